This is an optimization exercise on Yosys and OpenROAD, whose aim is small area, not a production implementation. RTL that was checked went through simulation tests only; none was proved equivalent to the original. Order is by start time. A run may have started before the one above it ended, and the first run may already hold edits. The series may have gaps, and a smaller design here may also do less where the tests do not look. For runs 4 and 5, only the layout was checked, not whether the RTL still works. Power is estimated from default activity; no workload was simulated.

[flow/run.sh]
#!/bin/bash
# synth_recipe.tcl (not shown) runs the flow's synth.tcl, then flattens the netlist and writes it again
# the make line also repeats each setting of config.mk as NAME=value (left out here)
make -C /OpenROAD-flow-scripts/flow DESIGN_CONFIG=/design/flow/config.mk WORK_HOME=/design/flow/orfs CLKGATE_MAP_FILE= SYNTH_SCRIPT=/design/flow/synth_recipe.tcl finish
[flow/config.mk]
export PLATFORM = sky130hd
export DESIGN_NAME = bi_link_top
export DESIGN_NICKNAME = bi_link_top
export VERILOG_FILES = /design/flow/design.v
export SDC_FILE = /design/flow/constraint.sdc
export NUM_CORES = 4
export LEC_CHECK = 0
export CAP_MARGIN = 20
export CORE_MARGIN = 2
export CORE_UTILIZATION = 40
export SLEW_MARGIN = 20
[flow/design.v]
package link_pkg;
    typedef logic [32-1:0] data_word_t;
    typedef struct packed {
        data_word_t           data;
        logic [5-1:0] inv;
    } link_word_t;
endpackage
package stats_pkg;
    typedef logic [11-1:0] bin_count_t;
    typedef struct packed {
        logic [5-1:0] max_bin;
        logic [22-1:0]     weighted_sum;
    } stats_report_t;
    typedef enum logic [1:0] {
        SCAN_IDLE,
        SCAN_RUN,
        SCAN_DONE
    } scan_state_e;
endpackage
module bi_seg_encoder #(
    parameter int SEG_W = 6
) (
    input  logic             clk,
    input  logic             rst_n,
    input  logic             en_i,
    input  logic [SEG_W-1:0] seg_i,
    output logic [SEG_W-1:0] seg_o,
    output logic             inv_o
);
    localparam int DIFF_W = $clog2(SEG_W + 1);
    localparam int HALF = SEG_W / 2;
    localparam bit TIE_HOLD = (SEG_W % 2 == 0);
    logic [SEG_W-1:0]  diff;
    logic [DIFF_W-1:0] diff_cnt;
    logic              inv_next;
    assign diff = seg_i ^ seg_o;
    always_comb begin
        diff_cnt = '0;
        for (int b = 0; b < SEG_W; b++) begin
            diff_cnt = diff_cnt + DIFF_W'(diff[b]);
        end
    end
    assign inv_next = (diff_cnt > HALF) || (TIE_HOLD && (diff_cnt == HALF) && inv_o);
    always_ff @(posedge clk or negedge rst_n) begin
        if (!rst_n) begin
            seg_o <= '0;
            inv_o <= 1'b0;
        end else if (en_i) begin
            seg_o <= inv_next ? ~seg_i : seg_i;
            inv_o <= inv_next;
        end
    end
endmodule
module bi_encoder (
    input  logic                 clk,
    input  logic                 rst_n,
    input  logic                 in_valid_i,
    input  link_pkg::data_word_t data_i,
    output link_pkg::link_word_t link_o,
    output logic                 link_valid_o
);
    localparam int N_WIDE = ((32 + 5) % 5);
    localparam int N_NARROW = 5 - ((32 + 5) % 5);
    localparam int WIDE_W = 7;
    localparam int NARROW_W = 6;
    localparam int NARROW_BASE = N_WIDE * WIDE_W;
    wire [32-1:0] enc_data;
    wire [5-1:0]  enc_inv;
    for (genvar i = 0; i < N_WIDE; i++) begin : g_wide
        bi_seg_encoder #(.SEG_W(WIDE_W)) u_seg (
            .clk   (clk),
            .rst_n (rst_n),
            .en_i  (in_valid_i),
            .seg_i (data_i[i*WIDE_W +: WIDE_W]),
            .seg_o (enc_data[i*WIDE_W +: WIDE_W]),
            .inv_o (enc_inv[i])
        );
    end
    for (genvar j = 0; j < N_NARROW; j++) begin : g_narrow
        bi_seg_encoder #(.SEG_W(NARROW_W)) u_seg (
            .clk   (clk),
            .rst_n (rst_n),
            .en_i  (in_valid_i),
            .seg_i (data_i[NARROW_BASE + j*NARROW_W +: NARROW_W]),
            .seg_o (enc_data[NARROW_BASE + j*NARROW_W +: NARROW_W]),
            .inv_o (enc_inv[N_WIDE + j])
        );
    end
    assign link_o = {enc_data, enc_inv};
    always_ff @(posedge clk or negedge rst_n) begin
        if (!rst_n) begin
            link_valid_o <= 1'b0;
        end else begin
            link_valid_o <= in_valid_i;
        end
    end
endmodule
module bi_decoder (
    input  logic                 clk,
    input  logic                 rst_n,
    input  link_pkg::link_word_t link_i,
    input  logic                 link_valid_i,
    output link_pkg::data_word_t data_o,
    output logic                 out_valid_o
);
    localparam int N_WIDE = ((32 + 5) % 5);
    localparam int N_NARROW = 5 - ((32 + 5) % 5);
    localparam int WIDE_W = 7;
    localparam int NARROW_W = 6;
    localparam int NARROW_BASE = N_WIDE * WIDE_W;
    wire [32-1:0] restored;
    for (genvar i = 0; i < N_WIDE; i++) begin : g_wide
        assign restored[i*WIDE_W +: WIDE_W] =
            link_i.data[i*WIDE_W +: WIDE_W] ^ {WIDE_W{link_i.inv[i]}};
    end
    for (genvar j = 0; j < N_NARROW; j++) begin : g_narrow
        assign restored[NARROW_BASE + j*NARROW_W +: NARROW_W] =
            link_i.data[NARROW_BASE + j*NARROW_W +: NARROW_W] ^ {NARROW_W{link_i.inv[N_WIDE + j]}};
    end
    always_ff @(posedge clk or negedge rst_n) begin
        if (!rst_n) begin
            data_o      <= '0;
            out_valid_o <= 1'b0;
        end else begin
            out_valid_o <= link_valid_i;
            if (link_valid_i) begin
                data_o <= restored;
            end
        end
    end
endmodule
module transition_stats (
    input  logic                     clk,
    input  logic                     rst_n,
    input  link_pkg::link_word_t     link_i,
    input  logic                     link_valid_i,
    input  logic                     report_req_i,
    output stats_pkg::stats_report_t report_o,
    output logic                     report_valid_o
);
    localparam int BUS_W = (32 + 5);
    localparam int BINS = 21;
    localparam int TGL_W = $clog2(BUS_W + 1);
    localparam int IDX_W = 5;
    localparam int SUM_W = 22;
    link_pkg::link_word_t  prev_q;
    logic [BUS_W-1:0]      toggles;
    logic [TGL_W-1:0]      tgl_cnt;
    logic [IDX_W-1:0]      bin_idx;
    stats_pkg::bin_count_t bins_q [BINS];
    stats_pkg::scan_state_e state_q;
    logic [IDX_W-1:0]       scan_idx_q;
    stats_pkg::bin_count_t  scan_cnt;
    stats_pkg::bin_count_t  run_max_q;
    logic [IDX_W-1:0]       max_idx_q;
    logic [SUM_W-1:0]       run_sum_q;
    assign toggles = link_i ^ prev_q;
    always_comb begin
        tgl_cnt = '0;
        for (int b = 0; b < BUS_W; b++) begin
            tgl_cnt = tgl_cnt + TGL_W'(toggles[b]);
        end
    end
    assign bin_idx = (tgl_cnt > TGL_W'(BINS - 1)) ? IDX_W'(BINS - 1) : IDX_W'(tgl_cnt);
    always_ff @(posedge clk or negedge rst_n) begin
        if (!rst_n) begin
            prev_q <= '0;
            for (int b = 0; b < BINS; b++) begin
                bins_q[b] <= '0;
            end
        end else if (link_valid_i) begin
            prev_q <= link_i;
            if (bins_q[bin_idx] != '1) begin
                bins_q[bin_idx] <= bins_q[bin_idx] + 1'b1;
            end
        end
    end
    assign scan_cnt = bins_q[scan_idx_q];
    always_ff @(posedge clk or negedge rst_n) begin
        if (!rst_n) begin
            state_q        <= stats_pkg::SCAN_IDLE;
            scan_idx_q     <= '0;
            run_max_q      <= '0;
            max_idx_q      <= '0;
            run_sum_q      <= '0;
            report_o       <= '0;
            report_valid_o <= 1'b0;
        end else begin
            report_valid_o <= 1'b0;
            unique case (state_q)
                stats_pkg::SCAN_IDLE: begin
                    if (report_req_i) begin
                        state_q    <= stats_pkg::SCAN_RUN;
                        scan_idx_q <= '0;
                        run_max_q  <= '0;
                        max_idx_q  <= '0;
                        run_sum_q  <= '0;
                    end
                end
                stats_pkg::SCAN_RUN: begin
                    if (scan_cnt > run_max_q) begin
                        run_max_q <= scan_cnt;
                        max_idx_q <= scan_idx_q;
                    end
                    run_sum_q <= run_sum_q + SUM_W'(scan_idx_q) * SUM_W'(scan_cnt);
                    if (scan_idx_q == IDX_W'(BINS - 1)) begin
                        state_q <= stats_pkg::SCAN_DONE;
                    end else begin
                        scan_idx_q <= scan_idx_q + 1'b1;
                    end
                end
                stats_pkg::SCAN_DONE: begin
                    report_o       <= {max_idx_q, run_sum_q};
                    report_valid_o <= 1'b1;
                    state_q        <= stats_pkg::SCAN_IDLE;
                end
                default: begin
                    state_q <= stats_pkg::SCAN_IDLE;
                end
            endcase
        end
    end
endmodule
module bi_link_top (
    input  logic                     clk,
    input  logic                     rst_n,
    input  logic                     in_valid_i,
    input  link_pkg::data_word_t     data_i,
    input  logic                     report_req_i,
    output link_pkg::link_word_t     link_o,
    output logic                     link_valid_o,
    output link_pkg::data_word_t     data_o,
    output logic                     out_valid_o,
    output stats_pkg::stats_report_t report_o,
    output logic                     report_valid_o
);
    bi_encoder u_encoder (
        .clk          (clk),
        .rst_n        (rst_n),
        .in_valid_i   (in_valid_i),
        .data_i       (data_i),
        .link_o       (link_o),
        .link_valid_o (link_valid_o)
    );
    bi_decoder u_decoder (
        .clk          (clk),
        .rst_n        (rst_n),
        .link_i       (link_o),
        .link_valid_i (link_valid_o),
        .data_o       (data_o),
        .out_valid_o  (out_valid_o)
    );
    transition_stats u_stats (
        .clk            (clk),
        .rst_n          (rst_n),
        .link_i         (link_o),
        .link_valid_i   (link_valid_o),
        .report_req_i   (report_req_i),
        .report_o       (report_o),
        .report_valid_o (report_valid_o)
    );
endmodule
[flow/constraint.sdc]
create_clock -name core_clock -period 10.0 [get_ports {clk}]
set_input_delay 2.0000 -clock core_clock [delete_from_list [all_inputs] [get_ports {clk}]]
set_output_delay 2.0000 -clock core_clock [all_outputs]
set_load 0.01 [all_outputs]
==> impl_results.md, run 1 <==
* Status: no timing/DRC/antenna violations
* Worst Path Max Fanout at 22
* Final setup fails at 0
* Critical R2R Capture: u_stats.bins_q[13][5]
* Final Max Tran Viols at 0
* Worst path bufs/invs at 3
* Row count at 91
* Post-synth cell types at between 80 and 90
* Final HPWL DP at approximately 60 mm
* CP startpoint kind: flop
* Drt first-iter violations at ~2000
* DIE HEIGHT at about 250 µm
* Setup tns final at 0 ns
* Post-synth ARST share at 1.00
* Clk_skew at approximately 0.027 ns
* Maximum clock frequency at roughly 110 MHz
* H-tree levels at 2
* Mapped cell area at 25000 µm²
* Global-route track usage on met3 at 0.0615
* GR Util met1 at 0.350
* Leading cell types by total area after synthesis: dfrtp_1 41%, mux2_2 8.6%, fa_1 5.6%
* Crit share post-route at 0.938
* Synth warn at 6
* CTS sink cnt at a little over 400
* Clock Path Buffers at 3
* First-pass GRT wire length at 128 mm
* RSZ-0062 raised after global routing: false
* Worst path required time at 10.46 ns
* Leading area contributor after synthesis: dfrtp_1
* Worst setup endpoint: u_stats.bins_q[13][5]
* Die ar. at 64500 µm²
* Max-cap violations at 0
* CTS tree: built
* Max_slew headroom at 0.191
* Reg2reg path depth at 24
* Starting Density at 0.405
* Routability Congestion at between 1 and 1.5
* Port Buffer Count at about 130
* CP dominant cell by count: fa_1
* Core area at around 62000 µm²
* Commonest non-fill, non-tap cell in the layout: dfrtp_1
* Primary FF master, synth: dfrtp_1
* Syn avg cell area at ~11 µm²
* Worst Setup Path Type: reg -> reg
* Initial antenna violation count at 0
* Vias in the first global route at 19489
* Area share of the largest cell type after synthesis at 0.413
* Share of cells above drive strength 1 at 0.213
* GR peak layer: met2
* Final wirelength at ~85 mm
* Via count at 18930
* Clock root buffer: clkbuf_16
* Post-route ant nets at 0
* Yosys reg bits at around 400
* WL per Instance at roughly 27 µm
* Nets at around 2500
* Critical path's top delay family: adder cells
* TritonRoute pass-1 iters at 6
* Multi-input logic area at 13500 µm²
* Tmin final at ~9.4 ns
* CTS resizes at 0
* # fillers at between 5000 and 6000
* Post-synthesis cell count at around 2200
* Area grow syn2layout at 16.2%
* Clk pin slew, worst setup/hold paths at roughly 0.06 ns
* Critical path cell sequence: xor2_1, ha_1, inv_1, fa_1, fa_1, fa_1, fa_1, fa_1, fa_1, inv_1, ha_2, fa_1, nand2_1, nor2_1, a21boi_2, buf_4, a22oi_1, o22ai_1, a221o_1, o32ai_1, nor4_2, nand3_2, and3_1, mux2_4
* M2 GR Usage at 0.417
* Die W at about 250 µm
* Total grt overflow at 0
* Reg2reg start: u_encoder.g_wide[1].u_seg.inv_o
* Worst-Margin Slew at approximately 1.2 ns
* Crit-path slowest cell: fa_1
* Critical path depth in cells at 24
* Via density per instance at between 5 and 6
* Hold WC Path Type: reg -> reg
* Clock buffers created by TritonCTS at 48
* Crit. End Element: flop
* Final hold vios at 0
* Reg area at ~10000 µm²
* Largest net degree at the start of global routing at 96
* Setup bufs post-CTS at 0
* Worst setup path start: u_encoder.g_wide[1].u_seg.inv_o
* Drt drc at 0
* Sequential fraction of the synthesis area at 0.413
* CP peak stage delay at approximately 0.94 ns
* CTS Hold Bufs at 0
* Clk Latency, worst-skew pair at roughly 0.60 ns
* Boundary pin count at roughly 140
* GRT Util Overall at 0.268
* Reg2Reg Setup Slack at 0.62 ns
* EDFF count, synth at 0
* Critical Path AT at slightly below 10 ns
* Most frequent cells in the layout: 411 x dfrtp_1, 190 x mux2_2, 132 x clkdlybuf4s50_1, 118 x a22oi_1, 111 x inv_1
-- stage by stage --
step / std cells / setup slack [ns] / utilization / area, µm² / hold slack [ns]
5_1_grt: 3203 / 0.302 / 0.470 / 29000 / 0.498
2_1_floorplan: 2203 / 1.68 / - / 25000 / 0.439
3_3_place_gp: 3113 / 0.660 / 0.443 / 27400 / 0.465
6_report: 3205 / 0.621 / 0.470 / 29000 / 0.480
3_5_place_dp: 3113 / 0.756 / 0.443 / 27400 / 0.467
4_1_cts: 3203 / 0.743 / 0.470 / 29000 / 0.482
-- state kept, by name (all words and copies together) (netlist names) --
name / flops
u_stats.run_sum_q: 22
u_encoder.g_narrow.u_seg.inv_o: 3
u_stats.run_max_q: 11
u_encoder.g_wide.u_seg.inv_o: 2
u_decoder.data_o: 32
u_stats.prev_q: 37
u_stats.scan_idx_q: 5
u_stats.bins_q: 231
u_encoder.g_wide.u_seg.seg_o: 14
u_stats.report_valid_o: 1
u_encoder.link_valid_o: 1
u_encoder.g_narrow.u_seg.seg_o: 18
u_stats.state_q: 2
u_stats.max_idx_q: 5
u_stats.report_o: 27
u_decoder.out_valid_o: 1
-- area by class of cell --
| type | instances | area share |
|---|---|---|
| Antenna cell | 2 | 0.000172 |
| Timing Repair Buffer | 223 | 0.0702 |
| Multi-Input combinational cell | 1529 | 0.466 |
| Sequential cell | 412 | 0.355 |
| Tap cell | 837 | 0.0361 |
| Inverter | 112 | 0.0145 |
| Clock buffer | 66 | 0.0479 |
| Clock inverter | 24 | 0.00944 |
-- kinds of logic (layout without fill, tap and decap cells) --
| family | after synthesis | in the layout | share of synthesized area |
|---|---|---|---|
| AO/OA/AOI/OAI | 415 | 415 | 0.119 |
| XOR/XNOR | 167 | 167 | 0.0588 |
| buffers and inverters | 262 | 425 | 0.0472 |
| multiplexers | 370 | 370 | 0.180 |
| AND/OR/NAND/NOR | 434 | 434 | 0.0890 |
| adder cells (fa/ha/maj) | 143 | 143 | 0.0926 |
| flip-flops | 412 | 412 | 0.413 |
| other | 0 | 2 | 0 |
-- cell usage after synthesis, types with 13 or more instances --
master and n:
mux2_1 71, a22o_1 13, mux2i_1 21, mux2_2 190, buf_2 31, a22oi_1 118
mux2_4 83, nand3_1 71, nand4_1 36, nor2_1 114, xnor2_1 91, fa_1 70
a21oi_1 71, o21ai_0 58, dfrtp_1 412, clkbuf_1 83, nand2_1 83, and3_1 17
inv_1 111, nor3_1 27, a32oi_1 13, xor2_1 75, and2_1 24, ha_1 73
buf_6 16
-- how the worst min path moves through the flow --
stage | startpoint | end | slack, ns | cells after the start
floorplan | u_stats.run_sum_q[21] | u_stats.run_sum_q[21] | 0.44 | 1
global placement | u_stats.run_sum_q[21] | u_stats.run_sum_q[21] | 0.46 | 1
detailed placement | u_stats.run_sum_q[21] | u_stats.run_sum_q[21] | 0.47 | 1
CTS | u_stats.run_sum_q[21] | u_stats.run_sum_q[21] | 0.48 | 1
global route | u_stats.run_sum_q[21] | u_stats.run_sum_q[21] | 0.50 | 1
finish | u_stats.run_sum_q[21] | u_stats.run_sum_q[21] | 0.48 | 1
-- routing by layer --
layer	vias up	wire length [µm]
li1	8164	-
met1	9660	35300
met2	871	38700
met3	233	7000
met4	2	4430
met5	-	62
Power of run 1 is not shown: default switching activity piles up to over one toggle a cycle in this logic, so the estimate is an artifact.
==> run 2: changes to the inputs <==
==> flow/design.v (replaced) <==
package link_pkg;
    typedef logic [32-1:0] data_word_t;
    typedef struct packed {
        data_word_t           data;
        logic [5-1:0] inv;
    } link_word_t;
endpackage
package stats_pkg;
    typedef logic [11-1:0] bin_count_t;
    typedef struct packed {
        logic [5-1:0] max_bin;
        logic [22-1:0]     weighted_sum;
    } stats_report_t;
    typedef enum logic [1:0] {
        SCAN_IDLE,
        SCAN_RUN,
        SCAN_DONE
    } scan_state_e;
endpackage
module bi_link_top (
    input  logic        clk,
    input  logic        rst_n,
    input  logic        in_valid_i,
    input  logic [31:0] data_i,
    input  logic        report_req_i,
    output logic [36:0] link_o,
    output logic        link_valid_o,
    output logic [31:0] data_o,
    output logic        out_valid_o,
    output logic [26:0] report_o,
    output logic        report_valid_o
);
    localparam int NB = 18;    
    logic [31:0] raw_q;
    logic [4:0]  inv_q;
    logic [31:0] diff;
    logic [2:0]  dc [5];
    logic [4:0]  maj;
    logic [2:0]  tg [5];
    logic [4:0]  bin_d, bin_q;
    assign diff = data_i ^ raw_q;
    always_comb begin
        for (int s = 0; s < 5; s++) dc[s] = '0;
        for (int b = 0; b < 7; b++) dc[0] = dc[0] + 3'(diff[b]);
        for (int b = 7; b < 14; b++) dc[1] = dc[1] + 3'(diff[b]);
        for (int b = 14; b < 20; b++) dc[2] = dc[2] + 3'(diff[b]);
        for (int b = 20; b < 26; b++) dc[3] = dc[3] + 3'(diff[b]);
        for (int b = 26; b < 32; b++) dc[4] = dc[4] + 3'(diff[b]);
        for (int s = 0; s < 5; s++) begin
            maj[s] = dc[s][2];
            tg[s] = maj[s] ? 3'((s < 2 ? 8 : 7) - dc[s]) : dc[s];
        end
        bin_d = 5'(tg[0]) + 5'(tg[1]) + 5'(tg[2]) + 5'(tg[3]) + 5'(tg[4]);
    end
    always_ff @(posedge clk or negedge rst_n) begin
        if (!rst_n) begin
            raw_q        <= '0;
            inv_q        <= '0;
            link_valid_o <= 1'b0;
            data_o       <= '0;
            out_valid_o  <= 1'b0;
        end else begin
            if (in_valid_i) begin
                raw_q <= data_i;
                inv_q <= inv_q ^ maj;
            end
            link_valid_o <= in_valid_i;
            data_o       <= raw_q;
            out_valid_o  <= link_valid_o;
        end
    end
    always_ff @(posedge clk) begin
        bin_q <= bin_d;
    end
    assign link_o = {raw_q ^ {{6{inv_q[4]}}, {6{inv_q[3]}}, {6{inv_q[2]}},
                              {7{inv_q[1]}}, {7{inv_q[0]}}},
                     inv_q};
    logic [10:0] bins_q [NB];
    logic [NB-1:0] sat;
    logic        inc;
    always_comb begin
        for (int b = 0; b < NB; b++) sat[b] = &bins_q[b];
    end
    logic [NB-1:0] hit;
    always_comb begin
        for (int b = 0; b < NB; b++) hit[b] = (bin_q == 5'(b));
    end
    assign inc = link_valid_o && |(hit & ~sat);
    always_ff @(posedge clk or negedge rst_n) begin
        if (!rst_n) begin
            for (int b = 0; b < NB; b++) bins_q[b] <= '0;
        end else begin
            for (int b = 0; b < NB; b++) begin
                if (link_valid_o && hit[b] && !sat[b]) begin
                    bins_q[b] <= bins_q[b] + 1'b1;
                end
            end
        end
    end
    logic [4:0]  sc_q;
    logic [10:0] cnt;
    logic [10:0] run_max_q;
    logic [4:0]  max_idx_q;
    logic [18:0] wsum_q;
    logic [7:0]  skip_q;
    logic [4:0]  inc_b;
    logic        active, skip, done, first;
    logic [7:0]  skip_sum;
    logic [7:0]  w_add;
    always_comb begin
        cnt = '0;
        for (int b = 0; b < NB; b++) begin
            if (sc_q == 5'(b + 1)) cnt = bins_q[b];
        end
    end
    assign inc_b    = inc ? bin_q : 5'd0;
    assign active   = (sc_q != 5'd0);
    assign done     = (sc_q == 5'd22);
    assign first    = (sc_q == 5'd1);
    assign skip     = active && (bin_q < sc_q);
    assign skip_sum = skip_q + 8'(skip ? inc_b : 5'd0);
    assign w_add    = done ? skip_sum : 8'(skip ? 5'd0 : inc_b);
    always_ff @(posedge clk or negedge rst_n) begin
        if (!rst_n) begin
            sc_q           <= '0;
            wsum_q         <= '0;
            report_o       <= '0;
            report_valid_o <= 1'b0;
        end else begin
            wsum_q         <= wsum_q + 19'(w_add);
            report_valid_o <= done;
            if (done) begin
                report_o <= {max_idx_q, 3'b000, wsum_q};
                sc_q     <= '0;
            end else if (active || report_req_i) begin
                sc_q <= sc_q + 1'b1;
            end
        end
    end
    always_ff @(posedge clk) begin
        skip_q <= first ? 8'd0 : skip_sum;
        if (first) begin
            run_max_q <= cnt;
            max_idx_q <= '0;
        end else if (cnt > run_max_q) begin
            run_max_q <= cnt;
            max_idx_q <= sc_q - 1'b1;
        end
    end
endmodule
==> run 2 against run 1 <==
Compared with the run above:
- fmax up 31%
- setup slack better by 2.2 ns
- area after synthesis shrank 25%
- sequential cell count is 65 lower
- wire length down 43%
- first-iteration DRC count down 51%
- die area is 25% lower
- utilization up 0.29 points
- cell count fell by 20%
- synthesized cell count is 19% lower
- critical path type is now in -> reg
- clock skew is 0.0076 ns lower
==> impl_results.md, run 2 <==
* Power Internal at between 3000 and 4000 µW
* Simple-Gate Fraction of Synth Area at 0.178
* Seq pwr share at 0.311
* Combinational family with the most area after synthesis: simple AND/OR/NAND/NOR gates
* GRT Util Overall at 0.206
* Syn avg cell area at approximately 10 µm²
* VDD IR max at around 0.35 mV
* Boundary pin count at about 140
* Maximum clock frequency at 140 MHz
* RSZ-0062 raised after global routing: false
* NetSw at ~2600 µW
* Die W at ~220 µm
* Post-synthesis compound-gate area fraction at 0.0970
* DP Area at approximately 21000 µm²
* Worst Setup Path Type: in -> reg
* Tmin final at between 7 and 8 ns
* Critical Path AT at approximately 7.6 ns
* Final instance area at about 22000 µm²
* Static Leakage at slightly below 0.01 µW
* Most frequent cells after synthesis: 318 x dfrtp_1, 217 x nand2_1, 135 x xnor2_1
* Non-filler cells, final at 2549
* Max reg flops at 198
* Hold Slack at roughly 0.44 ns
* Final wirelength at between 40 and 50 mm
* Final setup fails at 0
* Worst Path Max Fanout at 2
* Leading cell types by total area after synthesis: dfrtp_1 43%, xnor2_1 6.3%, xor2_1 6.1%
* Final hold vios at 0
* Post-synth cell types at 84
* Leading area contributor after synthesis: dfrtp_1
* Reg with most FFs: bins_q
* Clk_skew at roughly 0.020 ns
* Clock buffers created by TritonCTS at 41
* CTS tree: built
* Top flop regs: bins_q (198), data_o (32), raw_q (32)
* Drt first-iter violations at approximately 960
* Primary FF master, synth: dfrtp_1
* Most frequent cells in the layout: 318 x dfrtp_1, 217 x nand2_1, 135 x xnor2_1, 130 x xor2_1, 129 x clkdlybuf4s50_1
* Power share of the clock group at 0.232
* Hold WC Path Type: reg -> reg
* Status: no timing/DRC/antenna violations
* WL per Instance at around 19 µm
* Most frequent cell after synthesis: dfrtp_1
* H-tree levels at 2
* Post-synthesis xor/xnor area fraction at 0.124
* Sequential fraction of the synthesis area at 0.464
* Crit. End Element: flop
* Setup tns final at 0 ns
* Clock Path Buffers at 3
* CTS resizes at 0
* Yosys reg bits at 347
* Initial antenna violation count at 1
* CP startpoint kind: input port
* Total grt overflow at 0
* Via count at approximately 14000
* Die ar. at between 40000 and 50000 µm²
* Area share of the largest cell type after synthesis at 0.427
* Diode count at 0
* Via density per instance at approximately 5.4
* Drt drc at 0
* Core area at about 46000 µm²
* Final HPWL DP at roughly 35 mm
* Post-synth ARST share at 0.916
* Largest net degree at the start of global routing at about 160
* Row count at between 70 and 80
* Clk pin slew, worst setup/hold paths at roughly 0.060 ns
* Sw Share at 0.394
* TritonRoute pass-1 iters at 5
* Routability Congestion at roughly 0.9
* Logic pwr share at 0.457
* Worst-Margin Slew at between 1 and 1.5 ns
* CTS sink cnt at between 300 and 400
* First-pass GRT wire length at just under 80 mm
* Vias in the first global route at 14039
* DIE HEIGHT at ~220 µm
* Multiplexer share of the synthesized area at 0.0333
* Max-cap violations at 0
* EDFF count, synth at 11
* Commonest non-fill, non-tap cell in the layout: dfrtp_1
* Final Max Tran Viols at 0
* Setup bufs post-CTS at 0
* Area grow syn2layout at 17.4%
* Post-synthesis cell count at ~1800
* Share of cells above drive strength 1 at 0.0855
* Worst path required time at 10.44 ns
* Starting Density at 0.403
* Crit share post-route at 0.714
* Max_slew headroom at 0.325
* Post-route ant nets at 0
* Port Buffer Count at between 100 and 150
* CTS Hold Bufs at 0
* Clock root buffer: clkbuf_16
* Mapped cell area at between 15000 and 20000 µm²
* Nets at between 2000 and 2500
* Pwr dens at between 200 and 300 nW/µm²
* Clk Latency, worst-skew pair at roughly 0.57 ns
* Post-Place Cells at about 2500
* Adder-Cell Fraction of Synth Area at 0.0711
* Synth warn at 4
==> run 2: critical path: stages <==
cell	delay, ns
clkdlybuf4s50_1	0.49
xor2_1	0.20
fa_1	0.48
fa_1	0.54
inv_1	0.05
fa_1	0.43
fa_1	0.47
ha_1	0.29
inv_1	0.03
mux2i_1	0.28
fa_1	0.48
fa_1	0.51
inv_1	0.05
fa_1	0.47
inv_1	0.07
ha_1	0.16
inv_1	0.06
fa_1	0.38
xnor2_1	0.13
==> run 2: power by group through the flow <==
| stage | Sequential, µW | Clock, µW | Combinational, µW |
|---|---|---|---|
| after floorplan | 1920 | 0 | 2100 |
| after global placement | 2040 | 0 | 2910 |
| after detailed placement | 2050 | 0 | 3000 |
| after CTS | 2020 | 1550 | 3020 |
| after global routing | 2060 | 1600 | 3370 |
| final | 2020 | 1510 | 2970 |
==> run 2: layer usage <==
layer  vias to the layer above  share of wire  GRT usage  wire (µm)
met5                         -              0          0          0
met4                         0          0.035     0.0801       1700
met3                        91          0.081     0.0570       3900
met2                       428           0.44      0.313      21500
met1                      6802           0.44      0.279      21300
li1                       6553              -          -          -
==> run 2: layout make-up <==
class,count,area (µm²)
Fill cell,4381,24400
Clock buffer,59,1190
Multi-Input combinational cell,1301,9420
Tap cell,607,759
Sequential cell,347,8650
Clock inverter,17,171
Inverter,71,267
Timing Repair Buffer,147,1450
==> run 2: path summary, 6_finish.rpt <==
kind,to,slack (ns),from,depth (start not counted)
min in group asynchronous,bins_q[15][10],1.41,rst_n,1
max in group asynchronous,report_o[18],7.15,rst_n,2
max reg2reg,run_max_q[1],3.87,sc_q[2],12
max,bin_q[3],2.86,data_i[1],19
min,report_o[24],0.44,max_idx_q[2],2
min reg2reg,report_o[24],0.44,max_idx_q[2],2
==> run 2: cells by family (layout without fill, tap and decap cells) <==
kind of cell / after synthesis / count (layout)
other cells: 1 / 3
mux: 56 / 56
compound gates: 260 / 260
buf+inv: 148 / 294
flops: 347 / 347
xor+xnor: 265 / 265
fa+ha+maj: 91 / 91
simple gates: 626 / 626
==> run 2: per-stage QoR <==
| step | util | total power (µW) | setup slack (ns) |
|---|---|---|---|
| after floorplan | - | 4020 | 3.07 |
| after global placement | 0.444 | 4950 | 2.30 |
| after detailed placement | 0.444 | 5040 | 2.20 |
| after CTS | 0.473 | 6600 | 2.79 |
| after global routing | 0.473 | 7040 | 2.66 |
| final | 0.473 | 6510 | 2.86 |
==> run 3: changes to the inputs <==
--- a/flow/design.v
+++ b/flow/design.v
@@ -87,13 +87,16 @@
     end
     assign inc = link_valid_o && |(hit & ~sat);
+    logic [11:0] carry [NB];
+    always_comb begin
+        for (int b = 0; b < NB; b++) begin
+            carry[b][0] = link_valid_o & hit[b] & ~sat[b];
+            for (int i = 0; i < 11; i++) carry[b][i+1] = carry[b][i] & bins_q[b][i];
+        end
+    end
     always_ff @(posedge clk or negedge rst_n) begin
         if (!rst_n) begin
             for (int b = 0; b < NB; b++) bins_q[b] <= '0;
         end else begin
-            for (int b = 0; b < NB; b++) begin
-                if (link_valid_o && hit[b] && !sat[b]) begin
-                    bins_q[b] <= bins_q[b] + 1'b1;
-                end
-            end
+            for (int b = 0; b < NB; b++) bins_q[b] <= bins_q[b] ^ carry[b][10:0];
         end
     end
==> run 3 against run 2 <==
Compared with the run above:
- count of clock-buffer cells in the layout down 4
- global-route usage down 1.0 points
- power down 6.1%
- via count decreased by 11%
- largest cell class is now sequential cells
- hold slack better by 0.0091 ns
- utilization shrank 0.17 points
- critical endpoint unchanged
- first-iteration DRC count down 11%
- fmax grew 1.8%
- sequential share of layout area rose by 2.2 points
- synthesized cell count down 15%
- area after synthesis fell by 5.2%
==> impl_results.md, run 3 <==
* Status: no timing/DRC/antenna violations
* Final setup fails at 0
* Drt first-iter violations at 851
* Reg2reg path depth at 15
* Hold Slack at approximately 0.45 ns
* CTS Hold Bufs at 0
* Worst hold path depth at 0
* Area share of the largest cell type after synthesis at 0.450
* Die W at around 210 µm
* Max reg flops at approximately 200
* Post-synthesis compound-gate area fraction at 0.0811
* Post-synthesis cell count at approximately 1500
* Yosys reg bits at around 350
* Worst-Margin Slew at around 1.2 ns
* Combinational family with the most area after synthesis: adder cells
* Vias in the first global route at approximately 13000
* GRT Util Overall at 0.196
* Via density per instance at 5.45
* Critical Path AT at ~7.5 ns
* Row count at 77
* Port Buffer Count at 131
* Post-route ant nets at 0
* DP Area at between 15000 and 20000 µm²
* Drt drc at 0
* Area grow syn2layout at 17.1%
* Sequential fraction of the synthesis area at 0.489
* Clock buffers created by TritonCTS at 39
* H-tree levels at 2
* Maximum clock frequency at 143 MHz
* Reg2Reg Setup Slack at 4.40 ns
* Setup ws final at around 3.0 ns
* Most frequent cells after synthesis: 318 x dfrtp_1, 228 x ha_1, 129 x nand2_1
* Top flop regs: bins_q (198), data_o (32), raw_q (32)
* Total grt overflow at 0
* Simple-Gate Fraction of Synth Area at 0.125
* Reg with most FFs: bins_q
* Setup tns final at 0 ns
* Clk pin slew, worst setup/hold paths at around 0.060 ns
* Reg2reg start: sc_q[0]
* CTS resizes at 0
* Nets at between 1500 and 2000
* Die ar. at between 40000 and 50000 µm²
* Crit. End Element: flop
* Multiplexer share of the synthesized area at 0.0232
* Adder-Cell Fraction of Synth Area at 0.190
* Max-cap violations at 0
* Post-synth cell types at 77
* Primary FF master, synth: dfrtp_1
* Tmin final at roughly 7 ns
* Core area at approximately 44000 µm²
* Final hold vios at 0
* Routability Congestion at about 0.94
* Post-synthesis xor/xnor area fraction at 0.0599
* Clock root buffer: clkbuf_16
* Pwr dens at around 300 nW/µm²
* WL per Instance at between 15 and 20 µm
* Syn avg cell area at about 12 µm²
* Mapped cell area at approximately 18000 µm²
* Post-synth ARST share at 0.916
* Critical R2R Capture: run_max_q[3]
* Most frequent cell after synthesis: dfrtp_1
* Via count at 12372
* Diode count at 0
* CTS tree: built
* HP Start: raw_q[11]
* Synth warn at 5
* CTS sink cnt at 347
* Initial antenna violation count at 0
* Clock Path Buffers at 3
* RSZ-0062 raised after global routing: false
* Final wirelength at roughly 44 mm
* Boundary pin count at 135
* Hold Crit Endpoint: data_o[11]
* Worst Setup Path Type: in -> reg
* Pre-CTS setup slack at around 2.3 ns
* Leading area contributor after synthesis: dfrtp_1
* Final HPWL DP at ~33 mm
* Clk Latency, worst-skew pair at 0.56 ns
* Starting Density at 0.403
* Share of cells above drive strength 1 at 0.0708
* Crit share post-route at 0.702
* DIE HEIGHT at roughly 210 µm
* Clk_skew at 0.0252 ns
* TritonRoute pass-1 iters at 6
* Worst Path Max Fanout at 2
* Leading cell types by total area after synthesis: dfrtp_1 45%, ha_1 16%, xor2_1 3.9%
* Static Leakage at slightly above 0.01 µW
* Hold WC Path Type: reg -> reg
* CP startpoint kind: input port
* Largest net degree at the start of global routing at 96
* First-pass GRT wire length at a little over 70 mm
* EDFF count, synth at 11
* Final instance area at between 20000 and 25000 µm²
* Worst path required time at 10.44 ns
* Commonest non-fill, non-tap cell in the layout: dfrtp_1
* VDD IR max at 0.240 mV
* Final Max Tran Viols at 0
* Max_slew headroom at 0.206
* Most frequent cells in the layout: 318 x dfrtp_1, 228 x ha_1, 129 x nand2_1, 129 x clkdlybuf4s50_1, 79 x xor2_1
* Setup bufs post-CTS at 0
-- run 3: per-stage QoR --
stage | instances | utilization | power [µW]
detailed placement | 2203 | 0.445 | 4790
global placement | 2203 | 0.445 | 4700
CTS | 2272 | 0.472 | 6180
floorplan | 1532 | - | 3840
global route | 2272 | 0.472 | 6650
finish | 2272 | 0.472 | 6110
-- run 3: logic make-up (layout without fill, tap and decap cells) --
kind of cell | after synthesis | in the layout
AO/OA/AOI/OAI | 211 | 211
adder cells (fa/ha/maj) | 253 | 253
AND/OR/NAND/NOR | 427 | 427
buffers and inverters | 133 | 281
flip-flops | 347 | 347
other | 1 | 3
XOR/XNOR | 121 | 121
multiplexers | 37 | 37
-- run 3: report_power, final --
group / total [µW] / internal (µW) / switching (µW)
logic: 2810 / 1210 / 1600
registers: 1950 / 1710 / 236
clock network: 1350 / 769 / 579
total: 6110 / 3700 / 2410
-- run 3: worst max path at each step --
stage / start / end / slack, ns / cells after the start
after floorplan: data_i[7] / bin_q[3] / 3.02 / 16
after global placement: data_i[7] / bin_q[2] / 2.41 / 17
after detailed placement: data_i[8] / bin_q[3] / 2.34 / 17
after CTS: data_i[8] / bin_q[3] / 2.96 / 17
after global routing: data_i[7] / bin_q[3] / 2.71 / 17
final: data_i[8] / bin_q[3] / 2.98 / 17
-- run 3: area by class of cell --
class / count / area, µm²
clock inverter: 14 / 95.1
inverter: 67 / 251
timing repair buffer: 145 / 1420
multi-input combinational: 1052 / 8470
sequential: 347 / 8650
clock buffer: 55 / 1100
tap: 592 / 741
fill: 4111 / 23200
-- run 3: metal layers --
| metal | track usage | wire length (µm) |
|---|---|---|
| met4 | 0.0750 | 1530 |
| met1 | 0.268 | 19600 |
| met3 | 0.0410 | 2880 |
| met5 | 0 | 0 |
| met2 | 0.305 | 19800 |
-- run 3: critical path, stage by stage --
cell and delay, ns:
clkdlybuf4s50_1 0.49, xor2_1 0.20, fa_1 0.47, fa_1 0.54, inv_1 0.05, fa_1 0.43, fa_1 0.47, ha_1 0.30
mux2i_1 0.17, fa_1 0.48, fa_1 0.55, inv_1 0.06, fa_1 0.54, ha_1 0.16, inv_1 0.05, fa_1 0.37
xnor2_1 0.14
==> run 4: changes to the inputs <==
--- a/flow/design.v
+++ b/flow/design.v
@@ -111,9 +111,14 @@
     logic [7:0]  skip_sum;
     logic [7:0]  w_add;
+    logic [NB-1:0] rd;
+    logic [10:0]   grp [NB/3];
     always_comb begin
-        cnt = '0;
-        for (int b = 0; b < NB; b++) begin
-            if (sc_q == 5'(b + 1)) cnt = bins_q[b];
+        for (int b = 0; b < NB; b++) rd[b] = (sc_q == 5'(b + 1));
+        for (int k = 0; k < NB/3; k++) begin
+            grp[k] = (bins_q[3*k]   & {11{rd[3*k]}})   |
+                     (bins_q[3*k+1] & {11{rd[3*k+1]}}) |
+                     (bins_q[3*k+2] & {11{rd[3*k+2]}});
         end
+        cnt = (grp[0] | grp[1] | grp[2]) | (grp[3] | grp[4] | grp[5]);
     end
     assign inc_b    = inc ? bin_q : 5'd0;
--- a/flow/config.mk
+++ b/flow/config.mk
@@ -9,3 +9,4 @@
 export CORE_MARGIN = 2
 export CORE_UTILIZATION = 40
+export CTS_BUF_LIST = sky130_fd_sc_hd__clkbuf_2 sky130_fd_sc_hd__clkbuf_4 sky130_fd_sc_hd__clkbuf_8
 export SLEW_MARGIN = 20
==> run 4 against run 3 <==
Compared with the run above:
- wire length is 4.0% lower
- clock power is 4% higher
- utilization is 0.92 points higher
- count of clock-buffer cells in the layout is 46 higher
- critical path type unchanged
- critical endpoint unchanged
- largest cell class unchanged
- largest power group unchanged
==> impl_results.md, run 4 <==
* Via density per instance at ~5.4
* Boundary pin count at between 100 and 150
* Power Internal at approximately 3500 µW
* Via count at ~11000
* Setup tns final at 0 ns
* Most frequent cell after synthesis: dfrtp_1
* Static Leakage at approximately 0.010 µW
* CTS Hold Bufs at 0
* Drt drc at 0
* Post-Place Cells at between 1500 and 2000
* Worst-Margin Slew at ~1.0 ns
* Critical path cell sequence: clkdlybuf4s50_1, xor2_1, fa_1, fa_1, inv_1, fa_1, fa_1, ha_1, mux2i_1, fa_1, fa_1, inv_1, fa_1, ha_1, inv_1, fa_1, xnor2_1
* Leading area contributor after synthesis: dfrtp_1
* Post-synth cell types at between 50 and 60
* Starting Density at 0.403
* CTS resizes at 0
* Reg2Reg Setup Slack at roughly 4.3 ns
* Clock Path Buffers at 3
* NetSw at between 2000 and 2500 µW
* Top flop regs: bins_q (198), data_o (32), raw_q (32)
* Routability Congestion at between 0.9 and 1
* Port Buffer Count at 131
* Non-filler cells, final at about 2100
* TritonRoute pass-1 iters at 5
* WL per Instance at roughly 20 µm
* Pre-CTS setup slack at around 2.3 ns
* Worst Setup Path Type: in -> reg
* Vias in the first global route at roughly 12000
* First-pass GRT wire length at between 60 and 70 mm
* Crit. End Element: flop
* Clk pin slew, worst setup/hold paths at approximately 0.060 ns
* Seq pwr share at 0.353
* Syn avg cell area at between 10 and 15 µm²
* Drt first-iter violations at between 800 and 900
* Final hold vios at 0
* Worst path bufs/invs at 4
* Setup ws final at 3.02 ns
* Max_slew headroom at 0.325
* Final setup fails at 0
* Most frequent cells after synthesis: 318 x dfrtp_1, 228 x ha_1, 99 x nand2_1
* Post-synth ARST share at 0.916
* VDD IR max at 0.301 mV
* Sequential fraction of the synthesis area at 0.515
* H-tree levels at 2
* Layout Utilization at 0.481
* Critical Path AT at around 7.5 ns
* Leading cell types by total area after synthesis: dfrtp_1 47%, ha_1 17%, xor2_1 4.4%
* Maximum clock frequency at about 140 MHz
* Commonest non-fill, non-tap cell in the layout: dfrtp_1
* EDFF count, synth at 11
* Row count at 75
* DIE HEIGHT at 209 µm
* Max reg flops at a little under 200
* # fillers at approximately 3800
* Final wirelength at roughly 42 mm
* Max-cap violations at 0
* RSZ-0062 raised after global routing: false
* Worst Path Max Fanout at 2
* CP peak stage delay at between 0.5 and 0.6 ns
* Sw Share at 0.369
* Core area at about 42000 µm²
* Worst path required time at ~11 ns
* Clk_skew at 0.0579 ns
* Initial antenna violation count at 0
* Power share of the clock group at 0.255
* Final HPWL DP at a little over 30 mm
* Post-synthesis cell count at ~1400
* Most frequent cells in the layout: 318 x dfrtp_1, 228 x ha_1, 129 x clkdlybuf4s50_1, 99 x nand2_1, 85 x xor2_1
* Synth warn at 6
* Hold WC Path Type: reg -> reg
* Clock buffers created by TritonCTS at 60
* GRT Util Overall at 0.199
* CP dominant cell by count: fa_1
* Die ar. at about 44000 µm²
* Final Max Tran Viols at 0
* Crit share post-route at 0.698
* CP startpoint kind: input port
* Setup bufs post-CTS at 0
* Pwr dens at 274 nW/µm²
* CTS sink cnt at 347
* Reg with most FFs: bins_q
* Primary FF master, synth: dfrtp_1
* Crit-path slowest cell: fa_1
* Diode count at 0
* Clock root buffer: clkbuf_8
* Area grow syn2layout at 19.3%
* Post-route ant nets at 0
* CTS tree: built
* Area share of the largest cell type after synthesis at 0.474
* Yosys reg bits at roughly 350
* Critical path's top delay family: adder cells
* Multi-input logic area at 7750 µm²
* Mapped cell area at 16800 µm²
* Status: no timing/DRC/antenna violations
* Die W at around 210 µm
* Share of cells above drive strength 1 at 0.110
* Nets at between 1500 and 2000
* Tmin final at between 6 and 7 ns
* Largest net degree at the start of global routing at approximately 110
* Clk Latency, worst-skew pair at 0.67 ns
* Total grt overflow at 0
* Reg area at roughly 8600 µm²
* Logic pwr share at 0.392
==> run 4: area by class of cell <==
class | count | share of cell area
clock buffers | 101 | 0.0606
clock inverters | 9 | 0.00556
inverters | 57 | 0.0107
multi-input cells | 907 | 0.387
flip-flops and latches | 347 | 0.432
well taps | 539 | 0.0337
repair buffers | 145 | 0.0709
==> run 4: final timing paths <==
| path | from | endpoint | cells after the start |
|---|---|---|---|
| worst max register to register | bin_q[0] | wsum_q[17] | 20 |
| min in group asynchronous | rst_n | bins_q[13][5] | 1 |
| worst min register to register | raw_q[2] | data_o[2] | 0 |
| worst min-delay path | raw_q[2] | data_o[2] | 0 |
| max in group asynchronous | rst_n | sc_q[1] | 3 |
| worst max-delay path | data_i[7] | bin_q[3] | 17 |
==> run 4: per-stage QoR <==
step | area [µm²] | hold slack [ns] | total power [µW]
after floorplan | 16800 | 0.413 | 3330
after detailed placement | 18700 | 0.427 | 4120
after global placement | 18700 | 0.423 | 4030
final | 20000 | 0.406 | 5490
after CTS | 20000 | 0.389 | 5580
after global routing | 20000 | 0.421 | 5930
==> run 4: logic make-up (layout without fill, tap and decap cells) <==
logic type,after synthesis,in the layout,synth area share
mux,34,34,0.0227
other cells,1,3,0.000223
fa+ha+maj,253,253,0.200
simple gates,338,338,0.0991
compound gates,160,160,0.0767
xor+xnor,119,119,0.0621
buf+inv,101,312,0.0244
flops,347,347,0.515
==> run 4: layer usage <==
metal,up-vias,part of all wire,GRT usage
met3,80,0.067,0.0428
met1,5638,0.44,0.267
met5,-,0,0
li1,5217,-,-
met2,353,0.45,0.312
met4,0,0.037,0.0850
==> run 4: power groups by stage <==
stage	sequential, µW	combinational [µW]	clock [µW]
after CTS	1940	2190	1440
after detailed placement	1960	2160	0
after global routing	1970	2450	1500
final	1940	2150	1400
after global placement	1960	2070	0
after floorplan	1840	1490	0
==> run 4: worst reg2reg max path: stages, from the launching register on <==
cell,delay [ns]
dfxtp_1,0.69
inv_1,0.32
nand3_1,0.17
o21ai_1,0.13
nor4_1,0.65
and3_1,0.61
nor2_1,0.11
ha_1,0.30
a21o_1,0.19
a21oi_1,0.21
o21ai_0,0.11
a21oi_1,0.25
xor2_1,0.23
nor2_1,0.07
ha_1,0.26
nor3_1,0.16
o211ai_1,0.14
a31o_1,0.26
a21oi_1,0.41
nor3b_1,0.13
xor2_1,0.16
==> run 5: changes to the inputs <==
==> flow/flow/run.sh (new file) <==
#!/bin/bash
cd "$(dirname "$0")/.."
export BUFFER_PORTS_ARGS="-buffer_cell sky130_fd_sc_hd__buf_1"
bash standard.sh > standard_flow.log 2>&1
==> flow/standard.sh (new file) <==
#!/bin/bash
# synth_recipe.tcl (not shown) runs the flow's synth.tcl, then flattens the netlist and writes it again
# the make line also repeats each setting of config.mk as NAME=value (left out here)
make -C /OpenROAD-flow-scripts/flow DESIGN_CONFIG=/design/flow/config.mk WORK_HOME=/design/flow/orfs CLKGATE_MAP_FILE= SYNTH_SCRIPT=/design/flow/synth_recipe.tcl "${@:-finish}"
--- a/flow/config.mk
+++ b/flow/config.mk
@@ -9,4 +9,3 @@
 export CORE_MARGIN = 2
 export CORE_UTILIZATION = 40
-export CTS_BUF_LIST = sky130_fd_sc_hd__clkbuf_2 sky130_fd_sc_hd__clkbuf_4 sky130_fd_sc_hd__clkbuf_8
 export SLEW_MARGIN = 20
removed: flow/run.sh
==> run 5 against run 4 <==
Compared with the run above:
- still clean
- die area stayed put
- sequential power hardly changed
- first-iteration DRC count grew 9.9%
- wire length down 1.9%
- global-route usage down 0.38 points
- setup slack better by 0.32 ns
- fmax rose by 4.8%
- count of clock-buffer cells in the layout decreased by 35
- combinational power fell by 8%
==> impl_results.md, run 5 <==
* Largest net degree at the start of global routing at 172
* DR top layer: met4
* Yosys reg bits at about 350
* Clock buffers created by TritonCTS at 40
* Leading cell types by total area after synthesis: dfrtp_1 47%, ha_1 17%, xor2_1 4.4%
* Pwr dens at ~280 nW/µm²
* Post-synth cell types at 59
* GRT Util Overall at 0.195
* Crit-path slowest cell: fa_1
* Boundary pin count at 135
* Clk pin slew, worst setup/hold paths at ~0.06 ns
* CP startpoint kind: input port
* Setup tns final at 0 ns
* H-tree levels at 2
* Final wirelength at around 41 mm
* Final Max Tran Viols at 0
* Worst path required time at 10.46 ns
* Reg2Reg Setup Slack at around 4.2 ns
* EDFF count, synth at 11
* Commonest non-fill, non-tap cell in the layout: dfrtp_1
* Static Leakage at roughly 0.0099 µW
* Share of cells above drive strength 1 at 0.0762
* Final hold vios at 0
* Clock root buffer: clkbuf_16
* Total grt overflow at 0
* Via count at between 10000 and 15000
* Max-cap violations at 0
* Primary FF master, synth: dfrtp_1
* Max reg flops at 198
* VDD IR max at ~0.24 mV
* Row count at 75
* Clk_skew at 0.0215 ns
* Worst path bufs/invs at 5
* Diode count at 0
* Mapped cell area at 16800 µm²
* CP peak stage delay at 0.54 ns
* Tmin final at 6.66 ns
* Worst-Margin Slew at between 1 and 1.5 ns
* Die ar. at between 40000 and 50000 µm²
* Vias in the first global route at about 11000
* Die W at between 200 and 250 µm
* TritonRoute pass-1 iters at 9
* Syn avg cell area at around 12 µm²
* Drt first-iter violations at around 910
* Crit. End Element: flop
* Starting Density at 0.403
* Worst hold path depth at 2
* CP dominant cell by count: fa_1
* Area share of the largest cell type after synthesis at 0.474
* Status: no timing/DRC/antenna violations
* Setup bufs post-CTS at 0
* Final setup fails at 0
* Post-synth ARST share at 0.916
* Critical path's top delay family: adder cells
* Clock Path Buffers at 3
* Port Buffer Count at roughly 130
* Critical path cell sequence: buf_1, xor2_1, fa_1, fa_1, inv_1, fa_1, fa_1, ha_1, mux2i_1, fa_1, fa_1, inv_1, fa_1, ha_1, inv_1, fa_1, inv_1
* Critical Path AT at slightly above 7 ns
* Routability Congestion at 0.937
* Reg2reg start: bin_q[0]
* Via density per instance at around 5.4
* Met2 Wirelength at 19.1 mm
* Post-route ant nets at 0
* DIE HEIGHT at ~210 µm
* # fillers at approximately 3800
* Hold Slack at approximately 0.43 ns
* Clk Latency, worst-skew pair at between 0.5 and 0.6 ns
* Synth warn at 6
* Initial antenna violation count at 0
* Core area at between 40000 and 50000 µm²
* RSZ-0062 raised after global routing: false
* Maximum clock frequency at 150 MHz
* CTS sink cnt at roughly 350
* WL per Instance at approximately 20 µm
* Worst Setup Path Type: in -> reg
* Reg with most FFs: bins_q
* Reg2reg path depth at 20
* Hold Crit Endpoint: report_o[26]
* First-pass GRT wire length at roughly 66 mm
* Crit share post-route at 0.666
* Worst Path Max Fanout at 2
* Met3 wire len at between 2 and 3 mm
* Most frequent cells in the layout: 318 x dfrtp_1, 228 x ha_1, 129 x buf_1, 99 x nand2_1, 85 x xor2_1
* Final HPWL DP at 30.6 mm
* Area grow syn2layout at 14.4%
* Top flop regs: bins_q (198), data_o (32), raw_q (32)
* Hold WC Path Type: reg -> reg
* Leading area contributor after synthesis: dfrtp_1
* Max_slew headroom at 0.259
* CTS resizes at 0
* HP Start: max_idx_q[4]
* Metal-1 WL at between 15 and 20 mm
* Drt drc at 0
* Nets at roughly 1800
* Post-synthesis cell count at 1353
* Critical R2R Capture: wsum_q[17]
* CTS Hold Bufs at 0
* Most frequent cell after synthesis: dfrtp_1
* CTS tree: built
* Most frequent cells after synthesis: 318 x dfrtp_1, 228 x ha_1, 99 x nand2_1
* Sequential fraction of the synthesis area at 0.515
run 5: cell count changes in the layout (fill, tap and decap cells not counted), sizes merged:
cell | before | now
buf | 16 | 138
clkbuf | 101 | 68
clkdlybuf4s50 | 129 | 0
clkinv | 5 | 2
clkinvlp | 2 | 0
inv | 57 | 59
run 5: layer usage:
layer | vias to the layer above | GRT usage
met5 | - | 0
met2 | 333 | 0.307
met3 | 91 | 0.0431
met4 | 0 | 0.0788
li1 | 5170 | -
met1 | 5602 | 0.262
run 5: cell type report:
type | count | area [µm²] | area share
Clock buffer | 66 | 1230 | 0.0640
Multi-Input combinational cell | 907 | 7750 | 0.404
Inverter | 57 | 214 | 0.0111
Clock inverter | 6 | 110 | 0.00573
Sequential cell | 347 | 8650 | 0.450
Tap cell | 539 | 674 | 0.0351
Timing Repair Buffer | 140 | 581 | 0.0302
run 5: how the worst max path moves through the flow:
| stage | startpoint | cells past startpoint | end |
|---|---|---|---|
| CTS | data_i[8] | 17 | bin_q[2] |
| global placement | data_i[7] | 17 | bin_q[2] |
| floorplan | data_i[7] | 16 | bin_q[3] |
| detailed placement | data_i[8] | 17 | bin_q[2] |
| global route | data_i[7] | 17 | bin_q[2] |
| finish | data_i[7] | 17 | bin_q[2] |
run 5: worst min-delay path, stage by stage (launching register included):
cell and delay (ns):
dfxtp_1 0.31, nand2_1 0.05, nand2_1 0.04
run 5: cells by family after synthesis:
logic type	Yosys count	share of synthesized area
buffers and inverters	101	0.0244
and+or+nand+nor	338	0.0991
AOI/OAI and AO/OA	160	0.0767
other	1	0.000223
adders and majority gates	253	0.200
DFF	347	0.515
muxes	34	0.0227
xor gates and xnor gates	119	0.0621
run 5: where the power goes:
| part | leakage (µW) | switching, µW | internal (µW) | total, µW |
|---|---|---|---|---|
| clock network | 0.000655 | 587 | 893 | 1480 |
| logic | 0.00478 | 1150 | 825 | 1970 |
| registers | 0.00445 | 276 | 1660 | 1940 |
| total | 0.00988 | 2010 | 3380 | 5390 |
run 5: per-stage QoR:
step | cells | worst slack [ns] | power [µW] | util | instance area (µm²)
after floorplan | 1355 | 3.02 | 3330 | - | 16800
after global placement | 1990 | 2.79 | 3860 | 0.429 | 17900
after detailed placement | 1990 | 2.74 | 3950 | 0.429 | 17900
after CTS | 2062 | 3.34 | 5460 | 0.461 | 19200
after global routing | 2062 | 2.97 | 5860 | 0.461 | 19200
final | 2062 | 3.34 | 5390 | 0.461 | 19200
==> run 6: changes to the inputs <==
--- a/flow/design.v
+++ b/flow/design.v
@@ -49,7 +49,8 @@
         for (int s = 0; s < 5; s++) begin
             maj[s] = dc[s][2];
-            tg[s] = maj[s] ? 3'((s < 2 ? 8 : 7) - dc[s]) : dc[s];
+            tg[s] = {1'b0, dc[s][1:0] ^ {2{maj[s]}}};
         end
-        bin_d = 5'(tg[0]) + 5'(tg[1]) + 5'(tg[2]) + 5'(tg[3]) + 5'(tg[4]);
+        bin_d = 5'(tg[0]) + 5'(tg[1]) + 5'(tg[2]) + 5'(tg[3]) + 5'(tg[4])
+              + 5'(maj[0]) + 5'(maj[1]);
     end
     always_ff @(posedge clk or negedge rst_n) begin
--- a/flow/config.mk
+++ b/flow/config.mk
@@ -8,4 +8,7 @@
 export CAP_MARGIN = 20
 export CORE_MARGIN = 2
-export CORE_UTILIZATION = 40
+export CORE_UTILIZATION = 65
+export CTS_BUF_LIST = sky130_fd_sc_hd__clkbuf_8
+export CTS_CLUSTER_DIAMETER = 60
+export CTS_CLUSTER_SIZE = 15
 export SLEW_MARGIN = 20
==> run 6 against run 5 <==
Compared with the run above:
- hold slack gained 0.0039 ns
- area after synthesis shrank 1.3%
- global-route usage grew 10 points
- synthesized cell count shrank 2.1%
- clock skew shrank 0.0014 ns
- combinational power shrank 13%
- sequential share of layout area grew 3.0 points
- largest cell class unchanged
- largest power group is now sequential cells
- highest routed layer unchanged
==> impl_results.md, run 6 <==
* Post-synth ARST share at 0.916
* Syn avg cell area at around 13 µm²
* Row count at 58
* RSZ-0062 raised after global routing: false
* Core area at 25100 µm²
* CP dominant cell by count: fa_1
* First-pass GRT wire length at 61.3 mm
* Synth warn at 6
* Share of cells above drive strength 1 at 0.0681
* Diode count at 0
* Most frequent cell after synthesis: dfrtp_1
* CTS resizes at 0
* Most frequent cells in the layout: 318 x dfrtp_1, 220 x ha_1, 129 x buf_1, 100 x nand2_1, 70 x xor2_1
* Worst Path Max Fanout at 2
* Final HPWL DP at ~29 mm
* CP peak stage delay at 0.56 ns
* Crit-path slowest cell: fa_1
* Max-cap violations at 0
* Worst-Margin Slew at 1.09 ns
* Setup ws final at slightly below 4 ns
* Total grt overflow at 0
* H-tree levels at 1
* Starting Density at 0.660
* Sw Share at 0.392
* Area share of the largest cell type after synthesis at 0.480
* Maximum clock frequency at ~170 MHz
* Layout Utilization at 0.717
* Power Internal at roughly 2700 µW
* Via density per instance at 6.10
* Seq pwr share at 0.431
* Largest net degree at the start of global routing at 72
* GRT Util Overall at 0.299
* Clock root buffer: clkbuf_8
* VDD IR max at about 0.27 mV
* Via count at between 10000 and 15000
* CTS sink cnt at roughly 350
* Final setup fails at 0
* Die W at roughly 160 µm
* Area grow syn2layout at 8.63%
* Power share of the clock group at 0.183
* NetSw at 1740 µW
* WL per Instance at 21.3 µm
* Total power at around 4400 µW
* Pre-CTS setup slack at about 3.3 ns
* Clock Path Buffers at 3
* Static Leakage at a little over 0.009 µW
* Hold WC Path Type: reg -> reg
* TritonRoute pass-1 iters at 6
* CTS Hold Bufs at 0
* Max reg flops at around 200
* HP Start: max_idx_q[1]
* Critical Path AT at 6.56 ns
* Status: no timing/DRC/antenna violations
* Vias in the first global route at 11060
* DIE HEIGHT at 164 µm
* Drt first-iter violations at roughly 1000
* Final wirelength at 38.7 mm
* Nets at ~1700
* Die ar. at 26800 µm²
* EDFF count, synth at 11
* Worst setup path start: data_i[10]
* Crit share post-route at 0.604
* Boundary pin count at 135
* Critical path cell sequence: buf_1, xnor2_1, fa_1, fa_1, fa_1, inv_1, fa_1, xnor2_1, fa_1, fa_1, fa_1, inv_1, ha_1, fa_1, xor2_1
* Port Buffer Count at roughly 130
* Tmin final at roughly 6 ns
* Clock buffers created by TritonCTS at 30
* Setup tns final at 0 ns
* Reg with most FFs: bins_q
* Reg2Reg Setup Slack at around 4.7 ns
* Mapped cell area at ~17000 µm²
* Post-route ant nets at 0
* Final Max Tran Viols at 0
* Pwr dens at ~250 nW/µm²
* Post-synth cell types at 49
* Post-synthesis cell count at roughly 1300
* Clk Latency, worst-skew pair at approximately 0.62 ns
* Commonest non-fill, non-tap cell in the layout: dfrtp_1
* Drt drc at 0
* Leading area contributor after synthesis: dfrtp_1
* Reg2reg start: bins_q[4][9]
* Final hold vios at 0
* Crit. End Element: flop
* Clk_skew at just over 0.02 ns
* Routability Congestion at ~0.94
* Setup bufs post-CTS at 0
* CTS tree: built
* Clk pin slew, worst setup/hold paths at around 0.1 ns
* Worst path required time at 10.52 ns
* Worst Setup Path Type: in -> reg
* Most frequent cells after synthesis: 318 x dfrtp_1, 220 x ha_1, 100 x nand2_1
* Primary FF master, synth: dfrtp_1
* Sequential fraction of the synthesis area at 0.522
* Initial antenna violation count at 0
* Logic pwr share at 0.385
* Yosys reg bits at between 300 and 400
* CP startpoint kind: input port
* Max_slew headroom at 0.272
* Top flop regs: bins_q (198), data_o (32), raw_q (32)
* Leading cell types by total area after synthesis: dfrtp_1 48%, ha_1 17%, xor2_1 3.7%
-- run 6: changes by cell type after synthesis, sizes merged, moves of 11 or more --
cell	before	now
inv	57	44
xor2	85	70
nand3	49	38
xnor2	34	52
nor4	7	20
a22oi	36	19
-- run 6: final timing paths --
path / end / cells after the start
setup / recovery: bin_q[3] / 15
hold / removal: report_o[23] / 2
setup reg to reg: wsum_q[15] / 19
hold reg to reg: report_o[23] / 2
max in group asynchronous: data_o[14] / 3
min in group asynchronous: bins_q[3][8] / 1
-- run 6: cells by family after synthesis --
family,share of synthesized area
AOI/OAI and AO/OA,0.0725
xor gates and xnor gates,0.0645
adders and majority gates,0.196
buffers and inverters,0.0224
DFF,0.522
muxes,0.0217
other,0.000226
and+or+nand+nor,0.101
-- run 6: stage by stage --
| step | area, µm² | hold slack, ns | cells |
|---|---|---|---|
| 6_report | 18000 | 0.436 | 1813 |
| 3_5_place_dp | 17400 | 0.427 | 1759 |
| 5_1_grt | 18000 | 0.469 | 1813 |
| 4_1_cts | 18000 | 0.440 | 1813 |
| 3_3_place_gp | 17400 | 0.423 | 1759 |
| 2_1_floorplan | 16600 | 0.413 | 1326 |
-- run 6: power groups by stage --
stage | combinational [µW] | clock [µW] | sequential (µW)
detailed placement | 1720 | 0 | 1940
global placement | 1640 | 0 | 1930
global route | 1980 | 891 | 1940
finish | 1710 | 813 | 1910
CTS | 1730 | 829 | 1910
floorplan | 1310 | 0 | 1830
-- run 6: routing by layer --
metal  share of wire  track usage  vias to the layer above
li1                -            -                     5045
met1            0.43        0.430                     5499
met2            0.45        0.457                      437
met3           0.093       0.0739                       75
met4           0.026       0.0789                        0
met5               0            0                        -
-- run 6: final cells by class --
cell class,instances,area (µm²)
repair buffers,148,624
clock inverters,22,145
inverters,45,169
fillers,1886,7100
flip-flops and latches,347,8650
well taps,330,413
clock buffers,32,440
multi-input cells,889,7560
-- run 6: critical path: cells and delay by family --
kind | cells | cell delay, ns
adder cells (fa/ha/maj) | 9 | 3.78
buffers and inverters | 3 | 0.21
XOR/XNOR | 3 | 0.56
==> run 7: changes to the inputs <==
==> flow/run.sh (new file) <==
#!/bin/bash
# synth_recipe.tcl (not shown) runs the flow's synth.tcl, then flattens the netlist and writes it again
# the make line also repeats each setting of config.mk as NAME=value (left out here)
make -C /OpenROAD-flow-scripts/flow DESIGN_CONFIG=/design/flow/config.mk WORK_HOME=/design/flow/orfs CLKGATE_MAP_FILE= SYNTH_SCRIPT=/design/flow/synth_recipe.tcl finish
--- a/flow/config.mk
+++ b/flow/config.mk
@@ -9,6 +9,6 @@
 export CORE_MARGIN = 2
 export CORE_UTILIZATION = 65
-export CTS_BUF_LIST = sky130_fd_sc_hd__clkbuf_8
-export CTS_CLUSTER_DIAMETER = 60
-export CTS_CLUSTER_SIZE = 15
+export CTS_BUF_LIST = sky130_fd_sc_hd__clkbuf_16
+export CTS_CLUSTER_DIAMETER = 80
+export CTS_CLUSTER_SIZE = 30
 export SLEW_MARGIN = 20
removed: flow/flow/run.sh
removed: flow/standard.sh
==> run 7 against run 6 <==
Compared with the run above:
- still clean
- via count is 0.34% lower
- synthesized cell count did not move
- cell count fell by 1.8%
- combinational power is 16% higher
- setup slack got worse by 0.60 ns
- clock power is 4.7% lower
- largest cell class unchanged
- largest power group is now combinational cells
==> impl_results.md, run 7 <==
* Status: no timing/DRC/antenna violations
* RSZ-0062 raised after global routing: false
* Max-cap violations at 0
* Die W at ~160 µm
* Pwr dens at between 200 and 250 nW/µm²
* Sequential fraction of the synthesis area at 0.522
* H-tree levels at 1
* Post-Place Cells at 1754
* Hold WC Path Type: reg -> reg
* Core area at 25100 µm²
* Critical Path AT at 7.07 ns
* Reg2Reg Setup Slack at between 4 and 5 ns
* Drt first-iter violations at a little over 900
* First-pass GRT wire length at 61.3 mm
* Most frequent cells in the layout: 318 x dfrtp_1, 220 x ha_1, 129 x clkdlybuf4s50_1, 100 x nand2_1, 70 x xor2_1
* CTS resizes at 0
* Synth warn at 6
* Non-filler cells, final at roughly 1800
* Final Max Tran Viols at 0
* Final wirelength at 38.7 mm
* Clock buffers created by TritonCTS at 16
* Max reg flops at 198
* Setup bufs post-CTS at 0
* VDD IR max at 0.355 mV
* Port Buffer Count at 131
* Reg with most FFs: bins_q
* Via count at around 11000
* Largest net degree at the start of global routing at roughly 180
* Via density per instance at between 6 and 7
* Area share of the largest cell type after synthesis at 0.480
* Vias in the first global route at about 11000
* Static Leakage at about 0.0096 µW
* Post-route ant nets at 0
* Top flop regs: bins_q (198), data_o (32), raw_q (32)
* Share of cells above drive strength 1 at 0.0524
* Clk Latency, worst-skew pair at 0.53 ns
* CTS Hold Bufs at 0
* Syn avg cell area at roughly 13 µm²
* Maximum clock frequency at ~150 MHz
* Routability Congestion at 0.946
* Drt drc at 0
* Setup ws final at around 3.4 ns
* Leading area contributor after synthesis: dfrtp_1
* Reg2reg path depth at 15
* Most frequent cells after synthesis: 318 x dfrtp_1, 220 x ha_1, 100 x nand2_1
* Final hold vios at 0
* Pre-CTS setup slack at around 2.9 ns
* Primary FF master, synth: dfrtp_1
* Crit share post-route at 0.665
* GRT Util Overall at 0.299
* Clk pin slew, worst setup/hold paths at 0.11 ns
* Worst path required time at 10.42 ns
* Worst-Margin Slew at roughly 1.2 ns
* Commonest non-fill, non-tap cell in the layout: dfrtp_1
* Total grt overflow at 0
* Tmin final at around 6.6 ns
* Worst Setup Path Type: in -> reg
* Starting Density at 0.660
* Most frequent cell after synthesis: dfrtp_1
* Yosys reg bits at approximately 350
* Diode count at 0
* Boundary pin count at ~140
* Clock root buffer: clkbuf_16
* Area grow syn2layout at 12.8%
* CTS sink cnt at 347
* Final HPWL DP at slightly below 30 mm
* TritonRoute pass-1 iters at 6
* DIE HEIGHT at 164 µm
* Nets at about 1700
* HP Start: max_idx_q[1]
* CTS tree: built
* Leading cell types by total area after synthesis: dfrtp_1 48%, ha_1 17%, xor2_1 3.7%
* Post-synth ARST share at 0.916
* Crit. End Element: flop
* Die ar. at roughly 27000 µm²
* CP startpoint kind: input port
* Initial antenna violation count at 0
* Final setup fails at 0
* Worst Path Max Fanout at 2
* Mapped cell area at between 15000 and 20000 µm²
* Post-synthesis cell count at ~1300
* Max_slew headroom at 0.209
* WL per Instance at about 22 µm
* Reg2reg start: raw_q[3]
* Row count at just under 60
* Worst setup path start: data_i[1]
* Clk_skew at between 0.015 and 0.02 ns
* Worst setup endpoint: bin_q[3]
* EDFF count, synth at 11
* Clock Path Buffers at 3
* Post-synth cell types at a little under 50
* Critical R2R Capture: bin_q[3]
* Setup tns final at 0 ns
==> run 7: how the worst min path moves through the flow <==
| stage | to | depth (start not counted) |
|---|---|---|
| final | report_o[23] | 2 |
| after global routing | data_o[29] | 0 |
| after CTS | report_o[23] | 2 |
| after global placement | report_o[25] | 2 |
| after detailed placement | report_o[25] | 2 |
| after floorplan | report_o[22] | 2 |
==> run 7: layout make-up <==
type | instances | area, µm²
Timing Repair Buffer | 143 | 1410
Fill cell | 1774 | 6410
Clock buffer | 17 | 425
Inverter | 45 | 169
Multi-Input combinational cell | 889 | 7560
Tap cell | 330 | 413
Sequential cell | 347 | 8650
Clock inverter | 9 | 66.3
==> run 7: kinds of logic (layout without fill, tap and decap cells) <==
kind of cell,after synthesis,in the layout,share of synthesized area
simple gates,337,337,0.101
mux,32,32,0.0217
flops,347,347,0.522
fa+ha+maj,245,245,0.196
compound gates,150,150,0.0725
buf+inv,90,214,0.0224
xor+xnor,122,122,0.0645
other cells,1,3,0.000226
==> run 7: critical path, stage by stage <==
cell and delay (ns):
clkdlybuf4s50_1 0.45, xnor2_1 0.25, fa_1 0.46, inv_1 0.09, fa_1 0.43, fa_1 0.36
inv_1 0.09, fa_1 0.41, xnor2_1 0.24, fa_1 0.47, fa_1 0.46, fa_1 0.50
inv_1 0.04, ha_1 0.24, fa_1 0.42, xor2_1 0.16
==> run 7: per-stage QoR <==
step                hold slack (ns)  utilization  total power (µW)  instance area [µm²]
floorplan                     0.413            -              3140                16600
global placement              0.421        0.725              3720                18200
detailed placement            0.427        0.725              3840                18200
CTS                           0.446        0.745              4720                18700
global route                  0.475        0.745              5020                18700
finish                        0.443        0.745              4670                18700
==> run 7: report_power, final <==
part,internal (µW),total (µW),switching (µW)
combinational,897,1980,1090
sequential,1660,1920,256
clock,320,775,455
==> run 7: per-layer routing <==
layer / wire (µm) / GRT usage / part of all wire / vias to the layer above
li1: - / - / - / 5002
met1: 16200 / 0.412 / 0.42 / 5554
met2: 17500 / 0.461 / 0.45 / 391
met3: 3850 / 0.0952 / 0.099 / 71
met4: 1070 / 0.0801 / 0.028 / 0
met5: 0 / 0 / 0 / -
==> run 8: changes to the inputs <==
==> flow/flow/run.sh (new file) <==
#!/bin/bash
cd "$(dirname "$0")/.."
export BUFFER_PORTS_ARGS="-buffer_cell sky130_fd_sc_hd__buf_1"
bash standard.sh > standard_flow.log 2>&1
==> flow/standard.sh (new file) <==
#!/bin/bash
# synth_recipe.tcl (not shown) runs the flow's synth.tcl, then flattens the netlist and writes it again
# the make line also repeats each setting of config.mk as NAME=value (left out here)
make -C /OpenROAD-flow-scripts/flow DESIGN_CONFIG=/design/flow/config.mk WORK_HOME=/design/flow/orfs CLKGATE_MAP_FILE= SYNTH_SCRIPT=/design/flow/synth_recipe.tcl "${@:-finish}"
removed: flow/run.sh
==> run 8 against run 7 <==
Compared with the run above:
- hold slack worse by 0.0028 ns
- area after synthesis unchanged
- utilization down 2.9 points
==> impl_results.md, run 8 <==
* Clock buffers created by TritonCTS at 16
* Final wirelength at 38.3 mm
* CTS resizes at 0
* Vias in the first global route at approximately 11000
* Routability Congestion at approximately 0.94
* Max_slew headroom at 0.323
* CTS Hold Bufs at 0
* Reg with most FFs: bins_q
* Adder-Cell Fraction of Synth Area at 0.196
* Post-synthesis compound-gate area fraction at 0.0725
* Post-synthesis xor/xnor area fraction at 0.0645
* Drt first-iter violations at about 1000
* Core area at roughly 25000 µm²
* Post-synth cell types at 49
* Total grt overflow at 0
* Final HPWL DP at approximately 29 mm
* Critical R2R Capture: wsum_q[15]
* Worst Setup Path Type: in -> reg
* Via count at roughly 11000
* Worst-Margin Slew at 1.01 ns
* Maximum clock frequency at about 160 MHz
* Commonest non-fill, non-tap cell in the layout: dfrtp_1
* Area share of the largest cell type after synthesis at 0.480
* Area grow syn2layout at 8.39%
* CTS tree: built
* Max-cap violations at 0
* GRT Util Overall at 0.295
* Die W at 164 µm
* Die ar. at 26800 µm²
* Synth warn at 6
* Largest net degree at the start of global routing at 72
* Pwr dens at between 200 and 250 nW/µm²
* H-tree levels at 1
* Hold WC Path Type: reg -> reg
* Reg2reg path depth at 19
* Setup tns final at 0 ns
* Top flop regs: bins_q (198), data_o (32), raw_q (32)
* Port Buffer Count at 131
* Final setup fails at 0
* Crit share post-route at 0.614
* Hold Crit Endpoint: report_o[23]
* Mapped cell area at roughly 17000 µm²
* CTS sink cnt at about 350
* # fillers at approximately 1900
* Worst path required time at between 10 and 15 ns
* Final hold vios at 0
* WL per Instance at between 20 and 25 µm
* Boundary pin count at about 140
* Most frequent cells in the layout: 318 x dfrtp_1, 220 x ha_1, 129 x buf_1, 100 x nand2_1, 70 x xor2_1
* Most frequent cell after synthesis: dfrtp_1
* Nets at between 1500 and 2000
* Clk_skew at 0.0280 ns
* Reg area at just under 9000 µm²
* DIE HEIGHT at roughly 160 µm
* Clock root buffer: clkbuf_16
* Starting Density at 0.660
* RSZ-0062 raised after global routing: false
* Multi-input logic area at 7560 µm²
* Combinational family with the most area after synthesis: adder cells
* Status: no timing/DRC/antenna violations
* Leading area contributor after synthesis: dfrtp_1
* Crit. End Element: flop
* Diode count at 0
* VDD IR max at about 0.27 mV
* Primary FF master, synth: dfrtp_1
* Layout Utilization at 0.716
* Initial antenna violation count at 0
* Max reg flops at ~200
* Simple-Gate Fraction of Synth Area at 0.101
* Sequential fraction of the synthesis area at 0.522
* CP startpoint kind: input port
* Syn avg cell area at 12.5 µm²
* Setup bufs post-CTS at 0
* Static Leakage at between 0.009 and 0.01 µW
* Via density per instance at between 6 and 7
* Multiplexer share of the synthesized area at 0.0217
* Leading cell types by total area after synthesis: dfrtp_1 48%, ha_1 17%, xor2_1 3.7%
* Clk Latency, worst-skew pair at about 0.53 ns
* EDFF count, synth at 11
* Drt drc at 0
* Post-route ant nets at 0
* Final Max Tran Viols at 0
* Reg2reg start: bins_q[4][10]
* Yosys reg bits at 347
* Worst Path Max Fanout at 2
* TritonRoute pass-1 iters at 7
* Most frequent cells after synthesis: 318 x dfrtp_1, 220 x ha_1, 100 x nand2_1
* Clock Path Buffers at 3
* Critical Path AT at between 6 and 7 ns
* Worst hold path depth at 2
* First-pass GRT wire length at around 61 mm
* Post-synthesis cell count at ~1300
* Clk pin slew, worst setup/hold paths at around 0.11 ns
* HP Start: max_idx_q[1]
* Reg2Reg Setup Slack at 4.62 ns
* Tmin final at between 6 and 7 ns
* Share of cells above drive strength 1 at 0.0563
* Post-synth ARST share at 0.916
* Row count at 58
## run 8: cells by family (layout without fill, tap and decap cells)
logic type,after synthesis,count (layout)
buffers and inverters,90,221
flip-flops,347,347
multiplexers,32,32
XOR/XNOR,122,122
adder cells (fa/ha/maj),245,245
other,1,3
AND/OR/NAND/NOR,337,337
AO/OA/AOI/OAI,150,150
## run 8: through the flow
step | power [µW] | cells | area, µm² | setup slack, ns | hold slack (ns)
CTS | 4480 | 1787 | 18000 | 3.82 | 0.443
global placement | 3570 | 1759 | 17400 | 3.32 | 0.423
global route | 4820 | 1787 | 18000 | 3.67 | 0.464
finish | 4450 | 1787 | 18000 | 3.86 | 0.441
floorplan | 3140 | 1326 | 16600 | 3.61 | 0.413
detailed placement | 3650 | 1759 | 17400 | 3.27 | 0.427
## run 8: cell type report
type                            instances  area share
Sequential cell                       347       0.481
Inverter                               45     0.00940
Clock buffer                           17      0.0237
Clock inverter                         11     0.00676
Tap cell                              330      0.0230
Multi-Input combinational cell        889       0.421
Timing Repair Buffer                  148      0.0348
## run 8: worst max path at each step
stage	slack, ns	to	start
after floorplan	3.61	bin_q[3]	data_i[10]
after global placement	3.32	bin_q[3]	data_i[3]
after detailed placement	3.27	bin_q[3]	data_i[10]
after CTS	3.82	bin_q[3]	data_i[3]
after global routing	3.67	bin_q[3]	data_i[10]
final	3.86	bin_q[3]	data_i[3]
## run 8: where the power goes
group	switching [µW]	leakage, µW	internal [µW]
logic	999	0.00454	707
registers	252	0.00445	1660
clock network	455	0.000274	371
## run 8: critical path, stage by stage
cell,delay [ns]
buf_1,0.09
xnor2_1,0.14
fa_1,0.55
inv_1,0.05
fa_1,0.46
fa_1,0.37
inv_1,0.08
fa_1,0.41
xnor2_1,0.22
fa_1,0.46
fa_1,0.47
fa_1,0.49
inv_1,0.04
ha_1,0.21
fa_1,0.38
xor2_1,0.14
## run 8: per-layer routing
metal  GRT usage  wire (µm)  vias up
li1            -          -     5002
met1       0.424      16500     5474
met2       0.458      17600      386
met3      0.0696       3280       56
met4      0.0758       1020        0
met5           0          0        -
==> run 9: changes to the inputs <==
==> flow/flow/run.sh (replaced) <==
#!/bin/bash
# The standard layout, with two changes:
#  - synthesis is synth_recipe.tcl with an area-oriented ABC mapping script
#    (flow/area.abc); flip-flop mapping and naming are untouched
#  - port buffers use the smallest buffer cell
set -euo pipefail
cd "$(dirname "$0")/.."
W=$PWD
export AREA_ABC_SCRIPT=$W/flow/area.abc
export BUFFER_PORTS_ARGS="-buffer_cell sky130_fd_sc_hd__buf_1"
{ head -1 synth_recipe.tcl; cat flow/abc_hook.tcl; tail -n +2 synth_recipe.tcl; } > synth_area.tcl
sed "s#SYNTH_SCRIPT=[^ ]*#SYNTH_SCRIPT=$W/synth_area.tcl#" standard.sh > standard_area.sh
bash standard_area.sh > standard_flow.log 2>&1
==> flow/flow/abc_hook.tcl (new file) <==
# use an area-oriented ABC script for the technology mapping step
proc abc {args} {
  set i [lsearch $args -script]
  if {$i >= 0} { lset args [expr {$i + 1}] $::env(AREA_ABC_SCRIPT) }
  yosys abc {*}$args
}
==> flow/flow/area.abc (new file) <==
&get -n
&st
&syn2
&dch -f
&nf -a
&st
&syn2
&dch -f
&nf -a
&st
&syn2
&dch -f
&nf -a
&st
&syn2
&dch -f
&nf -a
&put
topo
stime -c
--- a/flow/config.mk
+++ b/flow/config.mk
@@ -8,7 +8,7 @@
 export CAP_MARGIN = 20
 export CORE_MARGIN = 2
-export CORE_UTILIZATION = 65
+export CORE_UTILIZATION = 80
 export CTS_BUF_LIST = sky130_fd_sc_hd__clkbuf_16
-export CTS_CLUSTER_DIAMETER = 80
-export CTS_CLUSTER_SIZE = 30
+export CTS_CLUSTER_DIAMETER = 60
+export CTS_CLUSTER_SIZE = 40
 export SLEW_MARGIN = 20
==> run 9 against run 8 <==
Compared with the run above:
- via count rose by 5.7%
- register-to-register slack got worse by 0.91 ns
- utilization rose by 18 points
- die area fell by 20%
- synthesized cell count fell by 4.3%
- critical path type is now reg -> reg
- largest power group unchanged
==> impl_results.md, run 9 <==
* Final wirelength at just over 40 mm
* Post-synth ARST share at 0.916
* Worst Setup Path Type: reg -> reg
* Die W at roughly 150 µm
* Final hold vios at 0
* Clk pin slew, worst setup/hold paths at approximately 0.1 ns
* Most frequent cell after synthesis: dfrtp_1
* Leading cell types by total area after synthesis: dfrtp_1 49%, ha_1 17%, xor2_1 4.0%
* Max_slew headroom at 0.120
* CTS tree: built
* Reg with most FFs: bins_q
* CTS resizes at 0
* Via count at between 10000 and 15000
* Starting Density at 0.809
* Vias in the first global route at between 10000 and 15000
* Initial antenna violation count at 1
* Row count at 52
* Area share of the largest cell type after synthesis at 0.491
* Die ar. at between 20000 and 25000 µm²
* TritonRoute pass-1 iters at 15
* Crit-path slowest cell: o31ai_1
* Reg2reg start: bins_q[7][3]
* Critical Path AT at 6.72 ns
* Mapped cell area at roughly 16000 µm²
* Drt drc at 0
* Clock root buffer: clkbuf_16
* Worst hold path depth at 0
* RSZ-0062 raised after global routing: false
* VDD IR max at between 0.3 and 0.4 mV
* Total grt overflow at 0
* First-pass GRT wire length at 65.0 mm
* Top flop regs: bins_q (198), data_o (32), raw_q (32)
* Status: no timing/DRC/antenna violations
* CTS Hold Bufs at 0
* Yosys reg bits at 347
* Setup ws final at roughly 3.7 ns
* EDFF count, synth at 11
* Total power at between 4000 and 5000 µW
* Max reg flops at 198
* Max-cap violations at 0
* Clock Path Buffers at 3
* Commonest non-fill, non-tap cell in the layout: dfrtp_1
* CP peak stage delay at ~0.73 ns
* Worst path bufs/invs at 1
* Tmin final at 6.29 ns
* Post-route ant nets at 0
* Worst Path Max Fanout at 5
* Syn avg cell area at between 10 and 15 µm²
* Crit. End Element: flop
* Clk Latency, worst-skew pair at 0.55 ns
* Leading area contributor after synthesis: dfrtp_1
* Worst-Margin Slew at roughly 1.3 ns
* Critical R2R Capture: wsum_q[16]
* Core area at approximately 20000 µm²
* # fillers at approximately 900
* Final Max Tran Viols at 0
* Port Buffer Count at approximately 130
* Post-synthesis cell count at between 1000 and 1500
* Boundary pin count at ~140
* CTS sink cnt at 347
* H-tree levels at 1
* Critical path's top delay family: simple AND/OR/NAND/NOR gates
* Routability Congestion at ~1
* Clock buffers created by TritonCTS at 21
* Final HPWL DP at 29.3 mm
* Final setup fails at 0
* Area grow syn2layout at 10.2%
* Setup tns final at 0 ns
* Most frequent cells after synthesis: 318 x dfrtp_1, 220 x ha_1, 130 x nor2_1
* Primary FF master, synth: dfrtp_1
* Via density per instance at around 6.7
* Hold Slack at between 0.4 and 0.5 ns
* Static Leakage at approximately 0.009 µW
* Drt first-iter violations at 1429
* Pre-CTS setup slack at between 3 and 4 ns
* WL per Instance at around 24 µm
* Pwr dens at 271 nW/µm²
* GRT Util Overall at 0.395
* Reg2Reg Setup Slack at 3.71 ns
* Reg2reg path depth at 23
* DIE HEIGHT at around 150 µm
* Largest net degree at the start of global routing at between 70 and 80
* CP startpoint kind: flop
* Share of cells above drive strength 1 at 0.0332
* Hold Crit Endpoint: data_o[0]
* Hold WC Path Type: reg -> reg
* Critical path cell sequence: nand3_1, nor3_1, nor3_1, nor4_1, nand3_1, o31ai_1, or2_0, nor2_1, ha_1, fa_1, a21o_1, a21oi_1, nor2b_1, o21ai_0, xor2_1, nor2_1, ha_1, clkinv_1, o21bai_1, a21oi_1, nor3b_1, nand2_1, xnor2_1
* Most frequent cells in the layout: 318 x dfrtp_1, 220 x ha_1, 130 x nor2_1, 129 x buf_1, 74 x xor2_1
* Sequential fraction of the synthesis area at 0.533
* Post-synth cell types at 44
* Nets at approximately 1700
* Worst path required time at approximately 10 ns
* Maximum clock frequency at 159 MHz
* HP Start: raw_q[0]
* Crit share post-route at 0.629
* Synth warn at 6
* Diode count at 0
* Setup bufs post-CTS at 0
* Clk_skew at 0.0187 ns
run 9: worst max-delay path by stage:
stage | startpoint | to | cells after the start
CTS | data_i[3] | bin_q[3] | 16
global route | bins_q[7][9] | wsum_q[16] | 23
detailed placement | data_i[3] | bin_q[3] | 16
finish | bins_q[7][3] | wsum_q[16] | 23
global placement | data_i[3] | bin_q[3] | 16
floorplan | data_i[3] | bin_q[3] | 15
run 9: layout make-up:
cell class	instances	area, µm²	share of cell area
Tap cell	270	338	0.0189
Inverter	45	169	0.00945
Clock inverter	17	235	0.0132
Clock buffer	21	526	0.0294
Timing Repair Buffer	140	577	0.0323
Sequential cell	347	8650	0.484
Multi-Input combinational cell	874	7380	0.413
run 9: routing by layer:
metal	GRT usage	vias to the layer above	share of wire
met1	0.522	5762	0.37
met2	0.634	690	0.48
met4	0.127	0	0.036
li1	-	4924	-
met3	0.129	165	0.12
met5	0	-	0
run 9: power breakdown:
group	internal [µW]	switching (µW)	total (µW)
clock network	453	547	1000
registers	1690	285	1970
logic	754	1110	1860
total	2900	1940	4840
run 9: kinds of logic after synthesis:
family,Yosys count,share of synthesized area
xor gates and xnor gates,122,0.0659
AOI/OAI and AO/OA,139,0.0672
and+or+nand+nor,332,0.0978
other,1,0.000231
muxes,33,0.0228
DFF,347,0.533
adders and majority gates,245,0.201
buffers and inverters,48,0.0118
run 9: metrics by stage:
| stage | area [µm²] | util | instances |
|---|---|---|---|
| after floorplan | 16200 | - | 1269 |
| after global placement | 17100 | 0.853 | 1675 |
| after detailed placement | 17100 | 0.853 | 1675 |
| after CTS | 17900 | 0.891 | 1713 |
| after global routing | 17900 | 0.892 | 1714 |
| final | 17900 | 0.892 | 1714 |
==> run 10: changes to the inputs <==
--- a/flow/config.mk
+++ b/flow/config.mk
@@ -8,7 +8,7 @@
 export CAP_MARGIN = 20
 export CORE_MARGIN = 2
-export CORE_UTILIZATION = 80
+export CORE_UTILIZATION = 65
 export CTS_BUF_LIST = sky130_fd_sc_hd__clkbuf_16
-export CTS_CLUSTER_DIAMETER = 60
-export CTS_CLUSTER_SIZE = 40
+export CTS_CLUSTER_DIAMETER = 80
+export CTS_CLUSTER_SIZE = 30
 export SLEW_MARGIN = 20
==> run 10 against run 9 <==
Compared with the run above:
- still clean on timing, DRC and antenna
- register-to-register slack improved by 0.16 ns
- final area decreased by 1.1%
- first-iteration DRC count fell by 21%
- global-route usage is 10 points lower
- combinational power shrank 6%
- count of clock-buffer cells in the layout shrank 4
- fmax increased by 1.9%
- sequential cell count stayed put
- critical path type is now in -> reg
==> impl_results.md, run 10 <==
* Synth warn at 6
* Worst Path Max Fanout at 5
* RSZ-0062 raised after global routing: false
* Drt drc at 0
* Most frequent cells in the layout: 318 x dfrtp_1, 220 x ha_1, 130 x nor2_1, 129 x buf_1, 74 x xor2_1
* CTS resizes at 0
* Clk_skew at 0.0269 ns
* Clock root buffer: clkbuf_16
* Nets at about 1700
* Most frequent cell after synthesis: dfrtp_1
* HP Start: raw_q[10]
* Mapped cell area at 16200 µm²
* Syn avg cell area at between 10 and 15 µm²
* Layout Utilization at 0.725
* Post-route ant nets at 0
* Boundary pin count at about 140
* Final wirelength at between 30 and 40 mm
* VDD IR max at roughly 0.33 mV
* Vias in the first global route at around 11000
* Starting Density at 0.665
* EDFF count, synth at 11
* Crit share post-route at 0.617
* Maximum clock frequency at between 150 and 200 MHz
* Critical Path AT at between 6 and 7 ns
* Reg with most FFs: bins_q
* Port Buffer Count at approximately 130
* Worst path required time at 10.42 ns
* Clk pin slew, worst setup/hold paths at 0.10 ns
* Diode count at 0
* Worst Setup Path Type: in -> reg
* Total grt overflow at 0
* H-tree levels at 1
* Routability Congestion at approximately 0.93
* Area grow syn2layout at 9.03%
* Max-cap violations at 0
* Post-synthesis cell count at 1267
* WL per Instance at 21.0 µm
* Max_slew headroom at 0.223
* Leading area contributor after synthesis: dfrtp_1
* Final setup fails at 0
* Final hold vios at 0
* Worst setup path start: data_i[3]
* First-pass GRT wire length at between 50 and 60 mm
* Die W at about 160 µm
* Reg2reg start: bin_q[0]
* Static Leakage at approximately 0.009 µW
* Non-filler cells, final at 1760
* Clk Latency, worst-skew pair at between 0.5 and 0.6 ns
* CTS sink cnt at between 300 and 400
* Top flop regs: bins_q (198), data_o (32), raw_q (32)
* GRT Util Overall at 0.291
* Initial antenna violation count at 0
* Leading cell types by total area after synthesis: dfrtp_1 49%, ha_1 17%, xor2_1 4.0%
* Final Max Tran Viols at 0
* Via density per instance at around 6.1
* DIE HEIGHT at ~160 µm
* Post-synth ARST share at 0.916
* Post-synth cell types at 44
* Tmin final at between 6 and 7 ns
* Area share of the largest cell type after synthesis at 0.491
* Yosys reg bits at 347
* Most frequent cells after synthesis: 318 x dfrtp_1, 220 x ha_1, 130 x nor2_1
* Total power at 4480 µW
* Largest net degree at the start of global routing at 79
* Primary FF master, synth: dfrtp_1
* Row count at 57
* Final HPWL DP at roughly 28 mm
* Pwr dens at about 250 nW/µm²
* Max reg flops at about 200
* Sequential fraction of the synthesis area at 0.533
* Hold WC Path Type: reg -> reg
* CP startpoint kind: input port
* Via count at ~11000
* Core area at roughly 24000 µm²
* TritonRoute pass-1 iters at 8
* Setup bufs post-CTS at 0
* Setup tns final at 0 ns
* Clock Path Buffers at 3
* Share of cells above drive strength 1 at 0.0244
* Clock buffers created by TritonCTS at 16
* CTS Hold Bufs at 0
* Worst-Margin Slew at between 1 and 1.5 ns
* CTS tree: built
* Post-Place Cells at 1732
* Die ar. at roughly 26000 µm²
* Commonest non-fill, non-tap cell in the layout: dfrtp_1
* Hold Slack at between 0.4 and 0.5 ns
* Crit. End Element: flop
* Drt first-iter violations at between 1000 and 1500
* Status: no timing/DRC/antenna violations
[run 10: cell counts after synthesis]
No cell type changed its count.
[run 10: routing by layer]
| metal | share of wire | global-route usage |
|---|---|---|
| met3 | 0.11 | 0.0853 |
| met5 | 0.0020 | 0.0208 |
| met4 | 0.019 | 0.0547 |
| met2 | 0.43 | 0.429 |
| met1 | 0.44 | 0.436 |
[run 10: critical path: stages]
cell      delay (ns)
buf_1           0.09
xnor2_1         0.15
fa_1            0.55
clkinv_1        0.08
fa_1            0.49
fa_1            0.17
clkinv_1        0.08
fa_1            0.52
xnor2_1         0.23
fa_1            0.46
fa_1            0.46
fa_1            0.49
clkinv_1        0.06
ha_1            0.22
fa_1            0.38
xor2_1          0.15
[run 10: path summary, 6_finish.rpt]
path | end | slack [ns] | depth (start not counted)
max | bin_q[3] | 3.83 | 16
min | data_o[10] | 0.46 | 0
max reg2reg | wsum_q[18] | 3.87 | 23
min reg2reg | data_o[10] | 0.46 | 0
max in group asynchronous | bins_q[16][1] | 6.45 | 3
min in group asynchronous | bins_q[14][10] | 1.63 | 1
[run 10: logic make-up after synthesis]
group,count (synthesis),share of synthesized area
buf+inv,48,0.0118
other cells,1,0.000231
simple gates,332,0.0978
compound gates,139,0.0672
mux,33,0.0228
flops,347,0.533
xor+xnor,122,0.0659
fa+ha+maj,245,0.201
[run 10: metrics by stage]
| stage | worst slack [ns] | cell area (µm²) |
|---|---|---|
| after floorplan | 3.56 | 16200 |
| after global placement | 3.31 | 17200 |
| after detailed placement | 3.24 | 17200 |
| after CTS | 3.79 | 17700 |
| after global routing | 3.34 | 17700 |
| final | 3.83 | 17700 |
[run 10: final cells by class]
cell class	instances	area, µm²
flip-flops and latches	347	8650
multi-input cells	874	7380
fillers	1786	6720
repair buffers	142	579
clock buffers	17	425
well taps	324	405
inverters	45	169
clock inverters	11	68.8
[run 10: power by group]
| part | internal [µW] | leakage (µW) | switching [µW] | total [µW] |
|---|---|---|---|---|
| logic | 727 | 0.00439 | 1020 | 1750 |
| registers | 1690 | 0.00441 | 273 | 1960 |
| clock network | 321 | 0.000258 | 451 | 773 |
| total | 2740 | 0.00905 | 1750 | 4480 |
==> run 11: changes to the inputs <==
--- a/flow/design.v
+++ b/flow/design.v
@@ -124,5 +124,5 @@
     end
     assign inc_b    = inc ? bin_q : 5'd0;
-    assign active   = (sc_q != 5'd0);
+    assign active   = (sc_q != 5'd0) && (sc_q != 5'd23);
     assign done     = (sc_q == 5'd22);
     assign first    = (sc_q == 5'd1);
@@ -130,4 +130,5 @@
     assign skip_sum = skip_q + 8'(skip ? inc_b : 5'd0);
     assign w_add    = done ? skip_sum : 8'(skip ? 5'd0 : inc_b);
+    assign report_valid_o = (sc_q == 5'd23);
     always_ff @(posedge clk or negedge rst_n) begin
         if (!rst_n) begin
@@ -135,13 +136,13 @@
             wsum_q         <= '0;
             report_o       <= '0;
-            report_valid_o <= 1'b0;
         end else begin
             wsum_q         <= wsum_q + 19'(w_add);
-            report_valid_o <= done;
             if (done) begin
                 report_o <= {max_idx_q, 3'b000, wsum_q};
-                sc_q     <= '0;
-            end else if (active || report_req_i) begin
+                sc_q     <= 5'd23;
+            end else if (active) begin
                 sc_q <= sc_q + 1'b1;
+            end else begin
+                sc_q <= report_req_i ? 5'd1 : 5'd0;
             end
         end
--- a/flow/config.mk
+++ b/flow/config.mk
@@ -11,4 +11,4 @@
 export CTS_BUF_LIST = sky130_fd_sc_hd__clkbuf_16
 export CTS_CLUSTER_DIAMETER = 80
-export CTS_CLUSTER_SIZE = 30
+export CTS_CLUSTER_SIZE = 25
 export SLEW_MARGIN = 20
==> run 11 against run 10 <==
Compared with the run above:
- final area fell by 0.33%
- first-iteration DRC count up 13%
- sequential power down 3%
- cell count is essentially flat
- power shrank 2.0%
==> impl_results.md, run 11 <==
* Status: no timing/DRC/antenna violations
* GRT Util Overall at 0.293
* First-pass GRT wire length at between 50 and 60 mm
* Final wirelength at 37.0 mm
* Worst-Margin Slew at about 1.1 ns
* Syn avg cell area at about 13 µm²
* Leading area contributor after synthesis: dfrtp_1
* CP startpoint kind: input port
* Routability Congestion at around 0.95
* Final setup fails at 0
* Crit share post-route at 0.628
* Port Buffer Count at around 130
* Diode count at 0
* Starting Density at 0.663
* Crit-path slowest cell: fa_1
* Final Max Tran Viols at 0
* H-tree levels at 1
* VDD IR max at roughly 0.29 mV
* Post-synth ARST share at 0.916
* Die ar. at between 20000 and 30000 µm²
* Commonest non-fill, non-tap cell in the layout: dfrtp_1
* Critical path's top delay family: adder cells
* Mapped cell area at 16200 µm²
* Row count at 57
* HP Start: max_idx_q[1]
* Initial antenna violation count at 0
* Die W at around 160 µm
* Drt drc at 0
* Sequential fraction of the synthesis area at 0.533
* Total grt overflow at 0
* CTS Hold Bufs at 0
* Worst setup path start: data_i[3]
* Max reg flops at around 200
* WL per Instance at between 20 and 25 µm
* Final HPWL DP at 27.9 mm
* Clock root buffer: clkbuf_16
* CP dominant cell by count: fa_1
* Most frequent cells after synthesis: 317 x dfrtp_1, 219 x ha_1, 118 x nor2_1
* Final hold vios at 0
* Pwr dens at around 250 nW/µm²
* Area grow syn2layout at 8.99%
* Static Leakage at 0.00897 µW
* Clock Path Buffers at 3
* Primary FF master, synth: dfrtp_1
* RSZ-0062 raised after global routing: false
* Reg2Reg Setup Slack at 4.27 ns
* Largest net degree at the start of global routing at 78
* Top flop regs: bins_q (198), data_o (32), raw_q (32)
* Critical Path AT at roughly 6.7 ns
* CTS resizes at 0
* DIE HEIGHT at roughly 160 µm
* Post-synthesis cell count at 1267
* Area share of the largest cell type after synthesis at 0.491
* Max_slew headroom at 0.237
* Worst path bufs/invs at 6
* Clk pin slew, worst setup/hold paths at around 0.10 ns
* Clk_skew at roughly 0.015 ns
* Most frequent cell after synthesis: dfrtp_1
* Via count at between 10000 and 15000
* Setup bufs post-CTS at 0
* Post-synth cell types at 42
* Setup tns final at 0 ns
* Vias in the first global route at around 11000
* Post-route ant nets at 0
* Maximum clock frequency at 159 MHz
* Setup ws final at 3.72 ns
* Drt first-iter violations at between 1000 and 1500
* Synth warn at 6
* Reg2reg start: sc_q[0]
* Tmin final at ~6.3 ns
* Yosys reg bits at around 350
* Critical path cell sequence: buf_1, xnor2_1, fa_1, clkinv_1, fa_1, fa_1, clkinv_1, fa_1, xnor2_1, fa_1, fa_1, clkinv_1, fa_1, ha_1, clkinv_1, fa_1, clkinv_1
* Hold WC Path Type: reg -> reg
* CTS sink cnt at 346
* Worst Path Max Fanout at 5
* Worst Setup Path Type: in -> reg
* CTS tree: built
* Reg with most FFs: bins_q
* Clk Latency, worst-skew pair at ~0.51 ns
* Clock buffers created by TritonCTS at 17
* Nets at 1709
* Core area at about 24000 µm²
* Boundary pin count at roughly 140
* Share of cells above drive strength 1 at 0.0230
* Worst path required time at 10.42 ns
* Max-cap violations at 0
* Via density per instance at slightly above 6
* CP peak stage delay at roughly 0.56 ns
* EDFF count, synth at 11
* TritonRoute pass-1 iters at 7
* Pre-CTS setup slack at around 3.2 ns
* Leading cell types by total area after synthesis: dfrtp_1 49%, ha_1 17%, xor2_1 3.8%
* Crit. End Element: flop
* Most frequent cells in the layout: 317 x dfrtp_1, 219 x ha_1, 129 x buf_1, 118 x nor2_1, 70 x xor2_1
==> run 11: final cells by class <==
| class | count | area [µm²] |
|---|---|---|
| inverters | 54 | 203 |
| fillers | 1792 | 6770 |
| flip-flops and latches | 346 | 8620 |
| clock buffers | 17 | 425 |
| repair buffers | 144 | 594 |
| multi-input cells | 866 | 7330 |
| well taps | 324 | 405 |
| clock inverters | 10 | 37.5 |
==> run 11: metal layers <==
layer  up-vias  part of all wire  GRT usage
met2       464              0.44      0.444
met5         -                 0          0
met4         0             0.029     0.0893
met3        76              0.10     0.0741
li1       4911                 -          -
met1      5310              0.43      0.424
==> run 11: worst min-delay path, cell delays in order, from the launching register on <==
cell	delay, ns
dfxtp_1	0.31
clkinv_1	0.05
a21oi_1	0.05
==> run 11: report_power, final <==
part           internal, µW  switching (µW)  leakage, µW
combinational           728            1010      0.00429
clock                   313             434     0.000259
sequential             1670             239      0.00442
total                  2710            1690      0.00897
==> run 11: path summary, 6_finish.rpt <==
kind                                  endpoint  cells after the start
min in group asynchronous       bins_q[15][10]                      1
max in group asynchronous        bins_q[11][4]                      3
worst min register to register    report_o[23]                      2
worst max register to register    run_max_q[4]                     19
worst max-delay path                  bin_q[2]                     17
worst min-delay path              report_o[23]                      2
==> run 11: logic make-up (layout without fill, tap and decap cells) <==
logic type | count (synthesis) | in the layout | share of synthesized area
flip-flops | 346 | 346 | 0.533
AND/OR/NAND/NOR | 313 | 313 | 0.0917
other | 1 | 3 | 0.000232
buffers and inverters | 57 | 225 | 0.0139
XOR/XNOR | 123 | 123 | 0.0666
adder cells (fa/ha/maj) | 244 | 244 | 0.200
multiplexers | 32 | 32 | 0.0223
AO/OA/AOI/OAI | 151 | 151 | 0.0712
==> run 11: through the flow <==
| stage | instances | utilization | power [µW] | area [µm²] | hold slack (ns) |
|---|---|---|---|---|---|
| 2_1_floorplan | 1269 | - | 3140 | 16200 | 0.414 |
| 5_1_grt | 1761 | 0.722 | 4760 | 17600 | 0.462 |
| 3_3_place_gp | 1734 | 0.703 | 3610 | 17200 | 0.425 |
| 3_5_place_dp | 1734 | 0.703 | 3680 | 17200 | 0.429 |
| 4_1_cts | 1761 | 0.722 | 4430 | 17600 | 0.444 |
| 6_report | 1761 | 0.722 | 4390 | 17600 | 0.442 |
==> run 12: changes to the inputs <==
--- a/flow/flow/run.sh
+++ b/flow/flow/run.sh
@@ -4,4 +4,5 @@
 #    (flow/area.abc); flip-flop mapping and naming are untouched
 #  - port buffers use the smallest buffer cell
+#  - clock tree synthesis without dummy loads
 set -euo pipefail
 cd "$(dirname "$0")/.."
@@ -9,4 +10,5 @@
 export AREA_ABC_SCRIPT=$W/flow/area.abc
 export BUFFER_PORTS_ARGS="-buffer_cell sky130_fd_sc_hd__buf_1"
+export CTS_ARGS="-sink_clustering_enable -repair_clock_nets -dont_use_dummy_load -sink_clustering_size 25 -sink_clustering_max_diameter 80 -buf_list sky130_fd_sc_hd__clkbuf_16"
 { head -1 synth_recipe.tcl; cat flow/abc_hook.tcl; tail -n +2 synth_recipe.tcl; } > synth_area.tcl
 sed "s#SYNTH_SCRIPT=[^ ]*#SYNTH_SCRIPT=$W/synth_area.tcl#" standard.sh > standard_area.sh
--- a/flow/config.mk
+++ b/flow/config.mk
@@ -12,3 +12,4 @@
 export CTS_CLUSTER_DIAMETER = 80
 export CTS_CLUSTER_SIZE = 25
+export GPL_TIMING_DRIVEN = 0
 export SLEW_MARGIN = 20
==> run 12 against run 11 <==
Compared with the run above:
- sequential share of layout area is 0.62 points lower
- global-route usage is 0.26 points lower
- hold slack improved by 0.00084 ns
- combinational power up 2%
- highest routed layer unchanged
==> impl_results.md, run 12 <==
* Clock Path Buffers at 3
* TritonRoute pass-1 iters at 8
* Status: no timing/DRC/antenna violations
* Routability Congestion at 0.970
* WL per Instance at approximately 21 µm
* Layout Utilization at 0.732
* Most frequent cells in the layout: 317 x dfrtp_1, 219 x ha_1, 129 x buf_1, 117 x nor2_1, 70 x xor2_1
* Max_slew headroom at 0.196
* Tmin final at between 6 and 7 ns
* Worst-Margin Slew at around 1.2 ns
* Primary FF master, synth: dfrtp_1
* Final Max Tran Viols at 0
* Hold WC Path Type: reg -> reg
* Worst Path Max Fanout at 5
* Post-synthesis cell count at 1267
* Mapped cell area at approximately 16000 µm²
* Via density per instance at slightly above 6
* Core area at approximately 24000 µm²
* Worst path required time at about 10 ns
* Leading area contributor after synthesis: dfrtp_1
* # fillers at 1693
* CP startpoint kind: input port
* Syn avg cell area at about 13 µm²
* Total grt overflow at 0
* Share of cells above drive strength 1 at 0.0307
* Leading cell types by total area after synthesis: dfrtp_1 49%, ha_1 17%, xor2_1 3.8%
* Critical Path AT at a little under 7 ns
* Clk Latency, worst-skew pair at between 0.5 and 0.6 ns
* Final setup fails at 0
* Most frequent cell after synthesis: dfrtp_1
* First-pass GRT wire length at ~60 mm
* VDD IR max at between 0.2 and 0.3 mV
* Clock root buffer: clkbuf_16
* RSZ-0062 raised after global routing: false
* Most frequent cells after synthesis: 317 x dfrtp_1, 219 x ha_1, 118 x nor2_1
* Reg area at approximately 8600 µm²
* Post-synth ARST share at 0.916
* Via count at 10787
* Pre-CTS setup slack at 3.10 ns
* Pwr dens at 249 nW/µm²
* Vias in the first global route at about 11000
* Final wirelength at about 37 mm
* Post-route ant nets at 0
* Adder-Cell Fraction of Synth Area at 0.200
* Die W at around 160 µm
* Row count at 57
* Setup ws final at 3.69 ns
* Yosys reg bits at between 300 and 400
* GRT Util Overall at 0.291
* Max-cap violations at 0
* Top flop regs: bins_q (198), data_o (32), raw_q (32)
* Sequential fraction of the synthesis area at 0.533
* Clk_skew at between 0.03 and 0.04 ns
* Reg with most FFs: bins_q
* Nets at 1715
* Multiplexer share of the synthesized area at 0.0223
* Worst Setup Path Type: in -> reg
* Commonest non-fill, non-tap cell in the layout: dfrtp_1
* Final HPWL DP at 28.8 mm
* Static Leakage at roughly 0.009 µW
* Die ar. at 26100 µm²
* Post-synthesis compound-gate area fraction at 0.0712
* Total power at around 4400 µW
* CTS sink cnt at about 350
* CTS resizes at 0
* Clock buffers created by TritonCTS at 18
* CTS Hold Bufs at 0
* Synth warn at 6
* Post-synth cell types at 42
* EDFF count, synth at 11
* DIE HEIGHT at ~160 µm
* Hold Slack at between 0.4 and 0.5 ns
* Setup tns final at 0 ns
* Initial antenna violation count at 0
* Drt first-iter violations at roughly 1300
* Diode count at 0
* Combinational family with the most area after synthesis: adder cells
* H-tree levels at 1
* CTS tree: built
* Max reg flops at approximately 200
* Multi-input logic area at about 7300 µm²
* Area share of the largest cell type after synthesis at 0.491
* Area grow syn2layout at 10.4%
* Boundary pin count at 135
* Starting Density at 0.663
* Drt drc at 0
* Clk pin slew, worst setup/hold paths at about 0.1 ns
* Post-synthesis xor/xnor area fraction at 0.0666
* Largest net degree at the start of global routing at 35
* Crit. End Element: flop
* Setup bufs post-CTS at 0
* Simple-Gate Fraction of Synth Area at 0.0917
* Final hold vios at 0
* Crit share post-route at 0.631
* Port Buffer Count at 131
* Maximum clock frequency at between 150 and 200 MHz
run 12: cell count changes in the layout (fill, tap and decap cells not counted), moves of 2 or more:
cell,before,now
inv_1,9,0
buf_12,0,8
buf_4,13,5
buf_16,0,4
buf_2,0,2
nor3_1,21,19
nor3_2,1,3
run 12: critical path, stage by stage:
cell	delay (ns)
buf_1	0.10
xnor2_1	0.15
fa_1	0.55
clkinv_1	0.07
fa_1	0.50
fa_1	0.17
clkinv_1	0.08
fa_1	0.54
xnor2_1	0.23
fa_1	0.45
fa_1	0.49
clkinv_1	0.08
fa_1	0.49
ha_1	0.17
clkinv_1	0.09
fa_1	0.52
clkinv_1	0.05
run 12: final timing paths:
kind / start / endpoint / slack [ns] / cells past startpoint
max: data_i[3] / bin_q[2] / 3.69 / 17
min: max_idx_q[1] / report_o[23] / 0.44 / 2
max reg2reg: sc_q[0] / run_max_q[9] / 4.31 / 20
min reg2reg: max_idx_q[1] / report_o[23] / 0.44 / 2
max in group asynchronous: rst_n / bins_q[3][3] / 7.00 / 6
min in group asynchronous: rst_n / bins_q[16][10] / 1.53 / 1
run 12: per-layer routing:
layer  part of all wire  vias up  GRT usage
met2               0.45      428      0.452
met5                  0        -          0
li1                   -     4905          -
met4              0.032        0     0.0905
met1               0.43     5384      0.411
met3              0.082       70     0.0702
run 12: kinds of logic after synthesis:
group,Yosys count
buffers and inverters,57
and+or+nand+nor,313
muxes,32
xor gates and xnor gates,123
other,1
AOI/OAI and AO/OA,151
DFF,346
adders and majority gates,244
run 12: power by group:
part	switching (µW)	total [µW]	leakage, µW	internal [µW]
clock	430	754	0.000222	324
combinational	1030	1780	0.00438	750
sequential	242	1910	0.00442	1670
total	1700	4440	0.00903	2740
run 12: final cells by class:
type	instances	share of cell area
buffer	3	0.00126
clock buffer	18	0.0252
inverter	54	0.0114
tap	324	0.0227
sequential	346	0.483
multi-input combinational	866	0.412
timing repair buffer	146	0.0443
run 12: stage by stage:
step,instances,instance area (µm²)
6_report,1757,17800
5_1_grt,1757,17800
3_5_place_dp,1739,17400
4_1_cts,1757,17800
3_3_place_gp,1724,17100
2_1_floorplan,1269,16200
==> run 13: changes to the inputs <==
--- a/flow/config.mk
+++ b/flow/config.mk
@@ -12,4 +12,3 @@
 export CTS_CLUSTER_DIAMETER = 80
 export CTS_CLUSTER_SIZE = 25
-export GPL_TIMING_DRIVEN = 0
 export SLEW_MARGIN = 20
==> run 13 against run 12 <==
Compared with the run above:
- still clean on timing, DRC and antenna
- first-iteration DRC count shrank 4.1%
- final area shrank 1.5%
- global-route usage grew 0.20 points
- die area is the same
- power shrank 1.4%
- largest power group unchanged
==> impl_results.md, run 13 <==
* Static Leakage at 0.00892 µW
* Share of cells above drive strength 1 at 0.0231
* Final HPWL DP at ~28 mm
* Total power at about 4400 µW
* Max-cap violations at 0
* CTS Hold Bufs at 0
* Final hold vios at 0
* Largest net degree at the start of global routing at approximately 80
* Multiplexer share of the synthesized area at 0.0223
* Power share of the clock group at 0.168
* Hold Crit Endpoint: report_o[23]
* Most frequent cells after synthesis: 317 x dfrtp_1, 219 x ha_1, 118 x nor2_1
* Total grt overflow at 0
* Post-synth cell types at 42
* Reg2reg start: sc_q[0]
* Maximum clock frequency at 159 MHz
* Via density per instance at 6.14
* Adder-Cell Fraction of Synth Area at 0.200
* Final wirelength at 36.9 mm
* Pwr dens at between 200 and 250 nW/µm²
* Worst Path Max Fanout at 5
* Setup tns final at 0 ns
* TritonRoute pass-1 iters at 7
* Die W at 162 µm
* Post-Place Cells at 1734
* Drt drc at 0
* Area share of the largest cell type after synthesis at 0.491
* WL per Instance at between 20 and 25 µm
* Die ar. at 26100 µm²
* DIE HEIGHT at about 160 µm
* Seq pwr share at 0.435
* Port Buffer Count at ~130
* Worst-Margin Slew at roughly 1.1 ns
* Vias in the first global route at between 10000 and 15000
* Logic pwr share at 0.398
* GRT Util Overall at 0.292
* EDFF count, synth at 11
* H-tree levels at 1
* Yosys reg bits at about 350
* Post-route ant nets at 0
* Reg with most FFs: bins_q
* Crit share post-route at 0.628
* CP startpoint kind: input port
* RSZ-0062 raised after global routing: false
* Core area at ~24000 µm²
* Worst hold path depth at 2
* CTS tree: built
* Max reg flops at 198
* Boundary pin count at roughly 140
* Crit. End Element: flop
* Clk_skew at between 0.015 and 0.02 ns
* Most frequent cell after synthesis: dfrtp_1
* Row count at 57
* Final setup fails at 0
* Reg2Reg Setup Slack at ~4.4 ns
* Synth warn at 6
* Worst Setup Path Type: in -> reg
* Worst path required time at around 10 ns
* Post-synthesis xor/xnor area fraction at 0.0666
* Post-synthesis compound-gate area fraction at 0.0712
* Leading area contributor after synthesis: dfrtp_1
* Most frequent cells in the layout: 317 x dfrtp_1, 219 x ha_1, 129 x buf_1, 118 x nor2_1, 70 x xor2_1
* Post-synth ARST share at 0.916
* Final Max Tran Viols at 0
* CTS resizes at 0
* Combinational family with the most area after synthesis: adder cells
* Clock Path Buffers at 3
* Diode count at 0
* Starting Density at 0.663
* Clock buffers created by TritonCTS at 17
* Crit-path slowest cell: fa_1
* Post-synthesis cell count at around 1300
* Reg2reg path depth at 19
* Clk pin slew, worst setup/hold paths at about 0.10 ns
* Top flop regs: bins_q (198), data_o (32), raw_q (32)
* Multi-input logic area at about 7300 µm²
* HP Start: max_idx_q[1]
* # fillers at 1796
* Critical path cell sequence: buf_1, xnor2_1, fa_1, clkinv_1, fa_1, fa_1, clkinv_1, fa_1, xnor2_1, fa_1, fa_1, clkinv_1, fa_1, ha_1, clkinv_1, fa_1, clkinv_1
* Setup bufs post-CTS at 0
* Routability Congestion at between 0.9 and 1
* Leading cell types by total area after synthesis: dfrtp_1 49%, ha_1 17%, xor2_1 3.8%
* Hold WC Path Type: reg -> reg
* CTS sink cnt at ~350
* Nets at roughly 1700
* Syn avg cell area at approximately 13 µm²
* Primary FF master, synth: dfrtp_1
* Max_slew headroom at 0.253
* Status: no timing/DRC/antenna violations
* Drt first-iter violations at roughly 1200
* Mapped cell area at between 15000 and 20000 µm²
* Area grow syn2layout at 8.75%
* Clock root buffer: clkbuf_16
* Power Internal at approximately 2700 µW
* NetSw at ~1700 µW
* Simple-Gate Fraction of Synth Area at 0.0917
* Commonest non-fill, non-tap cell in the layout: dfrtp_1
* Non-filler cells, final at about 1800
* Critical R2R Capture: run_max_q[4]
* Critical Path AT at 6.70 ns
* Clk Latency, worst-skew pair at ~0.51 ns
* CP dominant cell by count: fa_1
* VDD IR max at around 0.29 mV
* First-pass GRT wire length at 59.0 mm
* Sw Share at 0.383
* Sequential fraction of the synthesis area at 0.533
* Via count at approximately 11000
* CP peak stage delay at between 0.5 and 0.6 ns
* Tmin final at ~6.3 ns
* Initial antenna violation count at 0
* Reg area at 8620 µm²
run 13: cell types whose count changed in the layout (fill, tap and decap cells not counted), moves of 2 or more:
| cell | delta |
|---|---|
| nor3_2 | -2 |
| buf_12 | -8 |
| buf_4 | +8 |
| buf_2 | -2 |
| nor3_1 | +2 |
| buf_16 | -4 |
run 13: final cells by class:
class	instances	area share
clock buffers	17	0.0242
inverters	54	0.0115
multi-input cells	866	0.417
flip-flops and latches	346	0.491
well taps	324	0.0231
repair buffers	144	0.0338
run 13: routing by layer:
layer / GRT usage / up-vias / wire, µm
met3: 0.0730 / 75 / 3860
met2: 0.444 / 484 / 16400
met5: 0 / - / 0
li1: - / 4898 / -
met1: 0.424 / 5295 / 15600
met4: 0.0869 / 0 / 1060
run 13: cells by family after synthesis:
family	Yosys count
XOR/XNOR	123
adder cells (fa/ha/maj)	244
other	1
AND/OR/NAND/NOR	313
flip-flops	346
buffers and inverters	57
AO/OA/AOI/OAI	151
multiplexers	32
run 13: metrics by stage:
step / instance area (µm²) / hold WS (ns) / setup WS [ns] / utilization
detailed placement: 17200 / 0.429 / 3.17 / 0.703
global placement: 17200 / 0.425 / 3.22 / 0.703
floorplan: 16200 / 0.414 / 3.46 / -
global route: 17600 / 0.461 / 3.56 / 0.721
CTS: 17600 / 0.444 / 3.68 / 0.721
finish: 17600 / 0.441 / 3.72 / 0.721
run 13: worst max-delay path by stage:
stage,from,to,cells past startpoint
3_3_place_gp,data_i[3],bin_q[2],17
4_1_cts,data_i[3],bin_q[2],17
3_5_place_dp,data_i[3],bin_q[2],17
5_1_grt,data_i[3],bin_q[3],17
2_1_floorplan,data_i[3],bin_q[2],16
6_report,data_i[3],bin_q[2],17
run 13: power by group through the flow:
stage	clock [µW]	sequential [µW]	combinational (µW)
final	734	1900	1740
after global routing	794	1940	2010
after CTS	747	1900	1760
after detailed placement	0	1930	1750
after global placement	0	1920	1690
after floorplan	0	1880	1260
run 13: critical path, delay by kind of cell:
kind	cells	cell delay (ns)
xor+xnor	2	0.39
buf+inv	6	0.47
fa+ha+maj	9	3.86
==> run 14: changes to the inputs <==
--- a/flow/flow/run.sh
+++ b/flow/flow/run.sh
@@ -10,5 +10,5 @@
 export AREA_ABC_SCRIPT=$W/flow/area.abc
 export BUFFER_PORTS_ARGS="-buffer_cell sky130_fd_sc_hd__buf_1"
-export CTS_ARGS="-sink_clustering_enable -repair_clock_nets -dont_use_dummy_load -sink_clustering_size 25 -sink_clustering_max_diameter 80 -buf_list sky130_fd_sc_hd__clkbuf_16"
+export CTS_ARGS="-sink_clustering_enable -repair_clock_nets -dont_use_dummy_load -sink_clustering_size 14 -sink_clustering_max_diameter 60 -buf_list sky130_fd_sc_hd__clkbuf_8"
 { head -1 synth_recipe.tcl; cat flow/abc_hook.tcl; tail -n +2 synth_recipe.tcl; } > synth_area.tcl
 sed "s#SYNTH_SCRIPT=[^ ]*#SYNTH_SCRIPT=$W/synth_area.tcl#" standard.sh > standard_area.sh
--- a/flow/config.mk
+++ b/flow/config.mk
@@ -9,6 +9,6 @@
 export CORE_MARGIN = 2
 export CORE_UTILIZATION = 65
-export CTS_BUF_LIST = sky130_fd_sc_hd__clkbuf_16
-export CTS_CLUSTER_DIAMETER = 80
-export CTS_CLUSTER_SIZE = 25
+export CTS_BUF_LIST = sky130_fd_sc_hd__clkbuf_8
+export CTS_CLUSTER_DIAMETER = 60
+export CTS_CLUSTER_SIZE = 14
 export SLEW_MARGIN = 20
==> run 14 against run 13 <==
Compared with the run above:
- still clean
- register-to-register slack improved by 0.03 ns
- synthesized cell count is the same
- area after synthesis is the same
- non-clock buffer count is the same
- clock power decreased by 3.0%
- sequential power is essentially flat
- largest power group unchanged
==> impl_results.md, run 14 <==
* Status: no timing/DRC/antenna violations
* Final Max Tran Viols at 0
* Clk Latency, worst-skew pair at 0.60 ns
* Maximum clock frequency at 162 MHz
* H-tree levels at 1
* Nets at ~1700
* Primary FF master, synth: dfrtp_1
* Area grow syn2layout at 8.76%
* Diode count at 0
* Via count at approximately 11000
* Crit share post-route at 0.617
* Critical R2R Capture: run_max_q[5]
* CP startpoint kind: input port
* Power share of the clock group at 0.164
* Worst path required time at around 11 ns
* Routability Congestion at 0.954
* Power Internal at approximately 2700 µW
* Top flop regs: bins_q (198), data_o (32), raw_q (32)
* Die W at about 160 µm
* EDFF count, synth at 11
* Reg2reg path depth at 19
* Reg with most FFs: bins_q
* Initial antenna violation count at 0
* CTS tree: built
* WL per Instance at about 21 µm
* Worst Setup Path Type: in -> reg
* Sw Share at 0.387
* Via density per instance at about 6
* Drt drc at 0
* Syn avg cell area at 12.8 µm²
* Boundary pin count at 135
* RSZ-0062 raised after global routing: false
* Layout Utilization at 0.721
* Max reg flops at slightly below 200
* Total grt overflow at 0
* Clk_skew at about 0.034 ns
* Drt first-iter violations at between 1000 and 1500
* Logic pwr share at 0.399
* Total power at ~4400 µW
* CTS resizes at 0
* Hold WC Path Type: reg -> reg
* TritonRoute pass-1 iters at 10
* Final HPWL DP at about 28 mm
* DIE HEIGHT at roughly 160 µm
* Commonest non-fill, non-tap cell in the layout: dfrtp_1
* Area share of the largest cell type after synthesis at 0.491
* Share of cells above drive strength 1 at 0.0326
* Max-cap violations at 0
* Post-synth ARST share at 0.916
* Tmin final at just over 6 ns
* Leading cell types by total area after synthesis: dfrtp_1 49%, ha_1 17%, xor2_1 3.8%
* Post-route ant nets at 0
* Most frequent cells in the layout: 317 x dfrtp_1, 219 x ha_1, 129 x buf_1, 118 x nor2_1, 70 x xor2_1
* Post-synth cell types at 42
* Row count at 57
* Pre-CTS setup slack at approximately 3.2 ns
* Clock root buffer: clkbuf_8
* Setup tns final at 0 ns
* Hold Crit Endpoint: report_o[23]
* Final hold vios at 0
* Crit. End Element: flop
* Largest net degree at the start of global routing at a little under 80
* Worst Path Max Fanout at 5
* Die ar. at approximately 26000 µm²
* Synth warn at 6
* First-pass GRT wire length at roughly 59 mm
* DP Area at ~17000 µm²
* Reg2reg start: sc_q[0]
* Final instance area at roughly 18000 µm²
* Clock Path Buffers at 3
* Leading area contributor after synthesis: dfrtp_1
* Mapped cell area at ~16000 µm²
* Critical Path AT at approximately 6.7 ns
* Post-synthesis cell count at ~1300
* Starting Density at 0.663
* VDD IR max at roughly 0.28 mV
* Clk pin slew, worst setup/hold paths at ~0.090 ns
* Seq pwr share at 0.438
* Port Buffer Count at roughly 130
* CTS Hold Bufs at 0
* Final setup fails at 0
* HP Start: max_idx_q[1]
* NetSw at 1680 µW
* CTS sink cnt at approximately 350
* Setup ws final at roughly 3.8 ns
* Final wirelength at ~37 mm
* Most frequent cell after synthesis: dfrtp_1
* Reg2Reg Setup Slack at approximately 4.4 ns
* Most frequent cells after synthesis: 317 x dfrtp_1, 219 x ha_1, 118 x nor2_1
* Setup bufs post-CTS at 0
* Static Leakage at just under 0.009 µW
* Sequential fraction of the synthesis area at 0.533
* Vias in the first global route at roughly 11000
* Worst hold path depth at 2
* Pwr dens at approximately 250 nW/µm²
* Yosys reg bits at roughly 350
* GRT Util Overall at 0.293
* Worst-Margin Slew at roughly 1.2 ns
* Core area at 24400 µm²
* Max_slew headroom at 0.198
* Clock buffers created by TritonCTS at 31
run 14: worst max-delay path, stage by stage:
cell,delay [ns]
buf_1,0.10
xnor2_1,0.15
fa_1,0.54
clkinv_1,0.07
fa_1,0.50
fa_1,0.17
clkinv_1,0.08
fa_1,0.52
xnor2_1,0.24
fa_1,0.46
fa_1,0.50
clkinv_1,0.07
fa_1,0.48
ha_1,0.17
clkinv_1,0.09
fa_1,0.51
clkinv_1,0.05
run 14: area by class of cell:
cell class	count	area, µm²
well taps	324	405
repair buffers	144	594
clock buffers	31	427
flip-flops and latches	346	8620
fillers	1797	6810
multi-input cells	866	7330
inverters	54	203
run 14: how the worst max path moves through the flow:
stage | depth (start not counted) | end | startpoint | slack, ns
floorplan | 16 | bin_q[2] | data_i[3] | 3.46
global placement | 17 | bin_q[2] | data_i[3] | 3.22
detailed placement | 17 | bin_q[2] | data_i[3] | 3.17
CTS | 17 | bin_q[2] | data_i[3] | 3.81
global route | 17 | bin_q[3] | data_i[3] | 3.68
finish | 17 | bin_q[2] | data_i[3] | 3.83
run 14: logic make-up after synthesis:
logic type                 Yosys count  synth area share
DFF                                346             0.533
and+or+nand+nor                    313            0.0917
adders and majority gates          244             0.200
AOI/OAI and AO/OA                  151            0.0712
xor gates and xnor gates           123            0.0666
buffers and inverters               57            0.0139
muxes                               32            0.0223
other                                1          0.000232
run 14: stage by stage:
| step | instances | hold WS, ns |
|---|---|---|
| 6_report | 1765 | 0.442 |
| 4_1_cts | 1765 | 0.443 |
| 3_5_place_dp | 1734 | 0.429 |
| 2_1_floorplan | 1269 | 0.414 |
| 5_1_grt | 1765 | 0.458 |
| 3_3_place_gp | 1734 | 0.425 |
run 14: layer usage:
| metal | global-route usage | vias to the layer above | share of wire | wire length [µm] |
|---|---|---|---|---|
| met3 | 0.0702 | 80 | 0.093 | 3430 |
| met4 | 0.0796 | 0 | 0.029 | 1060 |
| li1 | - | 4926 | - | - |
| met5 | 0 | - | 0 | 0 |
| met1 | 0.430 | 5264 | 0.43 | 16100 |
| met2 | 0.444 | 466 | 0.45 | 16500 |
run 14: power groups by stage:
stage	registers, µW	clock network, µW	logic [µW]
final	1900	712	1740
after global routing	1940	780	2010
after CTS	1900	728	1760
after detailed placement	1930	0	1750
after global placement	1920	0	1690
after floorplan	1880	0	1260

-- port drivers added, routing unchanged --
No port has a modelled driver above. Below, the same layouts with a new extraction and two added sets of constraints.
Step 1, drivers: a clkbuf_16 drives clk and a buf_2 each remaining input, both assumed.
Step 2, shift: input delay + t, output delay - t, t = (earliest + latest rising clock arrival at the registers) / 2. This alone moves slack from input paths to output paths.
a / b / c = ideal ports / drivers / drivers and shift; a / b = the first two.
| run | t (ns) | slack for setup (ns) | worst hold slack (ns) | clock arrival spread, ns | slew at the worst register clock pin (ns) |
|---|---|---|---|---|---|
| run 1 | 0.649 | 0.621 / 0.621 / 0.621 | 0.480 / 0.480 / 0.480 | 0.027 / 0.027 | 0.07 / 0.07 |
| run 2 | 0.611 | 2.859 / 2.892 / 2.281 | 0.442 / 0.442 / 0.442 | 0.023 / 0.023 | 0.06 / 0.06 |
| run 3 | 0.604 | 2.984 / 3.017 / 2.413 | 0.451 / 0.451 / 0.451 | 0.026 / 0.026 | 0.06 / 0.06 |
| run 4 | 0.697 | 3.018 / 3.045 / 2.348 | 0.406 / 0.406 / 0.406 | 0.066 / 0.066 | 0.07 / 0.07 |
| run 5 | 0.607 | 3.340 / 3.372 / 2.765 | 0.432 / 0.432 / 0.432 | 0.023 / 0.022 | 0.07 / 0.07 |
| run 6 | 0.653 | 3.956 / 3.978 / 3.325 | 0.436 / 0.436 / 0.436 | 0.021 / 0.022 | 0.10 / 0.10 |
| run 7 | 0.571 | 3.353 / 3.376 / 2.805 | 0.443 / 0.443 / 0.443 | 0.019 / 0.018 | 0.12 / 0.12 |
| run 8 | 0.572 | 3.864 / 3.892 / 3.320 | 0.441 / 0.441 / 0.441 | 0.032 / 0.032 | 0.12 / 0.12 |
| run 9 | 0.593 | 3.714 / 3.714 / 3.202 | 0.457 / 0.457 / 0.457 | 0.019 / 0.018 | 0.11 / 0.11 |
| run 10 | 0.564 | 3.834 / 3.860 / 3.297 | 0.460 / 0.460 / 0.460 | 0.027 / 0.027 | 0.12 / 0.12 |
| run 11 | 0.556 | 3.724 / 3.751 / 3.195 | 0.442 / 0.442 / 0.442 | 0.017 / 0.017 | 0.11 / 0.11 |
| run 12 | 0.564 | 3.685 / 3.714 / 3.150 | 0.443 / 0.443 / 0.443 | 0.035 / 0.036 | 0.10 / 0.10 |
| run 13 | 0.554 | 3.723 / 3.747 / 3.193 | 0.441 / 0.441 / 0.441 | 0.018 / 0.019 | 0.10 / 0.10 |
| run 14 | 0.627 | 3.827 / 3.850 / 3.222 | 0.442 / 0.442 / 0.442 | 0.034 / 0.035 | 0.09 / 0.09 |
After both steps setup and hold are still met in every run listed. For run 4, which loses most, drivers alone change the setup slack by +0.027 ns; drivers and shift together by -0.670 ns.
